What follows belongs to an exercise in optimizing a design on an open flow for small area; a production flow would make more cautious choices. Only simulation tests tie the RTL to the original design; equivalence was not proved. The runs stand in the order in which they began. Some may have run side by side, so a run need not build on the results above it, and the first need not be the original design. Some runs may be left out. An edit can pass the tests and still lose a function that they never use. Power and IR drop assume default switching activity. The clock port is modelled as an ideal driver; clocking choices that lean on that would not hold on a real chip.

--- design.v ---
`timescale 1ns/1ps
package viterbi_pkg;
  localparam int CONSTRAINT_LEN = 7;
  localparam int NUM_STATES = 2 ** (CONSTRAINT_LEN - 1);
  localparam logic [CONSTRAINT_LEN-1:0] POLY_G0 = 7'o171;
  localparam logic [CONSTRAINT_LEN-1:0] POLY_G1 = 7'o133;
  localparam int METRIC_W = 20;
  localparam int PM_W = 13;
  localparam int HI_W = METRIC_W - PM_W;
  typedef logic [7:0] soft_t;
  localparam int BM_W = 9;
  typedef logic [BM_W-1:0] branch_metric_t;
  typedef logic [METRIC_W-1:0] metric_t;
  typedef logic [PM_W-1:0] pm_t;
  typedef logic [CONSTRAINT_LEN-2:0] state_t;
  typedef logic [NUM_STATES-1:0] decision_vec_t;
  localparam soft_t SOFT_MAX = 8'd255;
  function automatic logic [1:0] expected_code(state_t state, logic bit_in);
    logic [CONSTRAINT_LEN-1:0] word;
    word = {bit_in, state};
    expected_code = {^(word & POLY_G1), ^(word & POLY_G0)};
  endfunction
endpackage
`timescale 1ns/1ps
module acs_unit (
  input  viterbi_pkg::pm_t            metric_p0_i,
  input  viterbi_pkg::pm_t            metric_p1_i,
  input  viterbi_pkg::branch_metric_t branch_p0_i,
  input  viterbi_pkg::branch_metric_t branch_p1_i,
  output viterbi_pkg::pm_t            next_metric_o,
  output logic                        decision_o
);
  localparam int PM_W = viterbi_pkg::PM_W;
  localparam int BM_W = viterbi_pkg::BM_W;
  viterbi_pkg::pm_t cand_p0;
  viterbi_pkg::pm_t cand_p1;
  logic [PM_W:0]    cy0;
  logic [PM_W:0]    cy1;
  logic [PM_W-1:0]  cyc;
  always_comb begin
    cy0[0] = 1'b0;
    cy1[0] = 1'b0;
    for (int b = 0; b < PM_W; b++) begin
      if (b < BM_W) begin
        cand_p0[b] = metric_p0_i[b] ^ branch_p0_i[b] ^ cy0[b];
        cy0[b+1]   = (metric_p0_i[b] & branch_p0_i[b]) | (cy0[b] & (metric_p0_i[b] ^ branch_p0_i[b]));
        cand_p1[b] = metric_p1_i[b] ^ branch_p1_i[b] ^ cy1[b];
        cy1[b+1]   = (metric_p1_i[b] & branch_p1_i[b]) | (cy1[b] & (metric_p1_i[b] ^ branch_p1_i[b]));
      end else begin
        cand_p0[b] = metric_p0_i[b] ^ cy0[b];
        cy0[b+1]   = metric_p0_i[b] & cy0[b];
        cand_p1[b] = metric_p1_i[b] ^ cy1[b];
        cy1[b+1]   = metric_p1_i[b] & cy1[b];
      end
    end
  end
  always_comb begin
    cyc[0] = 1'b1;
    for (int b = 0; b < PM_W-1; b++) begin
      cyc[b+1] = (cand_p1[b] & ~cand_p0[b]) | (cyc[b] & (cand_p1[b] | ~cand_p0[b]));
    end
  end
  assign decision_o    = cand_p1[PM_W-1] ^ ~cand_p0[PM_W-1] ^ cyc[PM_W-1];
  assign next_metric_o = decision_o ? cand_p1 : cand_p0;
endmodule
`timescale 1ns/1ps
module metric_normalizer (
  input  logic                 clk,
  input  logic                 sys_rst,
  input  logic [viterbi_pkg::NUM_STATES-1:0] msb_i,      
  input  logic [viterbi_pkg::NUM_STATES-1:0] msb2_i,     
  input  viterbi_pkg::pm_t     state0_lo_i,              
  input  viterbi_pkg::pm_t     state0_next_lo_i,         
  input  logic                 update_i,
  output logic [viterbi_pkg::HI_W-1:0] state0_hi_o,      
  output logic                 normalized_o              
);
  localparam int PM_W = viterbi_pkg::PM_W;
  localparam int HI_W = viterbi_pkg::HI_W;
  logic [HI_W-1:0] hi_norm;
  logic [HI_W-1:0] hi_next;
  logic            near;
  logic            case_a;
  logic            case_b;
  logic            any_a;
  logic            any_b;
  logic            all_above;
  logic [PM_W:0]   lo_delta;
  assign near   = ~|state0_hi_o[HI_W-2:0];
  assign case_a = near & (state0_lo_i[PM_W-1:10] == 3'b000);
  assign case_b = near & ((state0_lo_i[PM_W-1:10] == 3'b001) | (state0_lo_i[PM_W-1:10] == 3'b010));
  assign any_a  = |msb_i;
  assign any_b  = |(msb_i & msb2_i);
  assign all_above = state0_hi_o[HI_W-1] & ~(case_a & any_a) & ~(case_b & any_b);
  assign hi_norm = {state0_hi_o[HI_W-1] & ~all_above, state0_hi_o[HI_W-2:0]};
  assign lo_delta = {1'b0, state0_next_lo_i} - {1'b0, state0_lo_i};
  always_comb begin
    case (lo_delta[PM_W:PM_W-1])
      2'b10:   hi_next = hi_norm + 1'b1;
      2'b01:   hi_next = hi_norm - 1'b1;
      default: hi_next = hi_norm;
    endcase
  end
  always_ff @(posedge clk) begin
    if (sys_rst) begin
      state0_hi_o <= '0;
      normalized_o <= 1'b0;
    end else if (update_i) begin
      state0_hi_o <= hi_next;
      normalized_o <= all_above;
    end
  end
endmodule
`timescale 1ns/1ps
module symbol_pair_collector (
  input  logic                clk,
  input  logic                sys_rst,
  input  viterbi_pkg::soft_t  soft_i,
  input  logic                soft_valid_i,
  output logic                soft_ready_o,
  output viterbi_pkg::soft_t  sym_i_o,        
  output logic                q_accept_o      
);
  logic phase_q;
  logic accept;
  assign accept     = soft_valid_i & soft_ready_o;
  assign q_accept_o = accept & phase_q;
  always_ff @(posedge clk) begin
    if (sys_rst) begin
      soft_ready_o <= 1'b0;
      phase_q <= 1'b0;
    end else begin
      soft_ready_o <= 1'b1;
      if (accept) begin
        phase_q <= ~phase_q;
      end
    end
  end
  always_ff @(posedge clk) begin
    if (accept && !phase_q) begin
      sym_i_o <= soft_i;
    end
  end
endmodule
`timescale 1ns/1ps
module branch_metric_unit (
  input  logic                        clk,
  input  viterbi_pkg::soft_t          sym_i_i,
  input  viterbi_pkg::soft_t          sym_q_i,
  input  logic                        load_i,
  output viterbi_pkg::branch_metric_t metric_00_o,
  output viterbi_pkg::branch_metric_t metric_01_o,
  output viterbi_pkg::branch_metric_t metric_10_o,
  output viterbi_pkg::branch_metric_t metric_11_o
);
  viterbi_pkg::soft_t i_one;
  viterbi_pkg::soft_t q_one;
  assign i_one = viterbi_pkg::SOFT_MAX - sym_i_i;
  assign q_one = viterbi_pkg::SOFT_MAX - sym_q_i;
  always_ff @(posedge clk) begin
    if (load_i) begin
      metric_00_o <= viterbi_pkg::branch_metric_t'(sym_i_i) + viterbi_pkg::branch_metric_t'(sym_q_i);
      metric_01_o <= viterbi_pkg::branch_metric_t'(i_one) + viterbi_pkg::branch_metric_t'(sym_q_i);
      metric_10_o <= viterbi_pkg::branch_metric_t'(sym_i_i) + viterbi_pkg::branch_metric_t'(q_one);
      metric_11_o <= viterbi_pkg::branch_metric_t'(i_one) + viterbi_pkg::branch_metric_t'(q_one);
    end else begin
      metric_00_o <= metric_11_o;
      metric_01_o <= metric_10_o;
      metric_10_o <= metric_01_o;
      metric_11_o <= metric_00_o;
    end
  end
endmodule
`timescale 1ns/1ps
module trellis_array (
  input  logic                        clk,
  input  logic                        sys_rst,
  input  viterbi_pkg::branch_metric_t metric_00_i,
  input  viterbi_pkg::branch_metric_t metric_01_i,
  input  viterbi_pkg::branch_metric_t metric_10_i,
  input  viterbi_pkg::branch_metric_t metric_11_i,
  input  logic                        first_i,       
  input  logic                        second_i,      
  output viterbi_pkg::decision_vec_t  decisions_o,
  output viterbi_pkg::metric_t        state0_metric_o,
  output logic                        normalized_o
);
  localparam int PM_W  = viterbi_pkg::PM_W;
  localparam int HALF  = viterbi_pkg::NUM_STATES / 2;
  logic [viterbi_pkg::NUM_STATES*PM_W-1:0] path_metrics;
  logic [HALF*PM_W-1:0]                    first_half;
  logic [viterbi_pkg::NUM_STATES-1:0]      msb;
  logic [viterbi_pkg::NUM_STATES-1:0]      msb2;
  logic [viterbi_pkg::HI_W-1:0]            state0_hi;
  viterbi_pkg::branch_metric_t branch [4];
  assign branch[0] = metric_00_i;
  assign branch[1] = metric_01_i;
  assign branch[2] = metric_10_i;
  assign branch[3] = metric_11_i;
  for (genvar k = 0; k < HALF; k++) begin : g_unit
    localparam viterbi_pkg::state_t N = viterbi_pkg::state_t'(k);
    localparam viterbi_pkg::state_t P0 = N << 1;
    localparam viterbi_pkg::state_t P1 = P0 | viterbi_pkg::state_t'(1);
    localparam logic [1:0] CODE_P0 = viterbi_pkg::expected_code(P0, 1'b0);
    localparam logic [1:0] CODE_P1 = viterbi_pkg::expected_code(P1, 1'b0);
    viterbi_pkg::pm_t next_metric;
    logic             decision;
    acs_unit u_acs_unit (
      .metric_p0_i   (path_metrics[P0*PM_W +: PM_W]),
      .metric_p1_i   (path_metrics[P1*PM_W +: PM_W]),
      .branch_p0_i   (branch[CODE_P0]),
      .branch_p1_i   (branch[CODE_P1]),
      .next_metric_o (next_metric),
      .decision_o    (decision)
    );
    always_ff @(posedge clk) begin
      first_half[k*PM_W +: PM_W] <= next_metric;
      decisions_o[k+HALF] <= decision;
      if (first_i) begin
        decisions_o[k] <= decision;
      end
    end
    always_ff @(posedge clk) begin
      if (sys_rst) begin
        path_metrics[k*PM_W +: PM_W] <= '0;
        path_metrics[(k+HALF)*PM_W +: PM_W] <= '0;
      end else if (second_i) begin
        path_metrics[k*PM_W +: PM_W] <= first_half[k*PM_W +: PM_W];
        path_metrics[(k+HALF)*PM_W +: PM_W] <= next_metric;
      end
    end
  end
  for (genvar n = 0; n < viterbi_pkg::NUM_STATES; n++) begin : g_msb
    assign msb[n]  = path_metrics[n*PM_W + PM_W-1];
    assign msb2[n] = path_metrics[n*PM_W + PM_W-2];
  end
  metric_normalizer u_metric_normalizer (
    .clk              (clk),
    .sys_rst          (sys_rst),
    .msb_i            (msb),
    .msb2_i           (msb2),
    .state0_lo_i      (path_metrics[PM_W-1:0]),
    .state0_next_lo_i (first_half[PM_W-1:0]),
    .update_i         (second_i),
    .state0_hi_o      (state0_hi),
    .normalized_o     (normalized_o)
  );
  assign state0_metric_o = {state0_hi, path_metrics[PM_W-1:0]};
endmodule
`timescale 1ns/1ps
module viterbi_decoder (
  input  logic                       clk,
  input  logic                       sys_rst,
  input  viterbi_pkg::soft_t         soft_i,
  input  logic                       soft_valid_i,
  output logic                       soft_ready_o,
  output viterbi_pkg::decision_vec_t decisions_o,
  output logic                       decision_valid_o,
  output viterbi_pkg::metric_t       state0_metric_o,
  output logic                       normalized_o
);
  viterbi_pkg::soft_t          sym_i;
  logic                        q_accept;
  viterbi_pkg::branch_metric_t metric_00;
  viterbi_pkg::branch_metric_t metric_01;
  viterbi_pkg::branch_metric_t metric_10;
  viterbi_pkg::branch_metric_t metric_11;
  logic                        first_q;
  logic                        second_q;
  symbol_pair_collector u_symbol_pair_collector (
    .clk          (clk),
    .sys_rst      (sys_rst),
    .soft_i       (soft_i),
    .soft_valid_i (soft_valid_i),
    .soft_ready_o (soft_ready_o),
    .sym_i_o      (sym_i),
    .q_accept_o   (q_accept)
  );
  branch_metric_unit u_branch_metric_unit (
    .clk         (clk),
    .sym_i_i     (sym_i),
    .sym_q_i     (soft_i),
    .load_i      (q_accept),
    .metric_00_o (metric_00),
    .metric_01_o (metric_01),
    .metric_10_o (metric_10),
    .metric_11_o (metric_11)
  );
  always_ff @(posedge clk) begin
    if (sys_rst) begin
      first_q <= 1'b0;
      second_q <= 1'b0;
      decision_valid_o <= 1'b0;
    end else begin
      first_q <= q_accept;
      second_q <= first_q;
      decision_valid_o <= second_q;
    end
  end
  trellis_array u_trellis_array (
    .clk             (clk),
    .sys_rst         (sys_rst),
    .metric_00_i     (metric_00),
    .metric_01_i     (metric_01),
    .metric_10_i     (metric_10),
    .metric_11_i     (metric_11),
    .first_i         (first_q),
    .second_i        (second_q),
    .decisions_o     (decisions_o),
    .state0_metric_o (state0_metric_o),
    .normalized_o    (normalized_o)
  );
endmodule
--- run.sh ---
#!/bin/bash
# synth_recipe.tcl (not shown) runs the flow's synth.tcl, then flattens the netlist and writes it again
# the make line also repeats each setting of config.mk as NAME=value (left out here)
make -C /OpenROAD-flow-scripts/flow DESIGN_CONFIG=/design/flow/config.mk WORK_HOME=/design/flow/orfs CLKGATE_MAP_FILE= SYNTH_SCRIPT=/design/flow/synth_recipe.tcl finish
--- config.mk ---
export PLATFORM = sky130hd
export DESIGN_NAME = viterbi_decoder
export DESIGN_NICKNAME = viterbi_decoder
export VERILOG_FILES = /design/flow/design.v
export SDC_FILE = /design/flow/constraint.sdc
export NUM_CORES = 4
export LEC_CHECK = 0
export CAP_MARGIN = 20
export CORE_MARGIN = 2
export CORE_UTILIZATION = 40
export SLEW_MARGIN = 20
--- constraint.sdc ---
create_clock -name core_clock -period 7.0 [get_ports {clk}]
set_input_delay 1.4000 -clock core_clock [delete_from_list [all_inputs] [get_ports {clk}]]
set_output_delay 1.4000 -clock core_clock [all_outputs]
set_load 0.01 [all_outputs]
==> results.ini, run 1 <==
[outcome]
status = finished clean

[global_routing]
grt_usage_pct = 25.7
antenna_found_initial = 8
grt_max_degree = 175
overflow = 0
grt_pass1_wl_mm = 339
grt_pass1_vias = 48669

[timing]
relSlewSlack_pct = 11.4
fin_crit_sh_pct = 96.6
fin_skew_ns = 0.0417
setup_ws_ns = 0.238
finalMaxSlewViolations = 0
worst_pin_slew_ns = 1.33
hold_viol_final = 0
fin_crit_ns = 6.76
setup_tns_ns = 0
setup_viol = 0
fmax_mhz = 148

[final_layout]
seq_area_sq_um = 27900
fill_cells = 16297
area_growth_pct = 14.8
layout-drive-gt1-share_pct = 12.2
multiInputGateArea_sq_um = 39900
final_util_pct = 46.1
nNetsFinal = 7775

[clocking]
cts_buffers = 154
clk_pin_slew_ns = 0.06
cts_tree = built
cts_max_level = 4
hold_buffers = 0
cts_max_path_buffers = 3
cts_root_buffer = clkbuf_16
clk_latency_ns = 0.83
clock_sinks = 1369

[place]
io_buffers = 97
dpl_worst_slack_ns = 0.0459
dp_hpwl_mm = 174
gp_congestion = 0.947

[synth]
synth-main-ff-cell = dfxtp_1
synthCells = 6773
synth_area_sq_um = 70700
synth_area_leaders = dfxtp_1, fa_1, mux2i_1
synth_top_area_cell = dfxtp_1
ys_ff_latch = 1369
async_flop_share_pct = 0
syn_avg_cell_area_sq_um = 10.4
ys_types = 81
ys_seq_area_share_pct = 39.3
synth_top_area_share_pct = 37.6
synth_nets = 7607
ys_warn_count = 8
synth_edf_count = 40

[critical_path]
cp_slowest_stage_delay_ns = 0.49
path_common_cell = fa_1
path_cells = buf_12 -> ha_1 -> fa_1 -> fa_1 -> fa_1 -> fa_1 -> fa_1 -> fa_1 -> fa_1 -> inv_1 -> fa_1 -> maj3_1 -> a2111oi_0 -> o21ai_1 -> a31oi_1 -> nor3_1 -> o22ai_1 -> xnor2_1 -> inv_1 -> mux2i_2 -> buf_4 -> o31ai_1
endpoint = u_trellis_array.path_metrics[710]$_SDFFE_PP0P_
cp.required_ns = 7.65
arrival_ns = 7.42
reg2reg_slack_ns = 0.24
rr_startpoint = u_branch_metric_unit.metric_10_o[0]$_DFF_P_
critPathLaunchType = flip-flop
criticalPathCategory = flip-flop to flip-flop
path_max_fanout = 7
crit_path_end_kind = flip-flop
slowest_stage = fa_1
worst-r2r-cell-count = 22
timing.rr.end = u_trellis_array.path_metrics[710]$_SDFFE_PP0P_
crit_start = u_branch_metric_unit.metric_10_o[0]$_DFF_P_

[power]
powerDensity_nw_per_um2 = 369
p_leak_nw = 33.9
ir_worst_vdd_uv = 248

[route]
drt-total-wl_mm = 234
wl_per_cell_um = 24.9
first_pass_iters = 6
vias = 49888
ant_nets = 0
viasPerCell = 5.30
post-route-drc-count = 0
drt_iter0_drc = 4332

[floorplan]
io_pins = 98
die-width_um = 424
fp.dieArea_sq_um = 180000
core-area_sq_um = 176000
die_y_um = 424
placementRows = 154
start_util_pct = 40.2

[min_path]
hold_start = u_trellis_array.first_half[151]$_DFF_P_
hold_path_class = flip-flop to flip-flop

[flow_run]
max_cap_violations = 0

## critical path, delay by kind of cell, from the launching register on
| kind | cells | cell delay [ns] |
|---|---|---|
| fa+ha+maj | 10 | 3.83 |
| compound gates | 5 | 1.13 |
| buf+inv | 4 | 0.61 |
| mux | 1 | 0.37 |
| flops | 1 | 0.34 |
| xor+xnor | 1 | 0.24 |
| simple gates | 1 | 0.07 |
## stage by stage
stage / cell area, sq um / std cells / hold slack (ns) / power (mW)
6_report: 81200 / 9409 / 0.450 / 30.0
5_1_grt: 81200 / 9408 / 0.469 / 31.2
4_1_cts: 80900 / 9400 / 0.450 / 29.8
3_5_place_dp: 75400 / 9117 / 0.454 / 21.0
3_3_place_gp: 75400 / 9115 / 0.445 / 20.9
2_1_floorplan: 70700 / 6773 / 0.425 / 16.1
## registers in the layout (all words and copies together), names as in the netlist
| signal | count |
|---|---|
| u_trellis_array.path_metrics | 832 |
| u_trellis_array.first_half | 416 |
| u_trellis_array.decisions_o | 64 |
| u_branch_metric_unit.metric_00_o | 9 |
| u_branch_metric_unit.metric_01_o | 9 |
| u_branch_metric_unit.metric_10_o | 9 |
| u_branch_metric_unit.metric_11_o | 9 |
| u_symbol_pair_collector.sym_i_o | 8 |
| u_trellis_array.u_metric_normalizer.state0_hi_o | 7 |
| decision_valid_o | 1 |
| first_q | 1 |
| second_q | 1 |
| u_symbol_pair_collector.phase_q | 1 |
| u_symbol_pair_collector.soft_ready_o | 1 |
| u_trellis_array.u_metric_normalizer.normalized_o | 1 |
## where the power goes
part           switching [mW]  internal (mW)  leakage (nW)  total (mW)
registers                1.04           8.95          11.2        9.98
clock network            3.50           5.24          2.70        8.74
logic                    6.38           4.86          20.0        11.2
total                    10.9           19.1          33.9        30.0
## cells in the final DEF (no fill, tap or decap), types with 20 or more instances in the layout
cell / instances
nor3_1: 74
clkbuf_8: 23
dfxtp_1: 1298
o31ai_1: 22
fa_1: 513
o21ai_0: 83
o221ai_1: 28
clkbuf_1: 26
edfxtp_1: 40
buf_12: 30
maj3_1: 112
bufinv_16: 20
nor4_1: 22
nand3_1: 20
clkdlybuf4s50_1: 96
o21a_1: 326
a21o_1: 33
ha_1: 306
clkbuf_16: 162
dfxtp_2: 27
nor2b_1: 122
nor2_1: 1219
inv_1: 548
a21oi_1: 100
xor2_1: 40
mux2_2: 294
o22ai_1: 29
mux2i_1: 557
a221oi_1: 36
xnor2_1: 100
a31oi_1: 20
nand2b_1: 103
clkinv_2: 28
buf_4: 156
nand2_1: 113
## layer usage
layer	vias to the layer above	global-route usage [%]	wire length, um
li1	23041	-	-
met1	24982	35.7	106000
met2	1481	40.1	104000
met3	380	3.62	12700
met4	4	11.1	11000
met5	-	0	22
## what timing repair did
item	CTS	global route
resized for setup	0	39
setup endpoints to repair	0	194
setup buffers	0	6
## worst min path at each step
stage	end	slack [ns]	cells after the start
finish	u_trellis_array.path_metrics[151]$_SDFFE_PP0P_	0.45	2
global route	u_trellis_array.path_metrics[64]$_SDFFE_PP0P_	0.47	2
CTS	u_trellis_array.path_metrics[64]$_SDFFE_PP0P_	0.45	2
detailed placement	u_trellis_array.path_metrics[141]$_SDFFE_PP0P_	0.45	2
global placement	u_trellis_array.path_metrics[159]$_SDFFE_PP0P_	0.44	2
floorplan	u_branch_metric_unit.metric_00_o[8]$_DFF_P_	0.43	2
## cells in the mapped netlist (13+ instances only)
library cell,count
edfxtp_1,40
a22o_1,18
nand3_1,22
ha_1,306
dfxtp_1,1329
a31oi_1,21
nor3_1,74
nor2b_1,122
o221ai_1,30
a222oi_1,14
buf_1,45
clkbuf_1,207
mux2_1,14
buf_2,19
o21ai_0,87
a21o_1,33
mux2_2,294
o22ai_1,30
xor2_1,44
nor4_1,22
inv_1,553
nand3b_1,13
mux2i_1,559
nand2b_1,103
maj3_1,114
a221oi_1,38
nor2_1,1220
a21oi_1,100
o31ai_1,22
xnor2_1,114
fa_1,517
o21a_1,326
nand2_1,113
## final cells by class
type,count,share of cell area [%]
well taps,2340,3.61
diodes,1,0.00308
clock inverters,72,1.25
inverters,555,2.58
flip-flops and latches,1369,34.3
multi-input cells,4569,49.2
clock buffers,211,5.51
repair buffers,292,3.53
## cells by family after synthesis
group,share of synthesized area [%]
flops,39.3
mux,13.0
fa+ha+maj,21.9
buf+inv,4.53
simple gates,10.7
compound gates,8.65
xor+xnor,2.00
==> run 2: changes to the inputs <==
--- a/design.v
+++ b/design.v
@@ -156,5 +156,5 @@
   viterbi_pkg::soft_t i_one;
-  viterbi_pkg::soft_t q_one;
   assign i_one = viterbi_pkg::SOFT_MAX - sym_i_i;
-  assign q_one = viterbi_pkg::SOFT_MAX - sym_q_i;
+  assign metric_11_o = ~metric_00_o - 1'b1;
+  assign metric_10_o = ~metric_01_o - 1'b1;
   always_ff @(posedge clk) begin
@@ -163,4 +163,2 @@
       metric_01_o <= viterbi_pkg::branch_metric_t'(i_one) + viterbi_pkg::branch_metric_t'(sym_q_i);
-      metric_10_o <= viterbi_pkg::branch_metric_t'(sym_i_i) + viterbi_pkg::branch_metric_t'(q_one);
-      metric_11_o <= viterbi_pkg::branch_metric_t'(i_one) + viterbi_pkg::branch_metric_t'(q_one);
     end else begin
@@ -168,4 +166,2 @@
       metric_01_o <= metric_10_o;
-      metric_10_o <= metric_01_o;
-      metric_11_o <= metric_00_o;
     end
--- a/config.mk
+++ b/config.mk
@@ -9,3 +9,4 @@
 export CORE_MARGIN = 2
-export CORE_UTILIZATION = 40
+export CORE_UTILIZATION = 65
+export CTS_BUF_LIST = sky130_fd_sc_hd__clkbuf_8
 export SLEW_MARGIN = 20
==> run 2 against run 1 <==
Effect of this change: still clean; non-clock buffer count up 46; routed wire length down 4.0%; clock skew down 0.012 ns; maximum frequency down 1.8%; global-route usage up 15 points; synthesized area down 2.4%; die area down 40%.
==> results.ini, run 2 <==
[outcome]
status = finished clean

[critical_path]
reg2reg_slack_ns = 0.11
arrival_ns = 7.69
criticalPathCategory = flip-flop to flip-flop
crit_start = u_branch_metric_unit.metric_01_o[0]$_DFFE_PP_
path_max_fanout = 16
cp.required_ns = 7.80
critPathLaunchType = flip-flop
crit_path_end_kind = flip-flop
rr_startpoint = u_branch_metric_unit.metric_01_o[0]$_DFFE_PP_

[route]
drt_iter0_drc = 5007
viasPerCell = 6.08
post-route-drc-count = 0
drt-total-wl_mm = 224
first_pass_iters = 6
vias = 52107
wl_per_cell_um = 26.2
ant_nets = 0

[power]
total_power_mw = 37.8
p_leak_nw = 31.9
swShare_pct = 43.1
pwr-share-seq_pct = 26.0
p_clk_share_pct = 19.1
power.internal_mw = 21.5
netSwitchingPower_mw = 16.3
ir_worst_vdd_uv = 400
powerDensity_nw_per_um2 = 480
combPwrFrac_pct = 54.9

[final_layout]
stdcell_count = 8569
largest_register_ff_count = 832
nNetsFinal = 7814
final_util_pct = 74.8
design_area_sq_um = 78800
top_register = u_trellis_array.path_metrics
layout_commonest_cell = dfxtp_1
area_growth_pct = 14.2
layout-drive-gt1-share_pct = 13.3
top_regs = u_trellis_array.path_metrics: 832 flops, u_trellis_array.first_half: 416 flops, u_trellis_array.decisions_o: 64 flops
final_cell_mix = dfxtp_1, nor2_1, inv_1

[synth]
synth_edf_count = 42
synth_common_cells = dfxtp_1, nor2_1, inv_1
synth_nets = 7534
syn_avg_cell_area_sq_um = 10.3
synth_top_area_cell = dfxtp_1
synthCells = 6716
synth_area_sq_um = 69000
ys_ff_latch = 1351
ys_warn_count = 8
synth_top_area_share_pct = 38.0
ys_seq_area_share_pct = 39.8
synth_most_common_cell = dfxtp_1
async_flop_share_pct = 0
synth-main-ff-cell = dfxtp_1
ys_types = 89
synth_area_leaders = dfxtp_1, fa_1, mux2i_1

[floorplan]
io_pins = 98
die-width_um = 330
placementRows = 119
core-area_sq_um = 105000
start_util_pct = 65.5
die_y_um = 330
fp.dieArea_sq_um = 109000

[clocking]
cts_buffers = 215
cts_max_path_buffers = 3
cts_root_buffer = clkbuf_8
cts_tree = built
clk_latency_ns = 0.93
hold_buffers = 0
clk_pin_slew_ns = 0.07
cts_max_level = 4
clock_sinks = 1351

[timing]
setup_ws_ns = 0.114
relSlewSlack_pct = 9.80
fin_skew_ns = 0.0300
fin_crit_sh_pct = 98.4
setup_viol = 0
fin_crit_ns = 6.89
worst_pin_slew_ns = 1.35
setup_tns_ns = 0
holdWs_ns = 0.454
hold_viol_final = 0
finalMaxSlewViolations = 0
fmax_mhz = 145

[place]
gp_congestion = 1.02
place_inst = 8114
io_buffers = 97
dp_hpwl_mm = 164
dpl_worst_slack_ns = -0.0502
postPlaceCellArea_sq_um = 72900

[global_routing]
grt_max_degree = 212
grt_pass1_vias = 50710
grt_usage_pct = 40.7
overflow = 0
antenna_found_initial = 3
grt_pass1_wl_mm = 324

[flow_run]
max_cap_violations = 0

[min_path]
hold_start = u_trellis_array.first_half[242]$_DFF_P_
hold_path_class = flip-flop to flip-flop

## run 2: what timing repair did
action                                  in CTS  in global routing
resized for setup                            2                129
setup buffers                                1                 42
endpoints found under the setup margin      10                252
gates cloned                                 0                 12
pin swaps                                    2                 33
## run 2: layer usage
layer / share of wire, % / GRT usage [%] / routed length [um]
met3: 8.9 / 8.62 / 19900
met2: 44 / 62.3 / 99100
met4: 7.1 / 24.2 / 15900
met1: 40 / 53.5 / 89500
met5: 0.038 / 0.435 / 85
## run 2: cells by family after synthesis
group / share of synthesized area, %
compound gates: 9.75
xor+xnor: 2.12
fa+ha+maj: 21.9
buf+inv: 5.02
flops: 39.8
mux: 10.5
simple gates: 11.0
## run 2: cell type report
type,instances,area (sq um)
multi-input cells,4459,39100
flip-flops and latches,1351,27500
fillers,7445,26500
clock buffers,280,3850
repair buffers,338,3470
inverters,631,2380
well taps,1391,1740
clock inverters,113,778
diodes,6,15.0
## run 2: final timing paths
check                                                         to  depth (start not counted)
setup / recovery  u_trellis_array.path_metrics[685]$_SDFFE_PP0P_                         23
hold / removal    u_trellis_array.path_metrics[242]$_SDFFE_PP0P_                          2
setup reg to reg  u_trellis_array.path_metrics[685]$_SDFFE_PP0P_                         23
hold reg to reg   u_trellis_array.path_metrics[242]$_SDFFE_PP0P_                          2
## run 2: power by group through the flow
stage          logic [mW]  clock network (mW)  registers, mW
6_report             20.8                7.22           9.84
2_1_floorplan        11.0                   0           9.95
4_1_cts              18.7                7.24           9.82
3_3_place_gp         18.2                   0           9.95
5_1_grt              21.9                7.59           9.89
3_5_place_dp         18.5                   0           9.98
## run 2: worst max-delay path, cell delays in order (launching register included)
cell and delay [ns]:
edfxtp_1 0.42, buf_12 0.18, buf_8 0.18, ha_1 0.23, fa_1 0.38, fa_1 0.40
fa_1 0.41, fa_1 0.41, fa_2 0.36, fa_1 0.39, fa_1 0.37, inv_1 0.08
fa_2 0.46, nor2_2 0.12, nor3_1 0.05, a21oi_1 0.15, o31ai_2 0.12, maj3_2 0.32
maj3_2 0.31, maj3_2 0.35, xor2_4 0.34, buf_12 0.18, mux2_2 0.36, o21a_1 0.18
==> run 3: changes to the inputs <==
--- a/design.v
+++ b/design.v
@@ -157,4 +157,8 @@
   assign i_one = viterbi_pkg::SOFT_MAX - sym_i_i;
-  assign metric_11_o = ~metric_00_o - 1'b1;
-  assign metric_10_o = ~metric_01_o - 1'b1;
+  always_comb begin
+    for (int b = 0; b < viterbi_pkg::BM_W; b++) begin
+      metric_11_o[b] = ~metric_00_o[b] ^ (&(metric_00_o | ~((9'd1 << b) - 9'd1)));
+      metric_10_o[b] = ~metric_01_o[b] ^ (&(metric_01_o | ~((9'd1 << b) - 9'd1)));
+    end
+  end
   always_ff @(posedge clk) begin
@@ -179,2 +183,3 @@
   input  logic                        second_i,      
+  input  logic                        clear_i,       
   output viterbi_pkg::decision_vec_t  decisions_o,
@@ -201,2 +206,3 @@
     localparam logic [1:0] CODE_P1 = viterbi_pkg::expected_code(P1, 1'b0);
+    viterbi_pkg::pm_t acs_metric;
     viterbi_pkg::pm_t next_metric;
@@ -208,5 +214,6 @@
       .branch_p1_i   (branch[CODE_P1]),
-      .next_metric_o (next_metric),
+      .next_metric_o (acs_metric),
       .decision_o    (decision)
     );
+    assign next_metric = clear_i ? '0 : acs_metric;
     always_ff @(posedge clk) begin
@@ -219,6 +226,3 @@
     always_ff @(posedge clk) begin
-      if (sys_rst) begin
-        path_metrics[k*PM_W +: PM_W] <= '0;
-        path_metrics[(k+HALF)*PM_W +: PM_W] <= '0;
-      end else if (second_i) begin
+      if (second_i || clear_i) begin
         path_metrics[k*PM_W +: PM_W] <= first_half[k*PM_W +: PM_W];
@@ -265,2 +269,4 @@
   logic                        second_q;
+  logic                        rst_q;
+  logic                        clear;
   symbol_pair_collector u_symbol_pair_collector (
@@ -295,2 +301,6 @@
   end
+  always_ff @(posedge clk) begin
+    rst_q <= sys_rst;
+  end
+  assign clear = sys_rst | rst_q;
   trellis_array u_trellis_array (
@@ -304,2 +314,3 @@
     .second_i        (second_q),
+    .clear_i         (clear),
     .decisions_o     (decisions_o),
--- a/config.mk
+++ b/config.mk
@@ -11,2 +11,3 @@
 export CTS_BUF_LIST = sky130_fd_sc_hd__clkbuf_8
+export SETUP_SLACK_MARGIN = 0.1
 export SLEW_MARGIN = 20
==> run 3 against run 2 <==
Effect of this change: still clean; clock skew up 0.011 ns; final cell count down 16%; via count down 15%; global-route usage down 3.1 points; synthesized cell count down 23%; sequential share of layout area up 11 points; register-to-register slack about the same; hold slack worse by 0.068 ns; critical path type unchanged; critical endpoint is now u_trellis_array.path_metrics[509]$_DFFE_PP_.
==> results.ini, run 3 <==
[outcome]
status = finished clean

[final_layout]
layout_commonest_cell = edfxtp_1
multiInputGateArea_sq_um = 30800
top_register = u_trellis_array.path_metrics
nNetsFinal = 6432
layout-drive-gt1-share_pct = 18.1
top_regs = u_trellis_array.path_metrics: 832 flops, u_trellis_array.first_half: 416 flops, u_trellis_array.decisions_o: 64 flops
largest_register_ff_count = 832
area_growth_pct = 17.6
seq_area_sq_um = 35800
final_cell_mix = edfxtp_1, inv_1, dfxtp_1
fill_cells = 6309
design_area_sq_um = 78700

[critical_path]
endpoint = u_trellis_array.path_metrics[509]$_DFFE_PP_
reg2reg_slack_ns = 0.11
timing.rr.end = u_trellis_array.path_metrics[509]$_DFFE_PP_
worst-r2r-cell-count = 25
crit_start = u_branch_metric_unit.metric_01_o[0]$_DFFE_PP_
slowest_stage = fa_2
rr_startpoint = u_branch_metric_unit.metric_01_o[0]$_DFFE_PP_
cp_slowest_stage_delay_ns = 0.48
criticalPathCategory = flip-flop to flip-flop
crit_path_end_kind = flip-flop
critPathLaunchType = flip-flop
arrival_ns = 7.65
cp.required_ns = 7.76
path_max_fanout = 11

[global_routing]
antenna_found_initial = 6
grt_max_degree = 151
groute.layer.met2.usage_pct = 56.5
grt_pass1_wl_mm = 282
grt_usage_pct = 37.6
met3_usage_pct = 8.56
overflow = 0
busiest_layer = met2
grt_pass1_vias = 42152
grt_use_met1_pct = 50.9

[floorplan]
start_util_pct = 65.7
die_y_um = 325
die-width_um = 325
core-area_sq_um = 102000
placementRows = 117
fp.dieArea_sq_um = 106000
io_pins = 98

[synth]
synth_area_leaders = edfxtp_1, fa_1, dfxtp_1
synthCells = 5138
ys_ff_latch = 1352
ys_seq_area_share_pct = 53.5
async_flop_share_pct = 0
ys_types = 77
synth_edf_count = 874
synth_most_common_cell = edfxtp_1
synth_nets = 5960
synth-main-ff-cell = edfxtp_1
synth_common_cells = edfxtp_1, inv_1, fa_1
syn_avg_cell_area_sq_um = 13.0
synth_top_area_share_pct = 39.2
ys_warn_count = 8
synth_top_area_cell = edfxtp_1
synth_area_sq_um = 66900

[min_path]
hold_path_class = flip-flop to flip-flop
whs_path_depth = 0

[route]
post-route-drc-count = 0
first_pass_iters = 6
wl_per_cell_um = 28.5
vias = 44535
drt-total-wl_mm = 205
ant_nets = 0
drt_iter0_drc = 5354
viasPerCell = 6.21

[place]
postPlaceCellArea_sq_um = 71400
io_buffers = 97
dpl_worst_slack_ns = -0.270
gp_congestion = 1.00
dp_hpwl_mm = 142

[timing]
fin_crit_ns = 6.89
fmax_mhz = 145
worst_pin_slew_ns = 1.17
rsz0062_at_grt = yes
fin_skew_ns = 0.0412
setup_viol = 0
finalMaxSlewViolations = 0
relSlewSlack_pct = 22.2
setup_ws_ns = 0.110
hold_viol_final = 0
fin_crit_sh_pct = 98.4

[flow_run]
max_cap_violations = 0

[clocking]
cts_max_path_buffers = 3
cts_tree = built
cts_max_level = 4
cts_root_buffer = clkbuf_8
clock_sinks = 1352
clk_pin_slew_ns = 0.07
clk_latency_ns = 0.93
cts_buffers = 209

## run 3: changes by cell type after synthesis, sizes merged, moves of 93 or more
cell | before | now
edfxtp | 42 | 874
dfxtp | 1309 | 478
nor2 | 1001 | 279
a211oi | 16 | 119
mux2i | 619 | 157
a311oi | 96 | 3
## run 3: through the flow
stage / cells / TNS (ns) / util, % / hold WS (ns)
after floorplan: 5138 / -0.0422 / - / 0.386
after global placement: 6662 / -0.687 / 70.0 / 0.386
after detailed placement: 6662 / -1.22 / 70.0 / 0.389
after CTS: 7068 / 0 / 74.7 / 0.390
after global routing: 7167 / -0.0158 / 77.3 / 0.396
final: 7170 / 0 / 77.3 / 0.386
## run 3: timing repair
item	in CTS	in global routing
gates cloned	1	22
setup endpoints to repair	89	596
setup buffers	9	72
resized for setup	29	304
pin swaps	3	73
endpoints found under the hold margin	0	0
hold buffers	0	0
## run 3: logic make-up after synthesis
group                      synth area share, %
DFF                                       53.5
xor gates and xnor gates                  2.11
AOI/OAI and AO/OA                         8.14
buffers and inverters                     3.86
muxes                                     2.37
adders and majority gates                 22.2
and+or+nand+nor                           7.77
## run 3: cell type report
type                    count  share of cell area (%)
diodes                      7                  0.0222
clock buffers             254                    4.44
clock inverters           142                    1.16
inverters                 542                    2.60
multi-input cells        3114                    39.2
flip-flops and latches   1352                    45.5
well taps                1368                    2.17
repair buffers            391                    4.92
## run 3: critical path: cells and delay by family (launching register included)
kind	cells	cell delay (ns)
adder cells (fa/ha/maj)	10	3.73
flip-flops	1	0.41
buffers and inverters	6	0.99
AO/OA/AOI/OAI	5	0.80
AND/OR/NAND/NOR	3	0.60
XOR/XNOR	1	0.22
## run 3: routing by layer
metal	part of all wire, %	routed length, um
met1	38	77300
met2	44	90900
met3	11	22100
met4	7.0	14400
met5	0	0
## run 3: worst min-delay path by stage
stage                                                       start                                          end  slack, ns
after floorplan           u_trellis_array.first_half[100]$_DFF_P_  u_trellis_array.path_metrics[100]$_DFFE_PP_       0.39
after global placement    u_trellis_array.first_half[167]$_DFF_P_  u_trellis_array.path_metrics[167]$_DFFE_PP_       0.39
after detailed placement  u_trellis_array.first_half[155]$_DFF_P_  u_trellis_array.path_metrics[155]$_DFFE_PP_       0.39
after CTS                  u_trellis_array.first_half[91]$_DFF_P_   u_trellis_array.path_metrics[91]$_DFFE_PP_       0.39
after global routing      u_trellis_array.first_half[346]$_DFF_P_  u_trellis_array.path_metrics[346]$_DFFE_PP_       0.40
final                      u_trellis_array.first_half[91]$_DFF_P_   u_trellis_array.path_metrics[91]$_DFFE_PP_       0.39
Power of run 3 is not shown: default switching activity piles up to over one toggle a cycle in this logic, so the estimate is an artifact.
==> run 4: changes to the inputs <==
==> flow/run.sh (new file) <==
#!/bin/bash
# The standard layout, with one change: clock tree synthesis clusters up
# to 30 flip-flops under each clkbuf_16 leaf buffer and inserts no dummy
# loads. Everything else (synthesis, floorplan, power grid, placement,
# routing) is standard.sh unchanged. Its full output goes to standard.log.
set -euo pipefail
export CTS_ARGS="-sink_clustering_enable -repair_clock_nets -dont_use_dummy_load -buf_list sky130_fd_sc_hd__clkbuf_16 -sink_clustering_size 30 -sink_clustering_max_diameter 100"
bash standard.sh > standard.log 2>&1
==> standard.sh (new file) <==
#!/bin/bash
# synth_recipe.tcl (not shown) runs the flow's synth.tcl, then flattens the netlist and writes it again
# the make line also repeats each setting of config.mk as NAME=value (left out here)
make -C /OpenROAD-flow-scripts/flow DESIGN_CONFIG=/design/flow/config.mk WORK_HOME=/design/flow/orfs CLKGATE_MAP_FILE= SYNTH_SCRIPT=/design/flow/synth_recipe.tcl "${@:-finish}"
--- a/config.mk
+++ b/config.mk
@@ -10,3 +10,2 @@
 export CORE_UTILIZATION = 65
-export CTS_BUF_LIST = sky130_fd_sc_hd__clkbuf_8
 export SETUP_SLACK_MARGIN = 0.1
removed: run.sh
==> run 4 against run 3 <==
Effect of this change: non-clock buffer count increased by 5; die area unchanged; clock skew up 0.0048 ns; synthesized cell count did not move; first-iteration DRC count is 3.0% lower; hold slack better by 0.017 ns; largest cell class unchanged; utilization fell by 2.9 points; still clean on timing, DRC and antenna.
==> results.ini, run 4 <==
[outcome]
status = finished clean

[final_layout]
final_util_pct = 74.3
top_register = u_trellis_array.path_metrics
design_area_sq_um = 75700
top_regs = u_trellis_array.path_metrics: 832 flops, u_trellis_array.first_half: 416 flops, u_trellis_array.decisions_o: 64 flops
final_cell_mix = edfxtp_1, inv_1, dfxtp_1
nNetsFinal = 6281
area_growth_pct = 13.2
layout-drive-gt1-share_pct = 14.3
fill_cells = 6687
largest_register_ff_count = 832
layout_commonest_cell = edfxtp_1

[synth]
synth_edf_count = 874
synth-main-ff-cell = edfxtp_1
synth_common_cells = edfxtp_1, inv_1, fa_1
synthCells = 5138
async_flop_share_pct = 0
synth_top_area_share_pct = 39.2
synth_area_leaders = edfxtp_1, fa_1, dfxtp_1
synth_area_sq_um = 66900
ys_seq_area_share_pct = 53.5
synth_top_area_cell = edfxtp_1
ys_ff_latch = 1352
syn_avg_cell_area_sq_um = 13.0
ys_types = 77
synth_nets = 5960
synth_most_common_cell = edfxtp_1
ys_warn_count = 8

[global_routing]
antenna_found_initial = 3
grt_usage_pct = 36.8
grt_pass1_wl_mm = 276
groute.layer.met2.usage_pct = 56.9
overflow = 0
busiest_layer = met2
met3_usage_pct = 6.81
grt_max_degree = 151
grt_use_met1_pct = 50.9
grt_pass1_vias = 40477

[timing]
hold_viol_final = 0
rsz0062_at_grt = yes
worst_pin_slew_ns = 1.16
relSlewSlack_pct = 22.9
fin_crit_sh_pct = 97.9
fmax_mhz = 146
setup_tns_ns = 0
fin_crit_ns = 6.85
setup_viol = 0
finalMaxSlewViolations = 0
setup_ws_ns = 0.150
fin_skew_ns = 0.0459

[route]
wl_per_cell_um = 29.4
viasPerCell = 6.32
post-route-drc-count = 0
ant_nets = 0
vias = 43144
drt-total-wl_mm = 201
drt_iter0_drc = 5191
first_pass_iters = 6

[min_path]
hold_path_class = flip-flop to flip-flop

[critical_path]
cpLargestDelayFamily = adder cells
crit_path_end_kind = flip-flop
critPathLaunchType = flip-flop
reg2reg_slack_ns = 0.15
cp.required_ns = 7.52
cp_slowest_stage_delay_ns = 0.46
slowest_stage = fa_1
path_cells = buf_4 -> buf_12 -> clkbuf_16 -> buf_4 -> ha_1 -> inv_1 -> fa_1 -> fa_1 -> fa_1 -> fa_1 -> fa_1 -> fa_1 -> fa_1 -> inv_1 -> fa_1 -> nand2_1 -> nand2_1 -> a221oi_2 -> o32ai_1 -> a221o_1 -> maj3_2 -> xnor2_4 -> clkbuf_16 -> mux2i_2
critPathBufInv = 7
path_max_fanout = 6
path_common_cell = fa_1
criticalPathCategory = flip-flop to flip-flop
arrival_ns = 7.37

[clocking]
cts_max_level = 2
cts_buffers = 52
clk_latency_ns = 0.72
clk_pin_slew_ns = 0.12
clock_sinks = 1352
hold_buffers = 0
cts_max_path_buffers = 3
cts_root_buffer = clkbuf_16
cts_tree = built

[floorplan]
core-area_sq_um = 102000
die_y_um = 325
io_pins = 98
placementRows = 117
fp.dieArea_sq_um = 106000
start_util_pct = 65.7
die-width_um = 325

[place]
io_buffers = 97
dp_hpwl_mm = 142
postPlaceCellArea_sq_um = 71400
dpl_worst_slack_ns = -0.270
gp_congestion = 1.00

[flow_run]
max_cap_violations = 0

## run 4: layout make-up
cell class / count / area (sq um) / share of cell area [%]
diodes: 2 / 5.00 / 0.00661
clock buffers: 52 / 1300 / 1.72
inverters: 542 / 2050 / 2.71
multi-input cells: 3115 / 30900 / 40.8
flip-flops and latches: 1352 / 35800 / 47.3
well taps: 1368 / 1710 / 2.26
repair buffers: 396 / 3940 / 5.20
## run 4: final timing paths
check	startpoint	endpoint	depth (start not counted)
max	u_branch_metric_unit.metric_01_o[0]$_DFFE_PP_	u_trellis_array.path_metrics[628]$_DFFE_PP_	24
min	u_trellis_array.first_half[364]$_DFF_P_	u_trellis_array.path_metrics[364]$_DFFE_PP_	0
max reg2reg	u_branch_metric_unit.metric_01_o[0]$_DFFE_PP_	u_trellis_array.path_metrics[628]$_DFFE_PP_	24
min reg2reg	u_trellis_array.first_half[364]$_DFF_P_	u_trellis_array.path_metrics[364]$_DFFE_PP_	0
## run 4: worst register-to-register path, cell delays in order (launching register included)
cell and delay, ns:
edfxtp_1 0.36, buf_4 0.15, buf_12 0.12, clkbuf_16 0.18, buf_4 0.12, ha_1 0.13, inv_1 0.05, fa_1 0.41
fa_1 0.43, fa_1 0.39, fa_1 0.39, fa_1 0.39, fa_1 0.40, fa_1 0.37, inv_1 0.07, fa_1 0.46
nand2_1 0.09, nand2_1 0.09, a221oi_2 0.32, o32ai_1 0.14, a221o_1 0.39, maj3_2 0.37, xnor2_4 0.31, clkbuf_16 0.24
mux2i_2 0.29
## run 4: cell families (layout without fill, tap and decap cells)
group / Yosys count / count (layout) / synth area share (%)
muxes: 158 / 158 / 2.37
other: 0 / 2 / 0
and+or+nand+nor: 1112 / 1113 / 7.77
adders and majority gates: 896 / 896 / 22.2
xor gates and xnor gates: 159 / 166 / 2.11
AOI/OAI and AO/OA: 782 / 782 / 8.14
buffers and inverters: 679 / 990 / 3.86
DFF: 1352 / 1352 / 53.5
## run 4: repair_timing
| item | CTS | global route |
|---|---|---|
| gates resized for setup | 27 | 310 |
| cloned | 1 | 21 |
| setup buffers | 8 | 78 |
| setup endpoints to repair | 108 | 557 |
| pin swaps | 2 | 67 |
## run 4: routing by layer
metal  routed length [um]  up-vias
met5                   13        -
met2                91800     2351
met4                12400        2
met1                76100    21666
li1                     -    18666
met3                20500      459
## run 4: metrics by stage
stage | hold slack, ns | instances
5_1_grt | 0.414 | 6825
2_1_floorplan | 0.386 | 5138
4_1_cts | 0.406 | 6723
3_5_place_dp | 0.389 | 6662
6_report | 0.403 | 6827
3_3_place_gp | 0.386 | 6662
Power of run 4 is left out for the same reason.
==> run 5: changes to the inputs <==
--- a/config.mk
+++ b/config.mk
@@ -7,6 +7,6 @@
 export LEC_CHECK = 0
-export CAP_MARGIN = 20
+export CAP_MARGIN = 5
 export CORE_MARGIN = 2
 export CORE_UTILIZATION = 65
-export SETUP_SLACK_MARGIN = 0.1
-export SLEW_MARGIN = 20
+export SETUP_SLACK_MARGIN = 0.05
+export SLEW_MARGIN = 5
==> run 5 against run 4 <==
Effect of this change: first-iteration DRC count is 0.73% lower; utilization shrank 1.1 points; setup slack better by 0.030 ns; design area is 1.5% lower; sequential share of layout area grew 0.73 points; flip-flop and latch count stayed put; register-to-register slack better by 0.03 ns; synthesized area unchanged; die area unchanged; final cell count is 0.98% lower; hold slack got worse by 0.042 ns; clock skew rose by 0.012 ns.
==> results.ini, run 5 <==
[clocking]
clk_pin_slew_ns = 0.12
cts_root_buffer = clkbuf_16
clk_latency_ns = 0.72
cts_tree = built
clock_sinks = 1352
cts_max_path_buffers = 3
hold_buffers = 0
cts_buffers = 52
cts_max_level = 2

[final_layout]
fill_cells = 6824
seq_area_sq_um = 35800
final_util_pct = 73.2
multiInputGateArea_sq_um = 30400
top_register = u_trellis_array.path_metrics
final_cell_mix = edfxtp_1, inv_1, dfxtp_1
largest_register_ff_count = 832
layout-drive-gt1-share_pct = 12.2
nNetsFinal = 6215
top_regs = u_trellis_array.path_metrics: 832 flops, u_trellis_array.first_half: 416 flops, u_trellis_array.decisions_o: 64 flops
layout_commonest_cell = edfxtp_1
area_growth_pct = 11.4

[timing]
setup_viol = 0
relSlewSlack_pct = 14.5
worst_pin_slew_ns = 1.25
fin_crit_sh_pct = 97.4
finalMaxSlewViolations = 0
fin_skew_ns = 0.0580
hold_viol_final = 0
fin_crit_ns = 6.82
rsz0062_at_grt = yes
fmax_mhz = 147

[critical_path]
criticalPathCategory = flip-flop to flip-flop
reg2reg_slack_ns = 0.18
arrival_ns = 7.30
cp_slowest_stage_delay_ns = 0.52
path_cells = ha_4 -> clkinvlp_4 -> buf_12 -> fa_2 -> fa_1 -> fa_1 -> fa_1 -> fa_1 -> fa_1 -> fa_1 -> inv_1 -> fa_1 -> inv_1 -> ha_1 -> inv_1 -> nor2_1 -> o2111ai_1 -> o2111ai_1 -> maj3_1 -> maj3_1 -> xnor2_2 -> buf_12 -> mux2i_1
path_common_cell = fa_1
endpoint = u_trellis_array.path_metrics[673]$_DFFE_PP_
critPathBufInv = 6
worst-r2r-cell-count = 23
cp.required_ns = 7.48
rr_startpoint = u_branch_metric_unit.metric_00_o[0]$_DFFE_PP_
timing.rr.end = u_trellis_array.path_metrics[673]$_DFFE_PP_
slowest_stage = edfxtp_1
cpLargestDelayFamily = adder cells
path_max_fanout = 13
crit_start = u_branch_metric_unit.metric_00_o[0]$_DFFE_PP_
cp_num_cells = 23
critPathLaunchType = flip-flop
crit_path_end_kind = flip-flop

[global_routing]
grt_max_degree = 135
grt_pass1_wl_mm = 278
overflow = 0
grt_usage_pct = 36.8
antenna_found_initial = 2
grt_pass1_vias = 40614

[synth]
ys_ff_latch = 1352
syn_avg_cell_area_sq_um = 13.0
synth_most_common_cell = edfxtp_1
synth-main-ff-cell = edfxtp_1
synth_top_area_share_pct = 39.2
synth_area_leaders = edfxtp_1, fa_1, dfxtp_1
ys_types = 77
async_flop_share_pct = 0
synthCells = 5138
synth_nets = 5960
synth_area_sq_um = 66900
ys_seq_area_share_pct = 53.5
synth_common_cells = edfxtp_1, inv_1, fa_1
ys_warn_count = 8
synth_top_area_cell = edfxtp_1
synth_edf_count = 874

[place]
gp_congestion = 0.986
dp_hpwl_mm = 141
io_buffers = 97

[floorplan]
die_y_um = 325
start_util_pct = 65.7
fp.dieArea_sq_um = 106000
placementRows = 117
io_pins = 98
core-area_sq_um = 102000
die-width_um = 325

[route]
vias = 42597
drt_iter0_drc = 5153
ant_nets = 0
first_pass_iters = 6
wl_per_cell_um = 29.1
post-route-drc-count = 0
viasPerCell = 6.30
drt-total-wl_mm = 196

[min_path]
hold_path_class = flip-flop to flip-flop

[flow_run]
max_cap_violations = 0

[outcome]
status = finished clean

## run 5: how the worst min path moves through the flow
stage | cells past startpoint | startpoint | endpoint | slack (ns)
after global routing | 0 | u_trellis_array.first_half[395]$_DFF_P_ | u_trellis_array.path_metrics[395]$_DFFE_PP_ | 0.37
final | 0 | u_trellis_array.first_half[396]$_DFF_P_ | u_trellis_array.path_metrics[396]$_DFFE_PP_ | 0.36
after detailed placement | 0 | u_trellis_array.first_half[101]$_DFF_P_ | u_trellis_array.path_metrics[101]$_DFFE_PP_ | 0.39
after global placement | 0 | u_trellis_array.first_half[141]$_DFF_P_ | u_trellis_array.path_metrics[141]$_DFFE_PP_ | 0.39
after floorplan | 0 | u_trellis_array.first_half[100]$_DFF_P_ | u_trellis_array.path_metrics[100]$_DFFE_PP_ | 0.39
after CTS | 0 | u_trellis_array.first_half[395]$_DFF_P_ | u_trellis_array.path_metrics[395]$_DFFE_PP_ | 0.36
## run 5: routing by layer
layer  vias up  part of all wire [%]  GRT usage (%)
met3       487                   9.8           7.28
li1      18519                     -              -
met5         -                 0.012              0
met4         4                   7.1           19.6
met1     21458                    38           50.4
met2      2129                    45           56.5
## run 5: area by class of cell
cell class / count / share of cell area, %
well taps: 1368 / 2.30
clock buffers: 52 / 1.75
inverters: 542 / 2.75
diodes: 1 / 0.00336
flip-flops and latches: 1352 / 48.0
multi-input cells: 3111 / 40.7
repair buffers: 334 / 4.44
## run 5: cells by family after synthesis
kind of cell | share of synthesized area [%]
buffers and inverters | 3.86
AOI/OAI and AO/OA | 8.14
DFF | 53.5
adders and majority gates | 22.2
muxes | 2.37
xor gates and xnor gates | 2.11
and+or+nand+nor | 7.77
## run 5: per-stage QoR
stage	setup TNS, ns	hold WS [ns]	setup slack [ns]	cell area, sq um	cells
after floorplan	-0.118	0.386	-0.0131	67300	5138
after global placement	-0.0648	0.386	-0.0648	71200	6646
after detailed placement	-0.222	0.389	-0.120	71200	6646
after CTS	0	0.359	0.0367	72600	6698
after global routing	-0.550	0.369	-0.0636	74600	6759
final	0	0.362	0.180	74600	6760
## run 5: worst reg2reg max path: stages (launching register included)
cell	delay, ns
edfxtp_1	0.52
ha_4	0.34
clkinvlp_4	0.10
buf_12	0.20
fa_2	0.37
fa_1	0.38
fa_1	0.39
fa_1	0.39
fa_1	0.39
fa_1	0.39
fa_1	0.36
inv_1	0.07
fa_1	0.15
inv_1	0.04
ha_1	0.31
inv_1	0.14
nor2_1	0.06
o2111ai_1	0.21
o2111ai_1	0.16
maj3_1	0.38
maj3_1	0.43
xnor2_2	0.20
buf_12	0.20
mux2i_1	0.43
## run 5: repair_timing
item                                    in CTS  in global routing
setup buffers                                0                 51
pin swaps                                    0                 35
endpoints found under the setup margin      29                575
resized for setup                           12                241
cloned                                       0                 10
Power of run 5 is left out for the same reason.
==> run 6: changes to the inputs <==
--- a/design.v
+++ b/design.v
@@ -95,9 +95,21 @@
   assign hi_norm = {state0_hi_o[HI_W-1] & ~all_above, state0_hi_o[HI_W-2:0]};
-  assign lo_delta = {1'b0, state0_next_lo_i} - {1'b0, state0_lo_i};
+  logic [PM_W:0]   bw;
+  logic [HI_W:0]   hc;
+  logic            wrap_up;
+  logic            wrap_dn;
   always_comb begin
-    case (lo_delta[PM_W:PM_W-1])
-      2'b10:   hi_next = hi_norm + 1'b1;
-      2'b01:   hi_next = hi_norm - 1'b1;
-      default: hi_next = hi_norm;
-    endcase
+    bw[0] = 1'b1;
+    for (int b = 0; b < PM_W; b++) begin
+      bw[b+1] = (state0_next_lo_i[b] & ~state0_lo_i[b]) | (bw[b] & (state0_next_lo_i[b] | ~state0_lo_i[b]));
+    end
+    lo_delta[PM_W-1] = state0_next_lo_i[PM_W-1] ^ ~state0_lo_i[PM_W-1] ^ bw[PM_W-1];
+    lo_delta[PM_W]   = ~bw[PM_W];
+    lo_delta[PM_W-2:0] = '0;
+    wrap_up = lo_delta[PM_W] & ~lo_delta[PM_W-1];
+    wrap_dn = ~lo_delta[PM_W] & lo_delta[PM_W-1];
+    hc[0] = wrap_up;
+    for (int b = 0; b < HI_W; b++) begin
+      hi_next[b] = hi_norm[b] ^ wrap_dn ^ hc[b];
+      hc[b+1]    = (hi_norm[b] & wrap_dn) | (hc[b] & (hi_norm[b] ^ wrap_dn));
+    end
   end
@@ -156,3 +168,3 @@
   viterbi_pkg::soft_t i_one;
-  assign i_one = viterbi_pkg::SOFT_MAX - sym_i_i;
+  assign i_one = ~sym_i_i;    
   always_comb begin
@@ -163,6 +175,22 @@
   end
+  viterbi_pkg::branch_metric_t sum_00;
+  viterbi_pkg::branch_metric_t sum_01;
+  logic [8:0] cy_00;
+  logic [8:0] cy_01;
+  always_comb begin
+    cy_00[0] = 1'b0;
+    cy_01[0] = 1'b0;
+    for (int b = 0; b < 8; b++) begin
+      sum_00[b]  = sym_i_i[b] ^ sym_q_i[b] ^ cy_00[b];
+      cy_00[b+1] = (sym_i_i[b] & sym_q_i[b]) | (cy_00[b] & (sym_i_i[b] ^ sym_q_i[b]));
+      sum_01[b]  = i_one[b] ^ sym_q_i[b] ^ cy_01[b];
+      cy_01[b+1] = (i_one[b] & sym_q_i[b]) | (cy_01[b] & (i_one[b] ^ sym_q_i[b]));
+    end
+    sum_00[8] = cy_00[8];
+    sum_01[8] = cy_01[8];
+  end
   always_ff @(posedge clk) begin
     if (load_i) begin
-      metric_00_o <= viterbi_pkg::branch_metric_t'(sym_i_i) + viterbi_pkg::branch_metric_t'(sym_q_i);
-      metric_01_o <= viterbi_pkg::branch_metric_t'(i_one) + viterbi_pkg::branch_metric_t'(sym_q_i);
+      metric_00_o <= sum_00;
+      metric_01_o <= sum_01;
     end else begin
==> flow/run.sh (replaced) <==
#!/bin/bash
# The standard layout, with one change: clock tree synthesis clusters up
# to 24 flip-flops under each clkbuf_16 leaf buffer and inserts no dummy
# loads. Everything else (synthesis, floorplan, power grid, placement,
# routing) is standard.sh unchanged. Its full output goes to standard.log.
set -euo pipefail
export CTS_ARGS="-sink_clustering_enable -repair_clock_nets -dont_use_dummy_load -buf_list sky130_fd_sc_hd__clkbuf_16 -sink_clustering_size 24 -sink_clustering_max_diameter 100"
bash standard.sh > standard.log 2>&1
==> run 6 against run 5 <==
Effect of this change: global-route usage is 0.40 points higher; setup slack worse by 0.043 ns; utilization is 1.1 points higher; first-iteration DRC count is 10% lower; synthesized area fell by 2.8%; final cell count down 3.5%; design area shrank 0.64%; count of clock-buffer cells in the layout rose by 14; sequential share of layout area is 0.31 points higher; critical path type unchanged; highest routed layer unchanged.
==> results.ini, run 6 <==
[floorplan]
placementRows = 116
start_util_pct = 65.3
core-area_sq_um = 99700
die-width_um = 320
fp.dieArea_sq_um = 103000
io_pins = 98
die_y_um = 320

[flow_run]
max_cap_violations = 0

[critical_path]
critPathLaunchType = flip-flop
cp.required_ns = 7.38
crit_path_end_kind = flip-flop
arrival_ns = 7.24
criticalPathCategory = flip-flop to flip-flop
crit_start = u_branch_metric_unit.metric_01_o[0]$_DFFE_PP_
rr_startpoint = u_branch_metric_unit.metric_01_o[0]$_DFFE_PP_
path_max_fanout = 5

[final_layout]
largest_register_ff_count = 832
layout-drive-gt1-share_pct = 15.8
nNetsFinal = 6029
final_util_pct = 74.3
fill_cells = 6482
top_register = u_trellis_array.path_metrics
final_cell_mix = edfxtp_1, inv_1, dfxtp_1
top_regs = u_trellis_array.path_metrics: 832 flops, u_trellis_array.first_half: 416 flops, u_trellis_array.decisions_o: 64 flops
area_growth_pct = 13.8
layout_commonest_cell = edfxtp_1

[clocking]
cts_max_level = 3
clk_pin_slew_ns = 0.10
cts_root_buffer = clkbuf_16
cts_buffers = 66
cts_max_path_buffers = 3
clk_latency_ns = 0.68
clock_sinks = 1352
cts_tree = built

[timing]
fin_crit_ns = 6.86
worst_pin_slew_ns = 1.38
relSlewSlack_pct = 7.29
rsz0062_at_grt = yes
fin_skew_ns = 0.0469
hold_viol_final = 0
fmax_mhz = 146
fin_crit_sh_pct = 98.0
setup_viol = 0
finalMaxSlewViolations = 0
setup_tns_ns = 0

[synth]
synth_edf_count = 874
async_flop_share_pct = 0
ys_types = 84
synth_common_cells = edfxtp_1, inv_1, fa_1
synth_top_area_share_pct = 40.3
synth_area_leaders = edfxtp_1, fa_1, dfxtp_1
synth_area_sq_um = 65100
synth-main-ff-cell = edfxtp_1
synth_most_common_cell = edfxtp_1
ys_seq_area_share_pct = 55.0
synth_top_area_cell = edfxtp_1
ys_ff_latch = 1352
syn_avg_cell_area_sq_um = 13.4
synthCells = 4840
ys_warn_count = 8
synth_nets = 5648

[global_routing]
grt_usage_pct = 37.2
grt_max_degree = 124
antenna_found_initial = 6
overflow = 0
grt_pass1_vias = 39182
grt_pass1_wl_mm = 269

[outcome]
status = finished clean

[route]
post-route-drc-count = 0
drt_iter0_drc = 4612
ant_nets = 0
vias = 40928
wl_per_cell_um = 29.7
viasPerCell = 6.28
first_pass_iters = 6
drt-total-wl_mm = 193

[min_path]
hold_path_class = flip-flop to flip-flop
hold_start = u_trellis_array.first_half[399]$_DFF_P_

[place]
gp_congestion = 0.967
dp_hpwl_mm = 141
io_buffers = 97

run 6: changes by cell type after synthesis, moves of 32 or more:
cell,delta
clkbuf_1,-36
mux2i_1,-81
nor2_1,+75
nand2_1,-145
or3_1,-88
a211oi_1,+42
ha_1,-32
run 6: layer usage:
metal	global-route usage [%]	wire length [um]
met1	50.0	73000
met5	0	31
met4	20.8	13800
met2	57.6	88500
met3	7.54	18000
run 6: through the flow:
step / cell area (sq um) / hold WS (ns) / std cells / setup WS, ns
floorplan: 65700 / 0.386 / 4840 / -0.106
global placement: 70200 / 0.385 / 6368 / -0.134
detailed placement: 70200 / 0.389 / 6368 / -0.268
CTS: 72000 / 0.366 / 6438 / 0.0173
global route: 74100 / 0.367 / 6517 / -0.0333
finish: 74100 / 0.362 / 6521 / 0.137
run 6: final timing paths:
check	end	slack (ns)	depth (start not counted)
worst max-delay path	u_trellis_array.path_metrics[737]$_DFFE_PP_	0.14	23
worst min-delay path	u_trellis_array.path_metrics[399]$_DFFE_PP_	0.36	0
worst min register to register	u_trellis_array.path_metrics[399]$_DFFE_PP_	0.36	0
worst max register to register	u_trellis_array.path_metrics[737]$_DFFE_PP_	0.14	23
run 6: repair_timing:
item,in CTS,in global routing
setup buffers,4,53
gates resized for setup,29,243
endpoints found under the hold margin,0,0
gates cloned,0,26
endpoints found under the setup margin,102,564
pin swaps,1,41
hold buffers,0,0
run 6: kinds of logic (layout without fill, tap and decap cells):
group	after synthesis	in the layout	synth area share, %
AO/OA/AOI/OAI	798	798	8.56
other	0	4	0
adder cells (fa/ha/maj)	894	894	23.0
flip-flops	1352	1352	55.0
multiplexers	78	79	1.21
AND/OR/NAND/NOR	914	914	6.37
XOR/XNOR	142	148	1.96
buffers and inverters	662	1034	3.88
run 6: area by class of cell:
type | instances | area, sq um | area share [%]
Clock buffer | 66 | 1650 | 2.23
Tap cell | 1298 | 1620 | 2.19
Inverter | 557 | 2100 | 2.84
Antenna cell | 4 | 10.0 | 0.0135
Timing Repair Buffer | 411 | 4130 | 5.57
Sequential cell | 1352 | 35800 | 48.3
Multi-Input combinational cell | 2833 | 28800 | 38.8
run 6: critical path, cell delays in order, from the launching register on:
cell and delay (ns):
edfxtp_1 0.47, ha_4 0.32, clkinvlp_4 0.08, buf_4 0.20
fa_2 0.40, fa_1 0.39, fa_1 0.39, fa_1 0.39
fa_1 0.39, fa_2 0.35, fa_1 0.36, inv_1 0.07
fa_1 0.16, inv_1 0.04, ha_1 0.31, inv_1 0.06
a222oi_1 0.30, a21oi_1 0.14, maj3_1 0.38, maj3_2 0.36
xnor2_4 0.21, mux2i_1 0.13, buf_4 0.15, nor2_1 0.51
Power of run 6 is left out for the same reason.
==> run 7: changes to the inputs <==
--- a/design.v
+++ b/design.v
@@ -209,3 +209,2 @@
   input  viterbi_pkg::branch_metric_t metric_11_i,
-  input  logic                        first_i,       
   input  logic                        second_i,      
@@ -249,5 +248,3 @@
       decisions_o[k+HALF] <= decision;
-      if (first_i) begin
-        decisions_o[k] <= decision;
-      end
+      decisions_o[k] <= decisions_o[k+HALF];
     end
@@ -340,3 +337,2 @@
     .metric_11_i     (metric_11),
-    .first_i         (first_q),
     .second_i        (second_q),
==> run 7 against run 6 <==
Effect of this change: final cell count fell by 0.32%; global-route usage rose by 1.1 points; flip-flop and latch count did not move; first-iteration DRC count rose by 10%; critical path depth did not move; still clean; register-to-register slack got worse by 0.03 ns; synthesized area fell by 0.43%; highest routed layer is now met4; non-clock buffer count fell by 24; utilization fell by 0.19 points; routed wire length rose by 1.5%; critical endpoint is now u_trellis_array.path_metrics[748]$_DFFE_PP_; synthesized cell count rose by 0.50%; hold slack got worse by 0.015 ns.
==> results.ini, run 7 <==
[timing]
setup_tns_ns = 0
worst_pin_slew_ns = 1.05
fmax_mhz = 145
rsz0062_at_grt = yes
relSlewSlack_pct = 29.7
fin_crit_sh_pct = 98.5
fin_skew_ns = 0.0492
setup_viol = 0
hold_viol_final = 0
fin_crit_ns = 6.89
finalMaxSlewViolations = 0

[route]
drt-total-wl_mm = 196
first_pass_iters = 7
post-route-drc-count = 0
ant_nets = 0
drt_iter0_drc = 5086
vias = 41662
wl_per_cell_um = 30.2
viasPerCell = 6.41

[critical_path]
path_cells = ha_4 -> clkinvlp_4 -> buf_12 -> buf_4 -> fa_2 -> fa_1 -> fa_2 -> fa_1 -> fa_1 -> fa_1 -> fa_1 -> inv_1 -> fa_2 -> a221oi_2 -> o2bb2ai_1 -> maj3_1 -> maj3_2 -> xnor2_4 -> buf_12 -> clkbuf_16 -> nor2_1 -> a211oi_1 -> buf_4
crit_start = u_branch_metric_unit.metric_00_o[0]$_DFFE_PP_
arrival_ns = 7.42
critPathLaunchType = flip-flop
path_max_fanout = 9
cp_slowest_stage_delay_ns = 0.48
rr_startpoint = u_branch_metric_unit.metric_00_o[0]$_DFFE_PP_
cp.required_ns = 7.53
crit_path_end_kind = flip-flop
slowest_stage = fa_2
criticalPathCategory = flip-flop to flip-flop
timing.rr.end = u_trellis_array.path_metrics[748]$_DFFE_PP_
worst-r2r-cell-count = 23
endpoint = u_trellis_array.path_metrics[748]$_DFFE_PP_
path_common_cell = fa_1
reg2reg_slack_ns = 0.11

[synth]
synthCells = 4864
synth_top_area_share_pct = 39.0
synth_area_leaders = edfxtp_1, fa_1, dfxtp_1
synth_comb_area_leader = adder cells
ys_seq_area_share_pct = 54.8
synthAdderAreaFrac_pct = 22.9
synth_top_area_cell = edfxtp_1
muxShareOfSynthArea_pct = 1.25
async_flop_share_pct = 0
synth_nets = 5672
synth_common_cells = edfxtp_1, inv_1, fa_1
synth_most_common_cell = edfxtp_1
synth_edf_count = 842
syn_avg_cell_area_sq_um = 13.3
synth_area_sq_um = 64800
synth-simple-area-share_pct = 6.59
ys_types = 79
synth-main-ff-cell = edfxtp_1
synth_compound_area_share_pct = 8.54
ys_warn_count = 8
ys_ff_latch = 1352
synth-xor-area-share_pct = 1.95

[final_layout]
layout_commonest_cell = edfxtp_1
top_regs = u_trellis_array.path_metrics: 832 flops, u_trellis_array.first_half: 416 flops, u_trellis_array.decisions_o: 64 flops
area_growth_pct = 12.7
design_area_sq_um = 73100
top_register = u_trellis_array.path_metrics
layout-drive-gt1-share_pct = 13.6
nNetsFinal = 6020
largest_register_ff_count = 832
final_cell_mix = edfxtp_1, inv_1, dfxtp_1

[global_routing]
groute.layer.met2.usage_pct = 60.6
grt_pass1_wl_mm = 275
grt_use_met1_pct = 51.4
met3_usage_pct = 7.40
antenna_found_initial = 4
overflow = 0
grt_pass1_vias = 40421
grt_usage_pct = 38.4
busiest_layer = met2
grt_max_degree = 132

[min_path]
hold_start = u_trellis_array.decisions_o[57]$_DFF_P_
hold_path_class = flip-flop to flip-flop

[floorplan]
die-width_um = 320
core-area_sq_um = 98600
io_pins = 98
fp.dieArea_sq_um = 102000
die_y_um = 320
placementRows = 115
start_util_pct = 65.7

[clocking]
clock_sinks = 1352
cts_root_buffer = clkbuf_16
cts_max_path_buffers = 3
clk_pin_slew_ns = 0.10
cts_tree = built
clk_latency_ns = 0.69
cts_max_level = 3
cts_buffers = 66

[flow_run]
max_cap_violations = 0

[place]
dp_hpwl_mm = 144
gp_congestion = 0.963
postPlaceCellArea_sq_um = 69600
io_buffers = 97

[outcome]
status = finished clean

## run 7: cells by family after synthesis
family / Yosys count
compound gates: 801
xor+xnor: 140
fa+ha+maj: 885
buf+inv: 669
flops: 1352
mux: 81
simple gates: 936
## run 7: cell type report
type | instances | area, sq um
diodes | 3 | 7.51
clock buffers | 66 | 1650
fillers | 6567 | 25500
inverters | 555 | 2090
multi-input cells | 2850 | 28500
flip-flops and latches | 1352 | 35500
well taps | 1287 | 1610
repair buffers | 387 | 3660
## run 7: timing repair
item,4_1_cts,5_1_grt
hold buffers,0,0
hold endpoints to repair,0,0
setup buffers,5,28
setup endpoints to repair,103,456
gates cloned,0,14
pin swaps,1,41
gates resized for setup,32,223
## run 7: through the flow
step | setup slack [ns] | std cells | utilization [%] | hold WS [ns]
floorplan | -0.0928 | 4864 | - | 0.382
global placement | -0.143 | 6384 | 70.7 | 0.331
detailed placement | -0.276 | 6384 | 70.7 | 0.337
CTS | 0.0535 | 6455 | 72.5 | 0.352
global route | -0.101 | 6497 | 74.1 | 0.358
finish | 0.107 | 6500 | 74.1 | 0.347
## run 7: worst max-delay path, delay by kind of cell (launching register included)
kind                     cells  cell delay (ns)
AND/OR/NAND/NOR              1             0.04
buffers and inverters        7             1.09
AO/OA/AOI/OAI                3             0.69
XOR/XNOR                     1             0.22
adder cells (fa/ha/maj)     11             4.23
flip-flops                   1             0.46
## run 7: how the worst min path moves through the flow
stage	cells past startpoint	slack (ns)	endpoint
6_report	0	0.35	u_trellis_array.decisions_o[25]$_DFF_P_
3_3_place_gp	0	0.33	u_trellis_array.decisions_o[8]$_DFF_P_
5_1_grt	0	0.36	u_trellis_array.decisions_o[6]$_DFF_P_
4_1_cts	0	0.35	u_trellis_array.decisions_o[25]$_DFF_P_
3_5_place_dp	0	0.34	u_trellis_array.decisions_o[8]$_DFF_P_
2_1_floorplan	0	0.38	u_trellis_array.decisions_o[0]$_DFF_P_
## run 7: routing by layer
metal	vias to the layer above	part of all wire, %
li1	17725	-
met1	21078	37
met2	2354	47
met3	505	10
met4	0	6.5
met5	-	0
Power of run 7 is left out for the same reason.
==> run 8: changes to the inputs <==
--- a/config.mk
+++ b/config.mk
@@ -10,2 +10,3 @@
 export CORE_UTILIZATION = 65
+export GPL_ROUTABILITY_DRIVEN = 0
 export SETUP_SLACK_MARGIN = 0.05
==> run 8 against run 7 <==
Effect of this change: final cell count grew 0.22%; non-clock buffer count grew 19; flip-flop and latch count is the same; global-route usage shrank 0.24 points; die area is the same; maximum frequency grew 0.29%; critical path depth grew 1; utilization grew 0.35 points; critical endpoint is now u_trellis_array.path_metrics[637]$_DFFE_PP_; largest cell class unchanged.
==> results.ini, run 8 <==
[flow_run]
max_cap_violations = 0

[critical_path]
endpoint = u_trellis_array.path_metrics[637]$_DFFE_PP_
arrival_ns = 7.27
crit_start = u_branch_metric_unit.metric_00_o[0]$_DFFE_PP_
worst-r2r-cell-count = 24
criticalPathCategory = flip-flop to flip-flop
path_max_fanout = 18
rr_startpoint = u_branch_metric_unit.metric_00_o[0]$_DFFE_PP_
timing.rr.end = u_trellis_array.path_metrics[637]$_DFFE_PP_
critPathLaunchType = flip-flop
reg2reg_slack_ns = 0.13
cp.required_ns = 7.40
crit_path_end_kind = flip-flop

[clocking]
cts_buffers = 66
cts_tree = built
clock_sinks = 1352
clk_latency_ns = 0.69
clk_pin_slew_ns = 0.10
cts_root_buffer = clkbuf_16
cts_max_path_buffers = 3
hold_buffers = 0
cts_max_level = 3

[global_routing]
grt_usage_pct = 38.1
grt_pass1_vias = 40021
antenna_found_initial = 3
grt_pass1_wl_mm = 273
grt_max_degree = 142
overflow = 0

[final_layout]
layout-drive-gt1-share_pct = 14.4
largest_register_ff_count = 832
area_growth_pct = 13.3
nNetsFinal = 6037
final_cell_mix = edfxtp_1, inv_1, dfxtp_1
top_regs = u_trellis_array.path_metrics: 832 flops, u_trellis_array.first_half: 416 flops, u_trellis_array.decisions_o: 64 flops
antenna_cells = 0
layout_commonest_cell = edfxtp_1
design_area_sq_um = 73400
top_register = u_trellis_array.path_metrics

[floorplan]
die_y_um = 320
start_util_pct = 65.7
core-area_sq_um = 98600
io_pins = 98
die-width_um = 320
placementRows = 115
fp.dieArea_sq_um = 102000

[synth]
ys_warn_count = 8
async_flop_share_pct = 0
synth_top_area_cell = edfxtp_1
syn_avg_cell_area_sq_um = 13.3
synth_edf_count = 842
ys_types = 79
synth_common_cells = edfxtp_1, inv_1, fa_1
synth-main-ff-cell = edfxtp_1
synth_most_common_cell = edfxtp_1
synth_nets = 5672
synth_area_leaders = edfxtp_1, fa_1, dfxtp_1
ys_ff_latch = 1352
ys_seq_area_share_pct = 54.8
synth_area_sq_um = 64800
synthCells = 4864
synth_top_area_share_pct = 39.0

[min_path]
hold_path_class = flip-flop to flip-flop
hold_start = u_trellis_array.decisions_o[42]$_DFF_P_

[timing]
fin_crit_sh_pct = 98.2
rsz0062_at_grt = yes
fin_skew_ns = 0.0386
setup_viol = 0
finalMaxSlewViolations = 0
relSlewSlack_pct = 17.5
hold_viol_final = 0
worst_pin_slew_ns = 1.24
holdWs_ns = 0.341
fin_crit_ns = 6.87
fmax_mhz = 145

[route]
drt_iter0_drc = 5013
vias = 41474
wl_per_cell_um = 30.2
post-route-drc-count = 0
viasPerCell = 6.37
ant_nets = 0
first_pass_iters = 8
drt-total-wl_mm = 197

[outcome]
status = finished clean

[place]
postPlaceCellArea_sq_um = 69600
io_buffers = 97
dp_hpwl_mm = 143

run 8: routing by layer:
| layer | GRT usage, % | wire [um] | part of all wire [%] |
|---|---|---|---|
| met5 | 0 | 26 | 0.013 |
| met4 | 21.6 | 14200 | 7.2 |
| met3 | 8.42 | 20700 | 11 |
| met1 | 50.9 | 72400 | 37 |
| met2 | 58.5 | 89100 | 45 |
run 8: area by class of cell:
type | instances | area, sq um
clock buffer | 66 | 1650
fill | 6302 | 25200
inverter | 555 | 2100
multi-input combinational | 2848 | 28600
sequential | 1352 | 35500
tap | 1287 | 1610
timing repair buffer | 406 | 3900
run 8: worst max-delay path, cell delays in order, from the launching register on:
cell        delay (ns)
edfxtp_1          0.48
ha_4              0.32
clkinvlp_4        0.18
buf_12            0.23
fa_1              0.47
fa_1              0.39
fa_1              0.39
fa_1              0.39
fa_1              0.39
fa_1              0.43
fa_2              0.41
inv_1             0.09
fa_1              0.16
inv_1             0.05
ha_1              0.18
ha_1              0.20
ha_1              0.33
nand2_1           0.13
nand2_1           0.07
a221oi_1          0.32
nor2_1            0.16
xnor2_2           0.19
buf_12            0.19
mux2i_2           0.29
nor2_1            0.09
run 8: cell families after synthesis:
family                     Yosys count  share of synthesized area, %
DFF                               1352                          54.8
and+or+nand+nor                    936                          6.59
adders and majority gates          885                          22.9
AOI/OAI and AO/OA                  801                          8.54
buffers and inverters              669                          3.95
xor gates and xnor gates           140                          1.95
muxes                               81                          1.25
run 8: how the worst min path moves through the flow:
stage	to	slack, ns	cells past startpoint
6_report	u_trellis_array.decisions_o[10]$_DFF_P_	0.34	0
5_1_grt	u_trellis_array.decisions_o[15]$_DFF_P_	0.36	0
4_1_cts	u_trellis_array.decisions_o[29]$_DFF_P_	0.35	0
3_5_place_dp	u_trellis_array.decisions_o[17]$_DFF_P_	0.34	0
3_3_place_gp	u_trellis_array.decisions_o[11]$_DFF_P_	0.33	0
2_1_floorplan	u_trellis_array.decisions_o[0]$_DFF_P_	0.38	0
run 8: stage by stage:
stage               setup TNS (ns)  util, %  setup slack (ns)  instances
floorplan                   -0.371        -           -0.0928       4864
global placement            -0.750     70.6            -0.148       6371
detailed placement           -4.63     70.6            -0.341       6371
CTS                              0     72.6            0.0426       6443
global route                -0.181     74.5           -0.0359       6514
finish                           0     74.5             0.127       6514
run 8: timing repair:
action	4_1_cts	5_1_grt
cloned	2	12
pin swaps	4	44
gates resized for setup	43	246
setup endpoints to repair	94	464
setup buffers	4	59
Power of run 8 is left out for the same reason.
==> run 9: changes to the inputs <==
==> flow/run.sh (replaced) <==
#!/bin/bash
# The standard layout, with one change: clock tree synthesis clusters up
# to 27 flip-flops under each clkbuf_16 leaf buffer and inserts no dummy
# loads. Everything else (synthesis, floorplan, power grid, placement,
# routing) is standard.sh unchanged. Its full output goes to standard.log.
set -euo pipefail
export CTS_ARGS="-sink_clustering_enable -repair_clock_nets -dont_use_dummy_load -buf_list sky130_fd_sc_hd__clkbuf_16 -sink_clustering_size 27 -sink_clustering_max_diameter 100"
bash standard.sh > standard.log 2>&1
--- a/config.mk
+++ b/config.mk
@@ -9,4 +9,3 @@
 export CORE_MARGIN = 2
-export CORE_UTILIZATION = 65
-export GPL_ROUTABILITY_DRIVEN = 0
+export CORE_UTILIZATION = 70
 export SETUP_SLACK_MARGIN = 0.05
==> run 9 against run 8 <==
Effect of this change: synthesized cell count did not move; synthesized area unchanged; hold slack improved by 0.013 ns; clock skew increased by 0.0061 ns; register-to-register slack gained 0.02 ns; highest routed layer unchanged; critical path depth decreased by 1; still clean.
==> results.ini, run 9 <==
[timing]
relSlewSlack_pct = 22.5
setup_viol = 0
fin_crit_sh_pct = 97.9
finalMaxSlewViolations = 0
fin_crit_ns = 6.85
fmax_mhz = 146
hold_viol_final = 0
fin_skew_ns = 0.0446
worst_pin_slew_ns = 1.16
setup_ws_ns = 0.147
rsz0062_at_grt = yes

[clocking]
cts_tree = built
clk_pin_slew_ns = 0.10
clock_sinks = 1352
cts_max_level = 2
hold_buffers = 0
cts_max_path_buffers = 3
cts_buffers = 56
cts_root_buffer = clkbuf_16
clk_latency_ns = 0.72

[place]
gp_congestion = 1.09
dp_hpwl_mm = 141
io_buffers = 97
dpl_worst_slack_ns = -0.240

[global_routing]
grt_pass1_vias = 40546
antenna_found_initial = 5
grt_max_degree = 130
overflow = 0
grt_pass1_wl_mm = 268
grt_usage_pct = 40.3

[critical_path]
slowest_stage = edfxtp_1
path_max_fanout = 11
cp.required_ns = 7.44
critPathLaunchType = flip-flop
cpLargestDelayFamily = adder cells
path_common_cell = fa_1
cp_slowest_stage_delay_ns = 0.50
criticalPathCategory = flip-flop to flip-flop
arrival_ns = 7.29
critPathBufInv = 4
crit_path_end_kind = flip-flop
path_cells = ha_4 -> clkinvlp_4 -> buf_12 -> fa_2 -> fa_1 -> fa_1 -> fa_2 -> fa_2 -> fa_1 -> fa_1 -> inv_1 -> fa_1 -> nand2_1 -> o221ai_1 -> o31ai_2 -> maj3_2 -> a21oi_1 -> maj3_2 -> xnor2_4 -> buf_6 -> nor2_1 -> a21oi_1 -> nor2_1

[floorplan]
die_y_um = 308
io_pins = 98
placementRows = 111
die-width_um = 308
core-area_sq_um = 91700
start_util_pct = 70.7
fp.dieArea_sq_um = 95000

[route]
vias = 41678
ant_nets = 0
wl_per_cell_um = 29.9
drt-total-wl_mm = 191
first_pass_iters = 8
drt_iter0_drc = 5439
viasPerCell = 6.52
post-route-drc-count = 0

[final_layout]
nNetsFinal = 6018
largest_register_ff_count = 832
layout_commonest_cell = edfxtp_1
top_regs = u_trellis_array.path_metrics: 832 flops, u_trellis_array.first_half: 416 flops, u_trellis_array.decisions_o: 64 flops
fill_cells = 5338
layout-drive-gt1-share_pct = 13.7
final_cell_mix = edfxtp_1, inv_1, dfxtp_1
area_growth_pct = 12.5
top_register = u_trellis_array.path_metrics

[synth]
synthAdderAreaFrac_pct = 22.9
synthCells = 4864
synth_area_sq_um = 64800
synth_edf_count = 842
synth_top_area_share_pct = 39.0
synth_compound_area_share_pct = 8.54
ys_warn_count = 8
ys_types = 79
synth-simple-area-share_pct = 6.59
synth_area_leaders = edfxtp_1, fa_1, dfxtp_1
synth_top_area_cell = edfxtp_1
synth_most_common_cell = edfxtp_1
synth-xor-area-share_pct = 1.95
synth_comb_area_leader = adder cells
synth_nets = 5672
async_flop_share_pct = 0
synth_common_cells = edfxtp_1, inv_1, fa_1
ys_seq_area_share_pct = 54.8
synth-main-ff-cell = edfxtp_1
syn_avg_cell_area_sq_um = 13.3
muxShareOfSynthArea_pct = 1.25
ys_ff_latch = 1352

[min_path]
hold_path_class = flip-flop to flip-flop

[outcome]
status = finished clean

[flow_run]
max_cap_violations = 0

[run 9: cell counts after synthesis]
Identical to the previous run, type by type.
[run 9: kinds of logic after synthesis]
family	after synthesis
flops	1352
simple gates	936
fa+ha+maj	885
compound gates	801
buf+inv	669
xor+xnor	140
mux	81
[run 9: cell type report]
cell class                      instances  area [sq um]  share of cell area, %
Sequential cell                      1352         35500                   48.7
Timing Repair Buffer                  391          3730                   5.12
Antenna cell                            2          5.00                0.00686
Tap cell                             1186          1480                   2.04
Multi-Input combinational cell       2854         28700                   39.4
Clock buffer                           56          1400                   1.92
Inverter                              555          2090                   2.87
[run 9: timing repair]
action,4_1_cts,5_1_grt
pin swaps,6,55
setup endpoints to repair,145,520
endpoints found under the hold margin,0,0
setup buffers,7,55
resized for setup,49,233
cloned,1,17
[run 9: per-stage QoR]
| step | util [%] | hold WS (ns) | std cells | cell area, sq um | setup TNS, ns |
|---|---|---|---|---|---|
| after floorplan | - | 0.382 | 4864 | 65300 | -0.371 |
| after global placement | 75.7 | 0.332 | 6258 | 69400 | -0.840 |
| after detailed placement | 75.7 | 0.339 | 6258 | 69400 | -4.49 |
| after CTS | 77.6 | 0.353 | 6322 | 71100 | 0 |
| after global routing | 79.5 | 0.359 | 6394 | 72900 | -0.230 |
| final | 79.5 | 0.353 | 6396 | 72900 | 0 |
[run 9: metal layers]
layer | global-route usage [%] | vias to the layer above | wire length (um)
li1 | - | 17726 | -
met1 | 53.4 | 20878 | 68600
met2 | 60.2 | 2486 | 84800
met3 | 10.5 | 582 | 22500
met4 | 24.8 | 6 | 15300
met5 | 0 | - | 40
[run 9: path summary, 6_finish.rpt]
| check | startpoint | endpoint | slack, ns | depth (start not counted) |
|---|---|---|---|---|
| worst min register to register | u_trellis_array.decisions_o[56]$_DFF_P_ | u_trellis_array.decisions_o[24]$_DFF_P_ | 0.35 | 0 |
| worst max register to register | u_branch_metric_unit.metric_01_o[0]$_DFFE_PP_ | u_trellis_array.path_metrics[788]$_DFFE_PP_ | 0.15 | 23 |
| worst max-delay path | u_branch_metric_unit.metric_01_o[0]$_DFFE_PP_ | u_trellis_array.path_metrics[788]$_DFFE_PP_ | 0.15 | 23 |
| worst min-delay path | u_trellis_array.decisions_o[56]$_DFF_P_ | u_trellis_array.decisions_o[24]$_DFF_P_ | 0.35 | 0 |
Power of run 9 is left out for the same reason.

-- afterwards: timing with drivers on the ports --
The results above use ideal ports. As a check the final layouts listed here were re-extracted and re-timed, cells and wires unchanged. Step 1, drivers: a clkbuf_16 drives clk and a buf_2 each remaining input, both assumed. Step 2 moves the port delays by t, midway between the first and last clock arrival at a register: inputs arrive t later, outputs are due t later. That takes back most of the time a late clock gives input paths. Three values: ideal ports, drivers, drivers and shift; two values: the first two.
run	shift t [ns]	setup WS [ns]	hold WS [ns]	clock arrival spread, ns	worst data-port slew with drivers (ns)
run 1	0.889	0.238 / 0.238 / 0.238	0.450 / 0.450 / 0.450	0.042 / 0.042	0.05
run 2	0.982	0.114 / 0.114 / 0.114	0.454 / 0.454 / 0.454	0.031 / 0.031	0.05
run 3	0.978	0.110 / 0.110 / 0.110	0.386 / 0.386 / 0.386	0.042 / 0.042	0.04
run 4	0.784	0.150 / 0.150 / 0.150	0.403 / 0.403 / 0.403	0.047 / 0.047	0.04
run 5	0.766	0.180 / 0.180 / 0.180	0.362 / 0.362 / 0.362	0.061 / 0.061	0.03
run 6	0.730	0.137 / 0.137 / 0.137	0.362 / 0.362 / 0.362	0.047 / 0.047	0.04
run 7	0.742	0.107 / 0.107 / 0.107	0.347 / 0.347 / 0.347	0.049 / 0.049	0.05
run 8	0.738	0.127 / 0.127 / 0.127	0.341 / 0.341 / 0.341	0.039 / 0.039	0.04
run 9	0.774	0.147 / 0.147 / 0.147	0.353 / 0.353 / 0.353	0.045 / 0.045	0.05
After both steps every run listed still meets setup and hold.
